Context: an optimization exercise on an open-source flow, tuned for small area and a short achievable clock period. The choices shown serve that exercise and are no tape-out recipe.
Where RTL was checked, it was by simulation tests only, not by an equivalence proof against the original.
Runs are listed by start time; runs that overlapped did not see each other's results, and the first one shown may already differ from the original design.
The series may have gaps, and a smaller design here may also do less where the tests do not look.
For runs 2 and 4 to 6, only the layout was checked, not whether the RTL still works.
Power and IR drop assume default switching activity.

<file path="config.mk">
export PLATFORM = sky130hd
export DESIGN_NAME = periph_top
export DESIGN_NICKNAME = periph_top
export VERILOG_FILES = /design/flow/design.v
export SDC_FILE = /design/flow/constraint.sdc
export NUM_CORES = 4
export LEC_CHECK = 0
export CAP_MARGIN = 20
export CORE_MARGIN = 2
export CORE_UTILIZATION = 40
export SLEW_MARGIN = 20
</file>
<file path="design.v">
`timescale 1ns/10ps
package periph_pkg;
  typedef logic [31:0] addr_t;
  typedef logic [31:0] data_t;
  typedef logic [3:0]  strb_t;
  typedef logic [63:0] mtime_t;
  typedef logic [$clog2(7+1)-1:0] prio_t;
  typedef logic [$clog2(32)-1:0] src_id_t;
  typedef logic [32-1:0] src_vec_t;
  typedef enum logic [1:0] {
    REGION_NONE,
    REGION_CLINT,
    REGION_PLIC
  } region_e;
  function automatic data_t apply_be(data_t cur, data_t wdata, strb_t be);
    data_t res;
    res = cur;
    for (int b = 0; b < 4; b++) begin
      if (be[b]) res[8*b +: 8] = wdata[8*b +: 8];
    end
    apply_be = res;
  endfunction
endpackage
`timescale 1ns/10ps
module plic_target (
  input  periph_pkg::src_vec_t                           pending_i,
  input  periph_pkg::src_vec_t                           enable_i,
  input  periph_pkg::prio_t [32-1:0]    prio_i,
  input  periph_pkg::prio_t                              threshold_i,
  output periph_pkg::src_id_t                            claim_id_o,
  output logic                                           eip_o
);
  periph_pkg::src_vec_t active;
  periph_pkg::prio_t    best_prio;
  periph_pkg::src_id_t  best_id;
  assign active = pending_i & enable_i;
  always_comb begin
    best_prio = threshold_i;
    best_id   = '0;
    for (int i = 1; i < 32; i++) begin
      if (active[i] && prio_i[i] > best_prio) begin
        best_prio = prio_i[i];
        best_id   = periph_pkg::src_id_t'(i);
      end
    end
  end
  assign claim_id_o = best_id;
  assign eip_o      = (best_id != '0);
endmodule
`timescale 1ns/10ps
module plic_gateway (
  input  logic                  clk_i,
  input  logic                  ndmreset_n,
  input  periph_pkg::src_vec_t  irq_sources_i,
  input  logic                  claim_i,
  input  periph_pkg::src_id_t   claim_id_i,
  input  logic                  complete_i,
  input  periph_pkg::src_id_t   complete_id_i,
  output periph_pkg::src_vec_t  pending_o
);
  localparam periph_pkg::src_vec_t SRC_MASK = ~periph_pkg::src_vec_t'(1);
  periph_pkg::src_vec_t pending_q, inflight_q;
  periph_pkg::src_vec_t claim_mask, complete_mask;
  always_comb begin
    claim_mask    = '0;
    complete_mask = '0;
    if (claim_i) claim_mask[claim_id_i] = 1'b1;
    if (complete_i) complete_mask[complete_id_i] = 1'b1;
  end
  always_ff @(posedge clk_i or negedge ndmreset_n) begin
    if (!ndmreset_n) begin
      pending_q  <= '0;
      inflight_q <= '0;
    end else begin
      pending_q  <= (pending_q | (irq_sources_i & ~inflight_q)) & ~claim_mask & SRC_MASK;
      inflight_q <= (inflight_q | claim_mask) & ~complete_mask & SRC_MASK;
    end
  end
  assign pending_o = pending_q;
endmodule
`timescale 1ns/10ps
module plic (
  input  logic                            clk_i,
  input  logic                            ndmreset_n,
  input  logic                bus_req_i,
  input  logic                bus_we_i,
  input  periph_pkg::addr_t   bus_addr_i,
  input  periph_pkg::strb_t   bus_be_i,
  input  periph_pkg::data_t   bus_wdata_i,
  output periph_pkg::data_t   bus_rdata_o,
  input  periph_pkg::src_vec_t            irq_sources_i,
  output logic [2-1:0]  eip_o
);
  localparam int    NS             = 32;
  localparam int    NT             = 2;
  localparam periph_pkg::addr_t ENABLE_STRIDE  = 32'h80;
  localparam periph_pkg::addr_t CONTEXT_STRIDE = 32'h1000;
  periph_pkg::prio_t    [NS-1:0] prio_q;
  periph_pkg::src_vec_t [NT-1:0] enable_q;
  periph_pkg::prio_t    [NT-1:0] threshold_q;
  periph_pkg::src_id_t  [NT-1:0] claim_ids;
  periph_pkg::src_vec_t          pending;
  periph_pkg::addr_t             prio_ofs;
  logic              prio_hit;
  periph_pkg::src_id_t           prio_idx;
  logic     [NT-1:0] en_hit, thr_hit, clm_hit;
  periph_pkg::data_t             rd_data, rdata_q;
  periph_pkg::src_id_t           claim_id;
  logic              claim, complete;
  always_comb begin
    prio_ofs = bus_addr_i - 32'h0000_0000;
    prio_hit = prio_ofs < periph_pkg::addr_t'(4 * NS);
    prio_idx = prio_ofs[2 +: $clog2(NS)];
    rd_data  = '0;
    claim_id = '0;
    if (prio_hit) rd_data = periph_pkg::data_t'(prio_q[prio_idx]);
    if (bus_addr_i == 32'h0000_1000) rd_data = pending;
    for (int t = 0; t < NT; t++) begin
      en_hit[t]  = bus_addr_i == 32'h0000_2000 + ENABLE_STRIDE * periph_pkg::addr_t'(t);
      thr_hit[t] = bus_addr_i == 32'h0020_0000 + CONTEXT_STRIDE * periph_pkg::addr_t'(t);
      clm_hit[t] = bus_addr_i == 32'h0020_0000 + CONTEXT_STRIDE * periph_pkg::addr_t'(t) + 4;
      if (en_hit[t]) rd_data = enable_q[t];
      if (thr_hit[t]) rd_data = periph_pkg::data_t'(threshold_q[t]);
      if (clm_hit[t]) begin
        rd_data  = periph_pkg::data_t'(claim_ids[t]);
        claim_id = claim_ids[t];
      end
    end
  end
  assign claim    = bus_req_i && !bus_we_i && |clm_hit;
  assign complete = bus_req_i && bus_we_i && |clm_hit;
  always_ff @(posedge clk_i or negedge ndmreset_n) begin
    if (!ndmreset_n) begin
      prio_q      <= '0;
      enable_q    <= '0;
      threshold_q <= '0;
      rdata_q     <= '0;
    end else begin
      rdata_q <= (bus_req_i && !bus_we_i) ? rd_data : '0;
      if (bus_req_i && bus_we_i) begin
        if (prio_hit && prio_idx != '0 && bus_be_i[0]) prio_q[prio_idx] <= periph_pkg::prio_t'(bus_wdata_i);
        for (int t = 0; t < NT; t++) begin
          if (en_hit[t]) begin
            enable_q[t] <= periph_pkg::apply_be(enable_q[t], bus_wdata_i, bus_be_i) & ~periph_pkg::src_vec_t'(1);
          end
          if (thr_hit[t] && bus_be_i[0]) threshold_q[t] <= periph_pkg::prio_t'(bus_wdata_i);
        end
      end
    end
  end
  assign bus_rdata_o = rdata_q;
  plic_gateway u_gateway (
    .clk_i         (clk_i),
    .ndmreset_n    (ndmreset_n),
    .irq_sources_i (irq_sources_i),
    .claim_i       (claim),
    .claim_id_i    (claim_id),
    .complete_i    (complete),
    .complete_id_i (periph_pkg::src_id_t'(bus_wdata_i)),
    .pending_o     (pending)
  );
  for (genvar t = 0; t < NT; t++) begin : g_target
    plic_target u_target (
      .pending_i   (pending),
      .enable_i    (enable_q[t]),
      .prio_i      (prio_q),
      .threshold_i (threshold_q[t]),
      .claim_id_o  (claim_ids[t]),
      .eip_o       (eip_o[t])
    );
  end
endmodule
`timescale 1ns/10ps
module clint (
  input  logic          clk_i,
  input  logic          ndmreset_n,
  input  logic                bus_req_i,
  input  logic                bus_we_i,
  input  periph_pkg::addr_t   bus_addr_i,
  input  periph_pkg::strb_t   bus_be_i,
  input  periph_pkg::data_t   bus_wdata_i,
  output periph_pkg::data_t   bus_rdata_o,
  output logic          timer_irq_o,
  output logic          ipi_o
);
  logic   tick_q;
  periph_pkg::mtime_t mtime_q;
  periph_pkg::mtime_t mtimecmp_q;
  logic   msip_q;
  logic   timer_irq_q;
  periph_pkg::data_t  rd_data;
  periph_pkg::data_t  rdata_q;
  logic   wr;
  assign wr = bus_req_i && bus_we_i;
  always_comb begin
    rd_data = '0;
    case (bus_addr_i)
      32'h0000_0000:         rd_data = periph_pkg::data_t'(msip_q);
      32'h0000_4000:     rd_data = mtimecmp_q[31:0];
      32'h0000_4000 + 4: rd_data = mtimecmp_q[63:32];
      32'h0000_BFF8:        rd_data = mtime_q[31:0];
      32'h0000_BFF8 + 4:    rd_data = mtime_q[63:32];
      default:                  rd_data = '0;
    endcase
  end
  always_ff @(posedge clk_i or negedge ndmreset_n) begin
    if (!ndmreset_n) begin
      tick_q      <= 1'b0;
      mtime_q     <= '0;
      mtimecmp_q  <= '1;
      msip_q      <= 1'b0;
      timer_irq_q <= 1'b0;
      rdata_q     <= '0;
    end else begin
      tick_q <= ~tick_q;
      if (wr && bus_addr_i == 32'h0000_BFF8) begin
        mtime_q[31:0] <= periph_pkg::apply_be(mtime_q[31:0], bus_wdata_i, bus_be_i);
      end else if (wr && bus_addr_i == 32'h0000_BFF8 + 4) begin
        mtime_q[63:32] <= periph_pkg::apply_be(mtime_q[63:32], bus_wdata_i, bus_be_i);
      end else if (!tick_q) begin
        mtime_q <= mtime_q + 1'b1;
      end
      timer_irq_q <= (mtime_q >= mtimecmp_q);
      rdata_q     <= (bus_req_i && !bus_we_i) ? rd_data : '0;
      if (wr && bus_addr_i == 32'h0000_0000 && bus_be_i[0]) msip_q <= bus_wdata_i[0];
      if (wr && bus_addr_i == 32'h0000_4000) begin
        mtimecmp_q[31:0] <= periph_pkg::apply_be(mtimecmp_q[31:0], bus_wdata_i, bus_be_i);
      end
      if (wr && bus_addr_i == 32'h0000_4000 + 4) begin
        mtimecmp_q[63:32] <= periph_pkg::apply_be(mtimecmp_q[63:32], bus_wdata_i, bus_be_i);
      end
    end
  end
  assign bus_rdata_o = rdata_q;
  assign timer_irq_o = timer_irq_q;
  assign ipi_o       = msip_q;
endmodule
`timescale 1ns/10ps
module reg_bus_decoder (
  input  logic                clk_i,
  input  logic                ndmreset_n,
  input  logic                req_i,
  input  logic                we_i,
  input  periph_pkg::addr_t   addr_i,
  input  periph_pkg::strb_t   be_i,
  input  periph_pkg::data_t   wdata_i,
  output periph_pkg::data_t   rdata_o,
  output logic                clint_req_o,
  output logic                clint_we_o,
  output periph_pkg::addr_t   clint_addr_o,
  output periph_pkg::strb_t   clint_be_o,
  output periph_pkg::data_t   clint_wdata_o,
  input  periph_pkg::data_t   clint_rdata_i,
  output logic                plic_req_o,
  output logic                plic_we_o,
  output periph_pkg::addr_t   plic_addr_o,
  output periph_pkg::strb_t   plic_be_o,
  output periph_pkg::data_t   plic_wdata_o,
  input  periph_pkg::data_t   plic_rdata_i
);
  localparam periph_pkg::addr_t CLINT_END = 32'h0200_0000 + 32'h000C_0000;
  localparam periph_pkg::addr_t PLIC_END  = 32'h0C00_0000 + 32'h0400_0000;
  periph_pkg::region_e region;
  periph_pkg::region_e rd_region_q;
  always_comb begin
    region = periph_pkg::REGION_NONE;
    if (addr_i >= 32'h0200_0000 && addr_i < CLINT_END) begin
      region = periph_pkg::REGION_CLINT;
    end else if (addr_i >= 32'h0C00_0000 && addr_i < PLIC_END) begin
      region = periph_pkg::REGION_PLIC;
    end
  end
  assign clint_req_o   = req_i && (region == periph_pkg::REGION_CLINT);
  assign clint_we_o    = we_i;
  assign clint_addr_o  = addr_i - 32'h0200_0000;
  assign clint_be_o    = be_i;
  assign clint_wdata_o = wdata_i;
  assign plic_req_o    = req_i && (region == periph_pkg::REGION_PLIC);
  assign plic_we_o     = we_i;
  assign plic_addr_o   = addr_i - 32'h0C00_0000;
  assign plic_be_o     = be_i;
  assign plic_wdata_o  = wdata_i;
  always_ff @(posedge clk_i or negedge ndmreset_n) begin
    if (!ndmreset_n) begin
      rd_region_q <= periph_pkg::REGION_NONE;
    end else begin
      rd_region_q <= (req_i && !we_i) ? region : periph_pkg::REGION_NONE;
    end
  end
  always_comb begin
    case (rd_region_q)
      periph_pkg::REGION_CLINT: rdata_o = clint_rdata_i;
      periph_pkg::REGION_PLIC:  rdata_o = plic_rdata_i;
      default:      rdata_o = '0;
    endcase
  end
endmodule
`timescale 1ns/10ps
module periph_top (
  input  logic                            clk_i,
  input  logic                            ndmreset_n,
  input  logic                            req_i,
  input  logic                            we_i,
  input  logic [31:0]                     addr_i,
  input  logic [3:0]                      be_i,
  input  logic [31:0]                     wdata_i,
  output logic [31:0]                     rdata_o,
  input  logic [32-1:0]  irq_sources_i,
  output logic                            timer_irq_o,
  output logic                            ipi_o,
  output logic [2-1:0]  eip_o
);
  logic  clint_req, clint_we, plic_req, plic_we;
  periph_pkg::addr_t clint_addr, plic_addr;
  periph_pkg::strb_t clint_be, plic_be;
  periph_pkg::data_t clint_wdata, clint_rdata, plic_wdata, plic_rdata;
  reg_bus_decoder u_decoder (
    .clk_i         (clk_i),
    .ndmreset_n    (ndmreset_n),
    .req_i         (req_i),
    .we_i          (we_i),
    .addr_i        (addr_i),
    .be_i          (be_i),
    .wdata_i       (wdata_i),
    .rdata_o       (rdata_o),
    .clint_req_o   (clint_req),
    .clint_we_o    (clint_we),
    .clint_addr_o  (clint_addr),
    .clint_be_o    (clint_be),
    .clint_wdata_o (clint_wdata),
    .clint_rdata_i (clint_rdata),
    .plic_req_o    (plic_req),
    .plic_we_o     (plic_we),
    .plic_addr_o   (plic_addr),
    .plic_be_o     (plic_be),
    .plic_wdata_o  (plic_wdata),
    .plic_rdata_i  (plic_rdata)
  );
  clint u_clint (
    .clk_i       (clk_i),
    .ndmreset_n  (ndmreset_n),
    .bus_req_i   (clint_req),
    .bus_we_i    (clint_we),
    .bus_addr_i  (clint_addr),
    .bus_be_i    (clint_be),
    .bus_wdata_i (clint_wdata),
    .bus_rdata_o (clint_rdata),
    .timer_irq_o (timer_irq_o),
    .ipi_o       (ipi_o)
  );
  plic u_plic (
    .clk_i         (clk_i),
    .ndmreset_n    (ndmreset_n),
    .bus_req_i     (plic_req),
    .bus_we_i      (plic_we),
    .bus_addr_i    (plic_addr),
    .bus_be_i      (plic_be),
    .bus_wdata_i   (plic_wdata),
    .bus_rdata_o   (plic_rdata),
    .irq_sources_i (irq_sources_i),
    .eip_o         (eip_o)
  );
endmodule
</file>
<file path="constraint.sdc">
create_clock -name core_clock -period 60.0 [get_ports {clk_i}]
set_input_delay 12.0000 -clock core_clock [delete_from_list [all_inputs] [get_ports {clk_i}]]
set_output_delay 12.0000 -clock core_clock [all_outputs]
set_load 0.01 [all_outputs]
</file>
<file path="run.sh">
#!/bin/bash
# synth_recipe.tcl (not shown) runs the flow's synth.tcl, then flattens the netlist and writes it again
# the make line also repeats each setting of config.mk as NAME=value (left out here)
make -C /OpenROAD-flow-scripts/flow DESIGN_CONFIG=/design/flow/config.mk WORK_HOME=/design/flow/orfs CLKGATE_MAP_FILE= SYNTH_SCRIPT=/design/flow/synth_recipe.tcl finish
</file>
==> run notes, run 1 <==
Mapped Cells: 3,776
Yosys warns: 5
Fin crit period: 57.07 ns
Sw Ratio: 23.5%
Worst-case clock buffer depth: 3
Non-filler cells, final: 4,906
Post-synth top area share: 28.5%
Final hold violation count: 0
Crit Path Class: reg -> out
Hold-fix buffers at CTS: 0
Multi-input gate area: 0.0197 mm²
Final setup fails: 0
Clock Power Share: 50.7%
Vias in the first global route: 28.5k
Combinational Power Share: 4.6%
Synth area leader: dfrtp_1
Synthesized flop and latch total: 423
Grt ovf: 0
Synth Cell Area: 0.0315 mm²
First-pass GRT wire length: 180 mm
Top FF cell, synth: dfrtp_1
Core region area: 0.0777 mm²
CP Launch Type: flop
TritonCTS sink count: 423
Number of cell rows: 102
Int Pwr: 0.488 mW
Post-layout nets: 4,085
DR vias: 30.6k
HP Class: reg -> reg
DIE AREA: 0.0811 mm²
Relative slew margins: 16.2%
IO Pins: 140
CP arrival: 45.07 ns
Fill cells: 7,622
Register area share after synthesis: 33.8%
Overall Power: 0.638 mW
Net Count, Synth: 4,035
CP max FO: 13
Iter 0 DRT Violations: 3,117
Syn Area/Cell: 8.35 µm²
Final instance area: 0.0358 mm²
PnR worst setup slack: 2.93 ns
Leading cell types in the layout, fill and taps excluded: 450 x nand2_1, 356 x dfrtp_1, 317 x a21oi_1
WL/cell: 24.3 µm
Status: finished clean
Total Wirelength: 119 mm
Dpl hpwl: 89.9 mm
Period utilization: 95.1%
Root Driver: clkbuf_16
Slew Viols, Final: 0
Ys async rst share: 100%
H-tree depth: 2
Share of layout cells above drive strength 1: 13.6%
# DRC: 0
Layout area overhead: 13.6%
FMAX: 17.5 MHz
Clock buffer count from CTS: 50
Post-synth EDFFs: 0
Seq pwr share: 44.8%
Placed cell area: 0.0338 mm²
CP max-delay cell: or4_1
Synth top area cells: dfrtp_1 28%, ha_1 6.1%, mux2_2 5.4%
Req. time, crit path: 48.00 ns
Yosys cell types: 123
Later-pin clock latency in the skew report: 0.60 ns
Max IR drop VDD: 0.0185 mV
Slowest stage delay, CP: 0.62 ns
Die Y: 285 µm
CTS tree: done
Seq. cell area: 0.0107 mm²
Die width: 285 µm
Setup crit end kind: primary output
RD Place Congestion: 0.977
Clock skew: 0.0146 ns
Switching power: 0.150 mW
Placed cell count: 4,806
Router iterations before antenna repair: 9
Pwr/cell area: 17.8 mW/mm²
Clk slew on worst S/H paths: 0.06 ns
Via-to-Cell Ratio: 6.23
Total track usage: 28.6%
Worst-margin pin slew: 1.25 ns
Most common cell after layout, fill and taps aside: nand2_1
Static leakage: 14.4 nW
Starting Density: 40.6%
Diode count: 0
Port bufs: 138
Pre-CTS setup slack: 1.24 ns
Largest net degree at the start of global routing: 103
Initial antenna violation count: 1
Antenna violation net count after detailed routing: 0
Max-cap violations: 0
-- power groups by stage --
| stage | Combinational, mW | Clock (mW) | Sequential, mW |
|---|---|---|---|
| after global placement | 0.0289 | 0 | 0.291 |
| after global routing | 0.0310 | 0.339 | 0.285 |
| after detailed placement | 0.0290 | 0 | 0.291 |
| after CTS | 0.0291 | 0.327 | 0.286 |
| final | 0.0291 | 0.323 | 0.286 |
| after floorplan | 0.00754 | 0 | 0.291 |
-- cell usage after synthesis (29+ instances only) --
library cell / instances
nand2b_1: 47
nor2_1: 310
ha_1: 155
o21a_1: 50
a222oi_1: 32
o211ai_1: 41
dfstp_2: 64
a21oi_1: 321
and3_1: 68
and2_1: 39
o21ai_0: 243
a22oi_1: 84
nor3_1: 100
a21o_1: 37
nand2_1: 452
inv_1: 199
dfrtp_1: 359
clkbuf_1: 145
or3_1: 41
nand3_1: 176
mux4_2: 30
or2_2: 29
a31oi_1: 63
nand4_1: 47
mux2_2: 152
o22ai_1: 39
-- routing by layer --
layer	global-route usage (%)	up-vias	part of all wire, %
li1	-	14100	-
met1	39.2	14900	43
met2	44.3	1258	44
met3	4.44	230	7.6
met4	13.2	0	5.2
met5	0	-	0
-- worst paths after layout --
check	startpoint	end	slack, ns	cells after the start
min reg2reg	u_clint.tick_q	u_clint.tick_q	0.45	1
max reg2reg	u_plic.prio_q[5]	u_plic.u_gateway.inflight_q[30]	14.55	211
max in group asynchronous	ndmreset_n	u_plic.u_gateway.pending_q[10]	46.38	3
min	u_clint.tick_q	u_clint.tick_q	0.45	1
min in group asynchronous	ndmreset_n	u_clint.mtime_q[57]	11.44	1
max	u_plic.prio_q[5]	eip_o[1]	2.93	207
-- sequential cells by signal, summed over array words and instances (netlist names) --
register                     count
u_clint.mtimecmp_q              64
u_plic.u_gateway.inflight_q     31
u_clint.tick_q                   1
u_clint.timer_irq_q              1
u_plic.enable_q                 62
u_plic.u_gateway.pending_q      31
u_clint.msip_q                   1
u_clint.mtime_q                 64
u_clint.rdata_q                 32
u_decoder.rd_region_q            2
u_plic.prio_q                   96
u_plic.rdata_q                  32
u_plic.threshold_q               6
-- area by class of cell --
cell class | instances | share of cell area (%)
inverter | 199 | 2.09
tap | 1040 | 3.63
multi-input combinational | 2975 | 55.0
sequential | 423 | 29.8
clock buffer | 70 | 3.90
timing repair buffer | 177 | 4.68
clock inverter | 22 | 0.901
-- cell families (layout without fill, tap and decap cells) --
logic type / after synthesis / in the layout / synth area share, %
buffers and inverters: 378 / 468 / 4.67
adders and majority gates: 175 / 175 / 6.79
xor gates and xnor gates: 9 / 9 / 0.250
AOI/OAI and AO/OA: 1179 / 1179 / 24.9
and+or+nand+nor: 1419 / 1419 / 21.6
muxes: 193 / 193 / 8.00
DFF: 423 / 423 / 33.8
-- worst max-delay path: cells and delay by family (launching register included) --
family	cells	cell delay, ns
AND/OR/NAND/NOR	81	13.43
buffers and inverters	4	0.96
flip-flops	1	0.59
AO/OA/AOI/OAI	73	14.75
multiplexers	8	2.80
adder cells (fa/ha/maj)	41	11.89
-- through the flow --
stage / setup TNS [ns] / util (%) / hold slack (ns)
3_3_place_gp: 0 / 43.4 / 0.432
6_report: 0 / 46.1 / 0.452
2_1_floorplan: 0 / - / 0.418
3_5_place_dp: 0 / 43.4 / 0.438
5_1_grt: -0.0961 / 46.1 / 0.470
4_1_cts: 0 / 45.7 / 0.451
-- repair_timing --
item	in CTS	in global routing
setup buffers	0	7
gates resized for setup	0	59
endpoints found under the setup margin	0	2
==> run 2: changes to the inputs <==
==> design.v (replaced) <==
`timescale 1ns/10ps
package periph_pkg;
  typedef logic [31:0] addr_t;
  typedef logic [31:0] data_t;
  typedef logic [3:0]  strb_t;
  typedef logic [63:0] mtime_t;
  typedef logic [$clog2(7+1)-1:0] prio_t;
  typedef logic [$clog2(32)-1:0] src_id_t;
  typedef logic [32-1:0] src_vec_t;
  typedef enum logic [1:0] {
    REGION_NONE,
    REGION_CLINT,
    REGION_PLIC
  } region_e;
  function automatic data_t apply_be(data_t cur, data_t wdata, strb_t be);
    data_t res;
    res = cur;
    for (int b = 0; b < 4; b++) begin
      if (be[b]) res[8*b +: 8] = wdata[8*b +: 8];
    end
    apply_be = res;
  endfunction
endpackage
`timescale 1ns/10ps
module periph_top (
  input  logic                            clk_i,
  input  logic                            ndmreset_n,
  input  logic                            req_i,
  input  logic                            we_i,
  input  logic [31:0]                     addr_i,
  input  logic [3:0]                      be_i,
  input  logic [31:0]                     wdata_i,
  output logic [31:0]                     rdata_o,
  input  logic [32-1:0]  irq_sources_i,
  output logic                            timer_irq_o,
  output logic                            ipi_o,
  output logic [2-1:0]  eip_o
);
  localparam logic [31:0] CB = 32'h0200_0000;
  localparam logic [31:0] PB = 32'h0C00_0000;
  logic        tick_q;
  logic [63:0] mtime_q;
  logic [63:0] mtimecmp_q;
  logic        msip_q;
  logic        timer_q;
  logic [31:0] rdata_q;
  logic [2:0]  prio_q [1:31];
  logic [31:1] en0_q, en1_q;
  logic [2:0]  thr0_q, thr1_q;
  logic [31:1] pend_q, infl_q;
  logic rd, wr;
  assign rd = req_i & ~we_i;
  assign wr = req_i &  we_i;
  logic hit_msip, hit_cmplo, hit_cmphi, hit_mtlo, hit_mthi;
  logic hit_prio, hit_pend, hit_en0, hit_en1, hit_thr0, hit_thr1, hit_clm0, hit_clm1;
  logic [4:0] prio_idx;
  assign hit_msip  = addr_i == CB + 32'h0000_0000;
  assign hit_cmplo = addr_i == CB + 32'h0000_4000;
  assign hit_cmphi = addr_i == CB + 32'h0000_4000 + 32'd4;
  assign hit_mtlo  = addr_i == CB + 32'h0000_BFF8;
  assign hit_mthi  = addr_i == CB + 32'h0000_BFF8 + 32'd4;
  assign hit_prio  = addr_i[31:7] == PB[31:7];
  assign prio_idx  = addr_i[6:2];
  assign hit_pend  = addr_i == PB + 32'h0000_1000;
  assign hit_en0   = addr_i == PB + 32'h0000_2000;
  assign hit_en1   = addr_i == PB + 32'h0000_2000 + 32'h80;
  assign hit_thr0  = addr_i == PB + 32'h0020_0000;
  assign hit_clm0  = addr_i == PB + 32'h0020_0000 + 32'd4;
  assign hit_thr1  = addr_i == PB + 32'h0020_0000 + 32'h1000;
  assign hit_clm1  = addr_i == PB + 32'h0020_0000 + 32'h1004;
  logic [31:1] p2, p1, p0;
  always_comb begin
    for (int i = 1; i < 32; i++) begin
      p2[i] = prio_q[i][2];
      p1[i] = prio_q[i][1];
      p0[i] = prio_q[i][0];
    end
  end
  logic [4:0] best0, best1;
  logic       eip0, eip1;
  plic_arb u_arb0 (.act_i(pend_q & en0_q), .p2_i(p2), .p1_i(p1), .p0_i(p0),
                   .thr_i(thr0_q), .id_o(best0), .eip_o(eip0));
  plic_arb u_arb1 (.act_i(pend_q & en1_q), .p2_i(p2), .p1_i(p1), .p0_i(p0),
                   .thr_i(thr1_q), .id_o(best1), .eip_o(eip1));
  logic        claim, complete;
  logic [4:0]  sel_id;
  logic [31:1] sel_mask;
  assign claim    = rd & (hit_clm0 | hit_clm1);
  assign complete = wr & (hit_clm0 | hit_clm1);
  assign sel_id   = we_i ? wdata_i[4:0]
                         : (({5{hit_clm0}} & best0) | ({5{hit_clm1}} & best1));
  always_comb begin
    for (int i = 1; i < 32; i++) sel_mask[i] = (sel_id == 5'(i));
  end
  logic [31:0] rd_data;
  logic [2:0]  prio_rd;
  always_comb begin
    prio_rd = (prio_idx == 5'd0) ? 3'd0 : prio_q[prio_idx];
    rd_data = '0;
    rd_data    |= {32{hit_msip}}  & {31'd0, msip_q};
    rd_data    |= {32{hit_cmplo}} & mtimecmp_q[31:0];
    rd_data    |= {32{hit_cmphi}} & mtimecmp_q[63:32];
    rd_data    |= {32{hit_mtlo}}  & mtime_q[31:0];
    rd_data    |= {32{hit_mthi}}  & mtime_q[63:32];
    rd_data    |= {32{hit_prio}}  & {29'd0, prio_rd};
    rd_data    |= {32{hit_pend}}  & {pend_q, 1'b0};
    rd_data    |= {32{hit_en0}}   & {en0_q, 1'b0};
    rd_data    |= {32{hit_en1}}   & {en1_q, 1'b0};
    rd_data    |= {32{hit_thr0}}  & {29'd0, thr0_q};
    rd_data    |= {32{hit_thr1}}  & {29'd0, thr1_q};
    rd_data    |= {32{hit_clm0}}  & {27'd0, best0};
    rd_data    |= {32{hit_clm1}}  & {27'd0, best1};
  end
  logic        wr_mtlo, wr_mthi;
  logic [63:0] mtime_inc;
  assign wr_mtlo   = wr & hit_mtlo;
  assign wr_mthi   = wr & hit_mthi;
  assign mtime_inc = mtime_q + {63'd0, ~tick_q & ~wr_mtlo & ~wr_mthi};
  always_ff @(posedge clk_i or negedge ndmreset_n) begin
    if (!ndmreset_n) begin
      tick_q     <= 1'b0;
      mtime_q    <= '0;
      mtimecmp_q <= '1;
      msip_q     <= 1'b0;
      timer_q    <= 1'b0;
      rdata_q    <= '0;
    end else begin
      tick_q  <= ~tick_q;
      timer_q <= mtime_q >= mtimecmp_q;
      rdata_q <= rd ? rd_data : 32'd0;
      for (int b = 0; b < 4; b++) begin
        mtime_q[8*b +: 8]    <= (wr_mtlo & be_i[b]) ? wdata_i[8*b +: 8] : mtime_inc[8*b +: 8];
        mtime_q[32+8*b +: 8] <= (wr_mthi & be_i[b]) ? wdata_i[8*b +: 8] : mtime_inc[32+8*b +: 8];
        if (wr & hit_cmplo & be_i[b]) mtimecmp_q[8*b +: 8]    <= wdata_i[8*b +: 8];
        if (wr & hit_cmphi & be_i[b]) mtimecmp_q[32+8*b +: 8] <= wdata_i[8*b +: 8];
      end
      if (wr & hit_msip & be_i[0]) msip_q <= wdata_i[0];
    end
  end
  always_ff @(posedge clk_i or negedge ndmreset_n) begin
    if (!ndmreset_n) begin
      for (int i = 1; i < 32; i++) prio_q[i] <= 3'd0;
      en0_q  <= '0;
      en1_q  <= '0;
      thr0_q <= 3'd0;
      thr1_q <= 3'd0;
      pend_q <= '0;
      infl_q <= '0;
    end else begin
      for (int i = 1; i < 32; i++)
        if (wr & hit_prio & be_i[0] & (prio_idx == 5'(i))) prio_q[i] <= wdata_i[2:0];
      for (int i = 1; i < 32; i++)
        if (wr & hit_en0 & be_i[i/8]) en0_q[i] <= wdata_i[i];
      for (int i = 1; i < 32; i++)
        if (wr & hit_en1 & be_i[i/8]) en1_q[i] <= wdata_i[i];
      if (wr & hit_thr0 & be_i[0]) thr0_q <= wdata_i[2:0];
      if (wr & hit_thr1 & be_i[0]) thr1_q <= wdata_i[2:0];
      pend_q <= (pend_q | (irq_sources_i[31:1] & ~infl_q)) & ~({31{claim}} & sel_mask);
      infl_q <= (infl_q | ({31{claim}} & sel_mask)) & ~({31{complete}} & sel_mask);
    end
  end
  assign rdata_o     = rdata_q;
  assign timer_irq_o = timer_q;
  assign ipi_o       = msip_q;
  assign eip_o       = {eip1, eip0};
endmodule
module plic_arb (
  input  logic [31:1] act_i,
  input  logic [31:1] p2_i,
  input  logic [31:1] p1_i,
  input  logic [31:1] p0_i,
  input  logic [2:0]  thr_i,
  output logic [4:0]  id_o,
  output logic        eip_o
);
  logic [31:1] c2, c1, c0;
  logic        m2, m1, m0, t2, t1, t0;
  assign m2 = (|(act_i & p2_i)) | thr_i[2];
  assign t2 = thr_i[2] | ~m2;
  assign c2 = m2 ? (act_i & p2_i) : act_i;
  assign m1 = (|(c2 & p1_i)) | (t2 & thr_i[1]);
  assign t1 = t2 & (thr_i[1] | ~m1);
  assign c1 = m1 ? (c2 & p1_i) : c2;
  assign m0 = (|(c1 & p0_i)) | (t1 & thr_i[0]);
  assign t0 = t1 & (thr_i[0] | ~m0);
  assign c0 = m0 ? (c1 & p0_i) : c1;
  always_comb begin
    id_o = 5'd0;
    for (int i = 31; i >= 1; i--)
      if (c0[i]) id_o = 5'(i);
    if (t0) id_o = 5'd0;
  end
  assign eip_o = ~t0;
endmodule
--- a/config.mk
+++ b/config.mk
@@ -5,6 +5,7 @@
 export SDC_FILE = /design/flow/constraint.sdc
 export NUM_CORES = 4
 export LEC_CHECK = 0
+export ABC_AREA = 1
 export CAP_MARGIN = 20
 export CORE_MARGIN = 2
 export CORE_UTILIZATION = 40
==> run 2 against run 1 <==
Still clean on timing, DRC and antenna. First-iteration DRC count decreased by 13%. Critical path depth decreased by 174. Combinational power decreased by 13%. Worst setup slack improved by 37 ns. Routed wire length decreased by 21%. Sequential cell count decreased by 37. Largest cell class unchanged. Highest routed layer is now met5.
==> run notes, run 2 <==
Final setup fails: 0
Worst R2R Path Depth: 37
First-pass GRT wire length: 143 mm
IO Pins: 140
Setup TNS: 0 ns
Later-pin clock latency in the skew report: 0.61 ns
DIE AREA: 0.0631 mm²
Root Driver: clkbuf_16
Top FF cell, synth: dfrtp_1
Grt ovf: 0
Yosys cell types: 60
# DRC: 0
Most flop-heavy register: prio_q
Total Wirelength: 94.7 mm
Clock skew: 0.0320 ns
Largest net degree at the start of global routing: 148
Diode count: 0
Slowest stage delay, CP: 0.73 ns
Non-filler cells, final: 4,287
HP Class: reg -> reg
Layout area overhead: 14.2%
Iter 0 DRT Violations: 2,713
Dpl hpwl: 71.4 mm
CP max-delay cell: clkdlybuf4s50_1
Post CTS Setup Buffer Count: 0
TritonCTS sink count: 386
Post-synth top area share: 33.0%
Static leakage: 12.6 nW
Synth top area cells: dfrtp_1 33%, nand2_1 15%, o21ai_0 7.2%
CTS tree: done
Period utilization: 33.2%
Die Y: 251 µm
Overall Power: 0.562 mW
Synth area leader: dfrtp_1
Crit-path most repeated cell: nor4_1
Setup crit end kind: flop
Ys async rst share: 100%
Clock buffer count from CTS: 46
Post-CTS Resized: 0
DR vias: 24.8k
Net Count, Synth: 3,551
Crit Path Class: in -> reg
Clk slew on worst S/H paths: 0.06 ns
Register area share after synthesis: 39.8%
Most Crowded Layer GR: met2
Total track usage: 29.7%
CP max FO: 10
Core region area: 0.0604 mm²
RSZ-0062 raised after global routing: false
Syn Area/Cell: 7.23 µm²
Worst-margin pin slew: 1.37 ns
Met2 Track Usage GR: 44.7%
Number of cell rows: 90
Die width: 251 µm
Status: finished clean
Max FFs per register: 93
Share of layout cells above drive strength 1: 6.45%
Placed cell count: 4,206
Router iterations before antenna repair: 7
CP Buf/Inv Count: 6
CP arrival: 20.39 ns
Via-to-Cell Ratio: 5.79
RD Place Congestion: 1.00
Starting Density: 40.5%
Vias in the first global route: 22.7k
Worst-case clock buffer depth: 3
Port bufs: 138
Mapped Cells: 3,381
Pwr/cell area: 20.1 mW/mm²
Yosys warns: 6
FMAX: 50.2 MHz
Max-cap violations: 0
Worst path top cell family by delay: simple AND/OR/NAND/NOR gates
Synth Cell Area: 0.0244 mm²
Antenna violation net count after detailed routing: 0
Pre-CTS setup slack: 39.60 ns
Post-layout nets: 3,642
Slew Viols, Final: 0
Leading cell types in the layout, fill and taps excluded: 970 x nand2_1, 353 x o21ai_0, 322 x dfrtp_1
WP depth: 33
Top flop regs: prio_q (93), mtime_q (64), mtimecmp_q (64)
Relative slew margins: 6.03%
Post-synth EDFFs: 0
WL/cell: 22.1 µm
Worst hold path depth: 1
Req. time, crit path: 60.47 ns
Most frequent cells after synthesis: 970 x nand2_1, 353 x o21ai_0, 322 x dfrtp_1
Synthesized flop and latch total: 386
Most numerous cell in the Yosys netlist: nand2_1
Met3 Track Usage GR: 6.88%
Fin crit period: 19.92 ns
H-tree depth: 2
CP Launch Type: input pin
Max IR drop VDD: 0.0213 mV
PnR worst setup slack: 40.08 ns
Initial antenna violation count: 1
Most common cell after layout, fill and taps aside: nand2_1
Met1 usage: 41.9%
Hold-fix buffers at CTS: 0
Final hold violation count: 0
## run 2: final cells by class
type | instances | area [µm²]
Tap cell | 782 | 978
Inverter | 318 | 1190
Clock inverter | 16 | 165
Sequential cell | 386 | 9740
Clock buffer | 65 | 1290
Multi-Input combinational cell | 2555 | 12900
Timing Repair Buffer | 165 | 1600
Fill cell | 6184 | 32500
## run 2: cells by family (layout without fill, tap and decap cells)
kind of cell,after synthesis,count (layout),share of synthesized area [%]
AOI/OAI and AO/OA,710,710,16.9
xor gates and xnor gates,43,43,1.54
adders and majority gates,66,66,3.38
buffers and inverters,440,564,7.37
DFF,386,386,39.8
muxes,2,2,0.0921
and+or+nand+nor,1734,1734,30.9
## run 2: where the power goes
part	switching [mW]	total, mW	internal [mW]
logic	0.0179	0.0253	0.00742
registers	0.00000000739	0.261	0.261
clock network	0.118	0.276	0.159
total	0.135	0.562	0.427
## run 2: through the flow
| stage | hold slack [ns] | utilization, % | cell area (µm²) |
|---|---|---|---|
| final | 0.460 | 46.2 | 27900 |
| after global routing | 0.468 | 46.2 | 27900 |
| after CTS | 0.453 | 46.2 | 27900 |
| after detailed placement | 0.441 | 43.8 | 26400 |
| after global placement | 0.439 | 43.8 | 26400 |
| after floorplan | 0.396 | - | 24400 |
## run 2: routing by layer
layer	vias up	routed length, µm
li1	11700	-
met1	11800	40800
met2	1155	40400
met3	183	9880
met4	2	3540
met5	-	8
## run 2: worst paths after layout
kind,start,slack [ns],end
min in group asynchronous,ndmreset_n,11.43,mtime_q[62]
worst min-delay path,tick_q,0.46,tick_q
worst max register to register,pend_q[6],49.97,infl_q[4]
worst min register to register,tick_q,0.46,tick_q
worst max-delay path,addr_i[3],40.08,mtime_q[62]
max in group asynchronous,ndmreset_n,47.09,prio_q[3][0]
==> run 3: changes to the inputs <==
--- a/design.v
+++ b/design.v
@@ -115,7 +115,14 @@
   logic [63:0] mtime_inc;
   assign wr_mtlo   = wr & hit_mtlo;
   assign wr_mthi   = wr & hit_mthi;
-  assign mtime_inc = mtime_q + {63'd0, ~tick_q & ~wr_mtlo & ~wr_mthi};
+  logic       mt_en;
+  logic [8:0] mt_pre;
+  assign mt_en     = ~tick_q & ~wr_mtlo & ~wr_mthi;
+  assign mt_pre[0] = 1'b1;
+  for (genvar g = 0; g < 8; g++) begin : g_mt
+    assign mt_pre[g+1] = mt_pre[g] & (&mtime_q[8*g +: 8]);
+    assign mtime_inc[8*g +: 8] = mtime_q[8*g +: 8] + {7'd0, mt_en & mt_pre[g]};
+  end
   always_ff @(posedge clk_i or negedge ndmreset_n) begin
     if (!ndmreset_n) begin
       tick_q     <= 1'b0;
==> run 3 against run 2 <==
Global-route usage rose by 1.1 points. Count of clock-buffer cells in the layout did not move. Via count fell by 1.6%. Core utilization rose by 0.41 points. First-iteration DRC count fell by 3.3%. Total power rose by 2.5%. Fmax rose by 5.2%. Sequential share of layout area rose by 0.35 points. Critical endpoint is now eip_o[1]. Largest cell class unchanged. Worst setup slack improved by 0.99 ns. Still clean.
==> run notes, run 3 <==
Status: finished clean
Xor/xnor cell area share of the yosys netlist: 1.75%
CP max FO: 33
Yosys cell types: 53
Top FF cell, synth: dfrtp_1
Most frequent cells after synthesis: 959 x nand2_1, 347 x o21ai_0, 322 x dfrtp_1
DR vias: 24.4k
Slowest stage delay, CP: 1.01 ns
Via-to-Cell Ratio: 5.80
Mapped Cells: 3,304
Ys async rst share: 100%
RSZ-0062 raised after global routing: false
Post CTS Setup Buffer Count: 0
Cell Chain, Critical Path: nand3_1 -> nand2_1 -> nor2_1 -> nand2_1 -> nor2_4 -> nand3_2 -> a21oi_1 -> nand2_1 -> nand2_1 -> nor2_1 -> nand2_1 -> nor2_8 -> nand3_4 -> nand2_1 -> nand3_1 -> nand2_1 -> nor2_1 -> nand2_1 -> nor2_2 -> nand2_1 -> inv_1 -> o21ai_0 -> clkdlybuf4s50_1
Register area share after synthesis: 40.5%
Worst path top cell family by delay: simple AND/OR/NAND/NOR gates
DIE AREA: 0.0621 mm²
FMAX: 52.8 MHz
Adder-cell share of the synthesized area: 4.16%
Most common cell after layout, fill and taps aside: nand2_1
Final setup fails: 0
Clk slew on worst S/H paths: 0.06 ns
WL/cell: 23.1 µm
Largest net degree at the start of global routing: 159
Layout area overhead: 15.0%
Fill cells: 6,059
Yosys warns: 6
Final hold violation count: 0
Reg-to-reg setup timing slack: 50.27 ns
CP arrival: 6.93 ns
Largest family of logic cells by synthesized area: simple AND/OR/NAND/NOR gates
Static leakage: 12.5 nW
CP Buf/Inv Count: 2
Seq. cell area: 0.00974 mm²
Crit Path Class: reg -> out
Vias in the first global route: 22.8k
HP Class: reg -> reg
Hold Path Sink: tick_q
Max FFs per register: 93
Hold-fix buffers at CTS: 0
CP Launch Type: flop
Synthesized flop and latch total: 386
Worst hold path depth: 1
Router iterations before antenna repair: 6
Slew Viols, Final: 0
TritonCTS sink count: 386
Starting Density: 40.6%
Crit Reg-Reg Startpoint: pend_q[4]
Dpl hpwl: 72.3 mm
Clock buffer count from CTS: 46
Synth Cell Area: 0.0240 mm²
Hold_sp: tick_q
Simple-gate area share of the yosys netlist: 30.3%
Post-synth EDFFs: 0
Iter 0 DRT Violations: 2,624
Total track usage: 30.9%
Antenna violation net count after detailed routing: 0
Initial antenna violation count: 4
Req. time, crit path: 48.00 ns
Relative slew margins: 12.0%
Worst-case clock buffer depth: 3
Setup TNS: 0 ns
Post-synth top area share: 33.5%
Synth area leader: dfrtp_1
Fin crit period: 18.93 ns
Root Driver: clkbuf_16
Setup crit end kind: primary output
Max IR drop VDD: 0.0197 mV
RD Place Congestion: 1.01
Leading cell types in the layout, fill and taps excluded: 958 x nand2_1, 346 x o21ai_0, 322 x dfrtp_1
R2R Path End: infl_q[28]
Die Y: 249 µm
Multi-input gate area: 0.0127 mm²
Hold slack: 0.399 ns
Die width: 249 µm
Period utilization: 31.5%
H-tree depth: 2
IO Pins: 140
Worst R2R Path Depth: 38
Post-CTS Resized: 0
Syn Area/Cell: 7.27 µm²
Share of layout cells above drive strength 1: 5.88%
CTS tree: done
Core region area: 0.0592 mm²
Worst-margin pin slew: 1.30 ns
Pwr/cell area: 20.9 mW/mm²
# DRC: 0
Number of cell rows: 89
Total Wirelength: 97.2 mm
Most flop-heavy register: prio_q
Top flop regs: prio_q (93), mtime_q (64), mtimecmp_q (64)
Net Count, Synth: 3,488
Max-cap violations: 0
Post-synthesis compound-gate area fraction: 16.5%
CP max-delay cell: nand3_2
Post-layout nets: 3,584
Crit-path most repeated cell: nand2_1
Clock skew: 0.0259 ns
Port bufs: 138
First-pass GRT wire length: 145 mm
Synth top area cells: dfrtp_1 34%, nand2_1 15%, o21ai_0 7.2%
Most numerous cell in the Yosys netlist: nand2_1
Later-pin clock latency in the skew report: 0.63 ns
Post-synthesis mux area share: 0%
Grt ovf: 0
==> run 3: power by group <==
| group | switching (mW) | total [mW] | internal [mW] |
|---|---|---|---|
| clock network | 0.122 | 0.291 | 0.168 |
| registers | 0.0000000130 | 0.261 | 0.261 |
| logic | 0.0177 | 0.0251 | 0.00747 |
| total | 0.140 | 0.576 | 0.436 |
==> run 3: layer usage <==
metal  share of wire (%)  up-vias  track usage (%)
li1                    -    11400                -
met5               0.035        -                0
met1                  41    11600             40.5
met3                 9.0      253             6.21
met2                  44     1139             47.9
met4                 5.8        4             16.7
==> run 3: through the flow <==
stage	setup slack [ns]	std cells	util (%)	power, mW	area [µm²]
final	41.07	4211	46.6	0.576	27600
after global routing	40.95	4209	46.6	0.593	27600
after CTS	41.34	4208	46.6	0.581	27600
after detailed placement	41.91	4124	44.0	0.290	26100
after global placement	41.90	4124	44.0	0.290	26100
after floorplan	44.72	3304	-	0.271	24000
==> run 3: how the worst max path moves through the flow <==
stage	start	endpoint	slack [ns]	cells past startpoint
2_1_floorplan	addr_i[6]	mtime_q[63]	44.72	21
3_3_place_gp	addr_i[6]	mtime_q[63]	41.90	23
3_5_place_dp	addr_i[6]	mtime_q[63]	41.91	23
4_1_cts	pend_q[30]	eip_o[1]	41.34	23
5_1_grt	pend_q[29]	eip_o[1]	40.95	23
6_report	pend_q[4]	eip_o[1]	41.07	23
==> run 3: area by class of cell <==
class / instances / area share (%)
multi-input combinational: 2509 / 45.8
sequential: 386 / 35.2
timing repair buffer: 164 / 5.76
clock buffer: 65 / 4.79
inverter: 293 / 3.98
tap: 773 / 3.50
clock inverter: 19 / 0.888
antenna: 2 / 0.0181
==> run 3: logic make-up after synthesis <==
| logic type | after synthesis |
|---|---|
| AOI/OAI and AO/OA | 681 |
| xor gates and xnor gates | 48 |
| adders and majority gates | 80 |
| buffers and inverters | 409 |
| DFF | 386 |
| and+or+nand+nor | 1700 |
==> run 4: changes to the inputs <==
--- a/design.v
+++ b/design.v
@@ -40,7 +40,7 @@
   localparam logic [31:0] PB = 32'h0C00_0000;
   logic        tick_q;
   logic [63:0] mtime_q;
-  logic [63:0] mtimecmp_q;
+  logic [63:0] ncmp_q;       
   logic        msip_q;
   logic        timer_q;
   logic [31:0] rdata_q;
@@ -87,8 +87,7 @@
   logic [31:1] sel_mask;
   assign claim    = rd & (hit_clm0 | hit_clm1);
   assign complete = wr & (hit_clm0 | hit_clm1);
-  assign sel_id   = we_i ? wdata_i[4:0]
-                         : (({5{hit_clm0}} & best0) | ({5{hit_clm1}} & best1));
+  assign sel_id   = we_i ? wdata_i[4:0] : (addr_i[12] ? best1 : best0);
   always_comb begin
     for (int i = 1; i < 32; i++) sel_mask[i] = (sel_id == 5'(i));
   end
@@ -98,8 +97,8 @@
     prio_rd = (prio_idx == 5'd0) ? 3'd0 : prio_q[prio_idx];
     rd_data = '0;
     rd_data    |= {32{hit_msip}}  & {31'd0, msip_q};
-    rd_data    |= {32{hit_cmplo}} & mtimecmp_q[31:0];
-    rd_data    |= {32{hit_cmphi}} & mtimecmp_q[63:32];
+    rd_data    |= {32{hit_cmplo}} & ~ncmp_q[31:0];
+    rd_data    |= {32{hit_cmphi}} & ~ncmp_q[63:32];
     rd_data    |= {32{hit_mtlo}}  & mtime_q[31:0];
     rd_data    |= {32{hit_mthi}}  & mtime_q[63:32];
     rd_data    |= {32{hit_prio}}  & {29'd0, prio_rd};
@@ -123,23 +122,25 @@
     assign mt_pre[g+1] = mt_pre[g] & (&mtime_q[8*g +: 8]);
     assign mtime_inc[8*g +: 8] = mtime_q[8*g +: 8] + {7'd0, mt_en & mt_pre[g]};
   end
+  logic [64:0] ge_sum;
+  assign ge_sum = {1'b0, mtime_q} + {1'b0, ncmp_q} + 65'd1;
   always_ff @(posedge clk_i or negedge ndmreset_n) begin
     if (!ndmreset_n) begin
       tick_q     <= 1'b0;
       mtime_q    <= '0;
-      mtimecmp_q <= '1;
+      ncmp_q     <= '0;
       msip_q     <= 1'b0;
       timer_q    <= 1'b0;
       rdata_q    <= '0;
     end else begin
       tick_q  <= ~tick_q;
-      timer_q <= mtime_q >= mtimecmp_q;
+      timer_q <= ge_sum[64];
       rdata_q <= rd ? rd_data : 32'd0;
       for (int b = 0; b < 4; b++) begin
         mtime_q[8*b +: 8]    <= (wr_mtlo & be_i[b]) ? wdata_i[8*b +: 8] : mtime_inc[8*b +: 8];
         mtime_q[32+8*b +: 8] <= (wr_mthi & be_i[b]) ? wdata_i[8*b +: 8] : mtime_inc[32+8*b +: 8];
-        if (wr & hit_cmplo & be_i[b]) mtimecmp_q[8*b +: 8]    <= wdata_i[8*b +: 8];
-        if (wr & hit_cmphi & be_i[b]) mtimecmp_q[32+8*b +: 8] <= wdata_i[8*b +: 8];
+        if (wr & hit_cmplo & be_i[b]) ncmp_q[8*b +: 8]    <= ~wdata_i[8*b +: 8];
+        if (wr & hit_cmphi & be_i[b]) ncmp_q[32+8*b +: 8] <= ~wdata_i[8*b +: 8];
       end
       if (wr & hit_msip & be_i[0]) msip_q <= wdata_i[0];
     end
==> flow/run.sh (new file) <==
#!/bin/bash
# The standard layout (standard.sh, unchanged synthesis and steps), with two settings
# passed through the environment:
#  - port buffers are buf_2 cells instead of the default delay-buffer choice;
#  - timing repair (floorplan, CTS, global route) aims for a setup slack of
#    SETUP_SLACK_MARGIN ns at the design's own clock and constraints.
set -euo pipefail
export BUFFER_PORTS_ARGS="-buffer_cell sky130_fd_sc_hd__buf_2"
export SETUP_SLACK_MARGIN=45
bash standard.sh > standard.log 2>&1
==> standard.sh (new file) <==
#!/bin/bash
# synth_recipe.tcl (not shown) runs the flow's synth.tcl, then flattens the netlist and writes it again
# the make line also repeats each setting of config.mk as NAME=value (left out here)
make -C /OpenROAD-flow-scripts/flow DESIGN_CONFIG=/design/flow/config.mk WORK_HOME=/design/flow/orfs CLKGATE_MAP_FILE= SYNTH_SCRIPT=/design/flow/synth_recipe.tcl "${@:-finish}"
removed: run.sh
==> run 4 against run 3 <==
Fmax rose by 16%. Critical path depth rose by 3. Via count rose by 4.3%. Worst setup slack improved by 2.6 ns. Clock power fell by 7%. Synthesized cell count rose by 0.21%. Global-route usage rose by 1.4 points. Combinational power fell by 5%. Design area rose by 4.9%. Sequential power barely moved. Die area fell by 0.36%. Critical endpoint unchanged.
==> run notes, run 4 <==
Status: finished clean
Clk slew on worst S/H paths: 0.06 ns
Most flop-heavy register: prio_q
WL/cell: 23.4 µm
CTS tree: done
Req. time, crit path: 48.00 ns
Synth area leader: dfrtp_1
HP Class: reg -> reg
Static leakage: 14.0 nW
WP depth: 26
Vias in the first global route: 23.8k
CP max FO: 15
Total track usage: 32.3%
Leading cell types in the layout, fill and taps excluded: 960 x nand2_1, 370 x o21ai_0, 342 x dfrtp_1
Most frequent cells after synthesis: 989 x nand2_1, 386 x dfrtp_1, 380 x o21ai_0
Net Count, Synth: 3,494
Layout area overhead: 21.0%
Worst R2R Path Depth: 41
Starting Density: 40.5%
Ys async rst share: 100%
FMAX: 61.2 MHz
Top FF cell, synth: dfrtp_1
Later-pin clock latency in the skew report: 0.61 ns
Most common cell after layout, fill and taps aside: nand2_1
DR vias: 25.5k
Iter 0 DRT Violations: 3,067
H-tree depth: 2
Most numerous cell in the Yosys netlist: nand2_1
Fin crit period: 16.34 ns
Die width: 249 µm
Initial antenna violation count: 4
Setup crit end kind: primary output
Slew Viols, Final: 0
Synthesized flop and latch total: 386
Total Wirelength: 101 mm
Slowest stage delay, CP: 0.50 ns
Crit-path most repeated cell: nand2_1
CP max-delay cell: dfrtp_2
Crit Path Class: reg -> out
RSZ-0062 raised after global routing: true
Via-to-Cell Ratio: 5.87
Diode count: 0
Post-layout nets: 3,719
Core region area: 0.0591 mm²
Die Y: 249 µm
Worst hold path depth: 1
Hold slack: 0.440 ns
Root Driver: clkbuf_16
Final setup fails: 0
Dpl hpwl: 71.9 mm
DIE AREA: 0.0618 mm²
CP Launch Type: flop
# DRC: 0
Syn Area/Cell: 7.23 µm²
Post-synth top area share: 40.3%
Grt ovf: 0
Pwr/cell area: 19.2 mW/mm²
Share of layout cells above drive strength 1: 16.7%
Max IR drop VDD: 0.0215 mV
Clock skew: 0.0462 ns
Period utilization: 27.2%
Max-cap violations: 0
Number of cell rows: 89
Register area share after synthesis: 40.3%
Yosys warns: 6
Mapped Cells: 3,311
IO Pins: 140
Final hold violation count: 0
RD Place Congestion: 1.00
Worst-case clock buffer depth: 3
Port bufs: 138
Top flop regs: prio_q (93), mtime_q (64), ncmp_q (64)
Worst path top cell family by delay: simple AND/OR/NAND/NOR gates
TritonCTS sink count: 386
Max FFs per register: 93
Hold-fix buffers at CTS: 0
CP Buf/Inv Count: 6
Antenna violation net count after detailed routing: 0
CP arrival: 4.34 ns
Synth top area cells: dfrtp_1 40%, nand2_1 16%, o21ai_0 7.9%
Fill cells: 5,913
Largest net degree at the start of global routing: 106
Worst-margin pin slew: 1.33 ns
Yosys cell types: 54
Synth Cell Area: 0.0239 mm²
First-pass GRT wire length: 151 mm
Relative slew margins: 10.2%
Setup TNS: 0 ns
Post-synth EDFFs: 0
Clock buffer count from CTS: 45
Router iterations before antenna repair: 25
## run 4: layer usage
layer,vias to the layer above,track usage (%),routed length (µm)
met1,12100,42.4,41100
met3,312,9.11,11400
li1,11700,-,-
met4,8,15.5,5640
met5,-,0,56
met2,1356,49.0,43300
## run 4: worst reg2reg max path: cells and delay by family (launching register included)
kind	cells	cell delay, ns
buf+inv	5	1.13
flops	1	0.51
compound gates	5	1.37
simple gates	31	4.84
## run 4: worst paths after layout
kind	slack (ns)	endpoint	from
worst max-delay path	43.66	eip_o[1]	pend_q[3]
worst min-delay path	0.44	tick_q	tick_q
worst max register to register	52.07	infl_q[13]	pend_q[5]
worst min register to register	0.44	tick_q	tick_q
max in group asynchronous	46.17	en1_q[15]	ndmreset_n
min in group asynchronous	11.48	ncmp_q[7]	ndmreset_n
## run 4: kinds of logic after synthesis
family | after synthesis | share of synthesized area (%)
simple gates | 1722 | 30.9
compound gates | 696 | 16.4
flops | 386 | 40.3
buf+inv | 380 | 6.42
fa+ha+maj | 79 | 4.13
xor+xnor | 48 | 1.76
## run 4: through the flow
| stage | worst slack, ns | util [%] | total power, mW | cells | area (µm²) |
|---|---|---|---|---|---|
| final | 43.66 | 49.0 | 0.556 | 4340 | 29000 |
| after CTS | 43.85 | 48.2 | 0.559 | 4322 | 28500 |
| after detailed placement | 42.33 | 42.8 | 0.287 | 4132 | 25300 |
| after floorplan | 45.01 | - | 0.272 | 3311 | 24000 |
| after global routing | 43.50 | 49.0 | 0.573 | 4340 | 29000 |
| after global placement | 42.30 | 42.8 | 0.288 | 4132 | 25300 |
## run 4: layout make-up
type	instances	area [µm²]	share of cell area (%)
flip-flops and latches	386	9710	33.5
clock buffers	63	1250	4.33
multi-input cells	2559	13700	47.2
clock inverters	15	180	0.622
well taps	773	967	3.34
repair buffers	282	2190	7.57
inverters	262	988	3.41
## run 4: repair_timing
item                                    in CTS  in global routing
pin swaps                                   69                 36
resized for setup                          219                 75
endpoints found under the setup margin      75                 36
gates cloned                                18                  0
setup buffers                               94                 18
hold endpoints to repair                     0                  0
## run 4: where the power goes
part | leakage [nW] | switching, mW | internal [mW]
Combinational | 8.23 | 0.0188 | 0.00496
Sequential | 5.09 | 0.0000000138 | 0.260
Clock | 0.692 | 0.117 | 0.155
==> run 5: changes to the inputs <==
--- a/design.v
+++ b/design.v
@@ -181,22 +181,49 @@
   output logic [4:0]  id_o,
   output logic        eip_o
 );
-  logic [31:1] c2, c1, c0;
-  logic        m2, m1, m0, t2, t1, t0;
-  assign m2 = (|(act_i & p2_i)) | thr_i[2];
-  assign t2 = thr_i[2] | ~m2;
-  assign c2 = m2 ? (act_i & p2_i) : act_i;
-  assign m1 = (|(c2 & p1_i)) | (t2 & thr_i[1]);
-  assign t1 = t2 & (thr_i[1] | ~m1);
-  assign c1 = m1 ? (c2 & p1_i) : c2;
-  assign m0 = (|(c1 & p0_i)) | (t1 & thr_i[0]);
-  assign t0 = t1 & (thr_i[0] | ~m0);
-  assign c0 = m0 ? (c1 & p0_i) : c1;
-  always_comb begin
+  logic [31:0] act, q2, q1, q0;
+  assign act = {act_i, 1'b0};
+  assign q2  = {p2_i, 1'b0};
+  assign q1  = {p1_i, 1'b0};
+  assign q0  = {p0_i, 1'b0};
+  logic [2:0] gmax [4];
+  logic [2:0] gid  [4];
+  logic [3:0] gabove;
+  for (genvar g = 0; g < 4; g++) begin : g_grp
+    logic [7:0] a, c2, c1, c0;
+    logic       m2, m1, m0;
+    assign a  = act[8*g +: 8];
+    assign m2 = |(a & q2[8*g +: 8]);
+    assign c2 = m2 ? (a & q2[8*g +: 8]) : a;
+    assign m1 = |(c2 & q1[8*g +: 8]);
+    assign c1 = m1 ? (c2 & q1[8*g +: 8]) : c2;
+    assign m0 = |(c1 & q0[8*g +: 8]);
+    assign c0 = m0 ? (c1 & q0[8*g +: 8]) : c1;
+    assign gmax[g] = {m2, m1, m0};
+    always_comb begin
+      gid[g] = 3'd0;
+      for (int i = 7; i >= 0; i--)
+        if (c0[i]) gid[g] = 3'(i);
+    end
+    assign gabove[g] = (m2 & ~thr_i[2]) | ((m2 | ~thr_i[2]) &
+                       ((m1 & ~thr_i[1]) | ((m1 | ~thr_i[1]) & m0 & ~thr_i[0])));
+  end
+  assign eip_o = |gabove;
+  logic [3:0] s2, s1, s0;
+  logic       n2, n1, n0;
+  always_comb begin
+    for (int g = 0; g < 4; g++) s2[g] = gmax[g][2];
+    n2 = |s2;
+    for (int g = 0; g < 4; g++) s2[g] = n2 ? gmax[g][2] : 1'b1;
+    for (int g = 0; g < 4; g++) s1[g] = s2[g] & gmax[g][1];
+    n1 = |s1;
+    for (int g = 0; g < 4; g++) s1[g] = n1 ? s1[g] : s2[g];
+    for (int g = 0; g < 4; g++) s0[g] = s1[g] & gmax[g][0];
+    n0 = |s0;
+    for (int g = 0; g < 4; g++) s0[g] = n0 ? s0[g] : s1[g];
     id_o = 5'd0;
-    for (int i = 31; i >= 1; i--)
-      if (c0[i]) id_o = 5'(i);
-    if (t0) id_o = 5'd0;
-  end
-  assign eip_o = ~t0;
+    for (int g = 3; g >= 0; g--)
+      if (s0[g]) id_o = {2'(g), gid[g]};
+    if (!eip_o) id_o = 5'd0;
+  end
 endmodule
--- a/flow/run.sh
+++ b/flow/run.sh
@@ -6,5 +6,5 @@
 #    SETUP_SLACK_MARGIN ns at the design's own clock and constraints.
 set -euo pipefail
 export BUFFER_PORTS_ARGS="-buffer_cell sky130_fd_sc_hd__buf_2"
-export SETUP_SLACK_MARGIN=45
+export SETUP_SLACK_MARGIN=46
 bash standard.sh > standard.log 2>&1
==> run 5 against run 4 <==
Hold slack worse by 0.0085 ns. Routed wire length is 7.2% higher. Synthesized cell count increased by 6.5%. Combinational power rose by about 20%. Sequential cell count did not move. Sequential share of layout area is 5.5 points lower. Critical path depth down 5. Total power grew 6.7%. Via count rose by 9.5%. Clock skew down 0.033 ns. Still clean on timing, DRC and antenna. Final cell count is 13% higher. Highest routed layer unchanged.
==> run notes, run 5 <==
Starting Density: 40.3%
Setup TNS: 0 ns
Total Wirelength: 109 mm
Max-cap violations: 0
Most flop-heavy register: prio_q
Crit Path Class: reg -> out
Grt ovf: 0
Vias in the first global route: 25.8k
H-tree depth: 2
Via-to-Cell Ratio: 5.72
Die Y: 255 µm
Clock buffer count from CTS: 46
Iter 0 DRT Violations: 2,912
Status: finished clean
Post-synth top area share: 38.2%
Antenna violation net count after detailed routing: 0
Most frequent cells after synthesis: 1,060 x nand2_1, 391 x nand3_1, 386 x dfrtp_1
Fill cells: 5,784
Placed cell count: 4,441
Synth area leader: dfrtp_1
CP max FO: 5
TritonCTS sink count: 386
Synth top area cells: dfrtp_1 38%, nand2_1 16%, nand3_1 7.7%
Placed cell area: 0.0271 mm²
Worst-case clock buffer depth: 3
WL/cell: 22.3 µm
Top FF cell, synth: dfrtp_1
Final instance area: 0.0347 mm²
FMAX: 64.8 MHz
Slew Viols, Final: 0
Pwr/cell area: 17.1 mW/mm²
Dpl hpwl: 73.7 mm
Max IR drop VDD: 0.0234 mV
Leading cell types in the layout, fill and taps excluded: 941 x nand2_1, 324 x o21ai_0, 320 x dfrtp_1
Core region area: 0.0627 mm²
DR vias: 27.9k
Hold_sp: tick_q
Period utilization: 25.7%
Non-filler cells, final: 4,883
Router iterations before antenna repair: 11
HP Class: reg -> reg
Clk slew on worst S/H paths: 0.06 ns
Initial antenna violation count: 3
Crit-path most repeated cell: nand3_4
Layout area overhead: 37.4%
Die width: 255 µm
Relative slew margins: 19.7%
Cell Chain, Critical Path: nand3_4 -> nand2_2 -> nor2_4 -> buf_6 -> nand3_4 -> nand3_4 -> nand2_4 -> nor2_4 -> buf_6 -> nand3_4 -> nand3_4 -> nand2_4 -> nor2_4 -> nand2_4 -> nand2_2 -> o22ai_1 -> o22ai_1 -> nand2_1 -> nor2_4 -> inv_2 -> buf_6
Static leakage: 16.4 nW
Seq. cell area: 0.00974 mm²
Req. time, crit path: 48.00 ns
Worst Setup SP: prio_q[24][2]
IO Pins: 140
Max FFs per register: 93
Post-synth EDFFs: 0
Root Driver: clkbuf_16
Yosys cell types: 57
Yosys warns: 8
Most common cell after layout, fill and taps aside: nand2_1
Most numerous cell in the Yosys netlist: nand2_1
First-pass GRT wire length: 160 mm
Port bufs: 138
Largest net degree at the start of global routing: 106
CP Launch Type: flop
Register area share after synthesis: 38.2%
Worst-margin pin slew: 1.19 ns
Share of layout cells above drive strength 1: 32.1%
Final hold violation count: 0
Net Count, Synth: 3,709
Multi-input gate area: 0.0171 mm²
Setup crit end kind: primary output
Total track usage: 32.0%
Ys async rst share: 100%
Synth Cell Area: 0.0253 mm²
Later-pin clock latency in the skew report: 0.61 ns
DIE AREA: 0.0652 mm²
Slowest stage delay, CP: 0.49 ns
CP max-delay cell: dfrtp_2
Clock skew: 0.0128 ns
RSZ-0062 raised after global routing: true
Fin crit period: 15.43 ns
Top flop regs: prio_q (93), mtime_q (64), ncmp_q (64)
# DRC: 0
CTS tree: done
Final setup fails: 0
Post-layout nets: 4,182
Synthesized flop and latch total: 386
Syn Area/Cell: 7.17 µm²
Number of cell rows: 92
CP arrival: 3.43 ns
Mapped Cells: 3,526
RD Place Congestion: 1.02
Crit Reg-Reg Startpoint: prio_q[14][2]
run 5: changes by cell type after synthesis, sizes merged, moves of 16 or more:
cell | previous run | this run
nand3 | 218 | 410
nand2 | 994 | 1108
nand4 | 130 | 55
inv | 255 | 309
o21ai | 418 | 394
buf | 39 | 18
o22ai | 18 | 34
run 5: final timing paths:
check,cells past startpoint,slack [ns],endpoint
worst max-delay path,21,44.57,eip_o[0]
worst min-delay path,1,0.43,tick_q
worst max register to register,42,54.14,pend_q[26]
worst min register to register,1,0.43,tick_q
max in group asynchronous,3,46.43,en1_q[23]
min in group asynchronous,1,11.48,prio_q[30][0]
run 5: worst max-delay path, delay by kind of cell (launching register included):
| family | cells | cell delay (ns) |
|---|---|---|
| AOI/OAI and AO/OA | 2 | 0.18 |
| and+or+nand+nor | 15 | 1.62 |
| DFF | 1 | 0.49 |
| buffers and inverters | 4 | 0.53 |
run 5: through the flow:
stage          worst slack (ns)  hold slack, ns  power [mW]  utilization, %
2_1_floorplan             45.53           0.393       0.274               -
3_3_place_gp              42.95           0.402       0.290            43.1
3_5_place_dp              42.96           0.406       0.290            43.1
4_1_cts                   44.65           0.435       0.594            52.4
5_1_grt                   44.43           0.444       0.608            55.4
6_report                  44.57           0.432       0.593            55.4
run 5: cell families (layout without fill, tap and decap cells):
family / count (synthesis) / after routing / share of synthesized area (%)
DFF: 386 / 386 / 38.2
other: 0 / 1 / 0
and+or+nand+nor: 1940 / 1959 / 34.7
adders and majority gates: 79 / 79 / 3.91
AOI/OAI and AO/OA: 675 / 675 / 15.3
xor gates and xnor gates: 47 / 47 / 1.63
buffers and inverters: 399 / 890 / 6.30
run 5: cell type report:
cell class	instances	area share, %
multi-input cells	2760	49.3
flip-flops and latches	386	28.0
repair buffers	491	11.4
clock buffers	56	3.60
inverters	312	3.51
well taps	846	3.05
clock inverters	29	1.05
repair inverters	2	0.0360
diodes	1	0.00720
run 5: layer usage:
| layer | wire, µm | share of wire [%] | vias up | global-route usage (%) |
|---|---|---|---|---|
| met1 | 46700 | 43 | 13300 | 45.7 |
| met3 | 10300 | 9.5 | 305 | 6.25 |
| met5 | 10 | 0.0092 | - | 0 |
| met4 | 6880 | 6.3 | 2 | 16.5 |
| met2 | 44900 | 41 | 1401 | 45.8 |
| li1 | - | - | 12900 | - |
run 5: repair_timing:
action,CTS,global route
gates resized for setup,540,263
hold endpoints to repair,0,0
setup buffers,240,94
setup endpoints to repair,372,297
hold buffers,0,0
pin swaps,197,146
gates cloned,18,4
run 5: report_power, final:
part	total, mW	switching, mW	internal [mW]	leakage (nW)
Clock	0.304	0.124	0.180	0.792
Sequential	0.261	0.000232	0.260	4.95
Combinational	0.0286	0.0222	0.00647	10.7
Total	0.593	0.147	0.447	16.4
==> run 6: changes to the inputs <==
--- a/design.v
+++ b/design.v
@@ -181,49 +181,22 @@
   output logic [4:0]  id_o,
   output logic        eip_o
 );
-  logic [31:0] act, q2, q1, q0;
-  assign act = {act_i, 1'b0};
-  assign q2  = {p2_i, 1'b0};
-  assign q1  = {p1_i, 1'b0};
-  assign q0  = {p0_i, 1'b0};
-  logic [2:0] gmax [4];
-  logic [2:0] gid  [4];
-  logic [3:0] gabove;
-  for (genvar g = 0; g < 4; g++) begin : g_grp
-    logic [7:0] a, c2, c1, c0;
-    logic       m2, m1, m0;
-    assign a  = act[8*g +: 8];
-    assign m2 = |(a & q2[8*g +: 8]);
-    assign c2 = m2 ? (a & q2[8*g +: 8]) : a;
-    assign m1 = |(c2 & q1[8*g +: 8]);
-    assign c1 = m1 ? (c2 & q1[8*g +: 8]) : c2;
-    assign m0 = |(c1 & q0[8*g +: 8]);
-    assign c0 = m0 ? (c1 & q0[8*g +: 8]) : c1;
-    assign gmax[g] = {m2, m1, m0};
-    always_comb begin
-      gid[g] = 3'd0;
-      for (int i = 7; i >= 0; i--)
-        if (c0[i]) gid[g] = 3'(i);
-    end
-    assign gabove[g] = (m2 & ~thr_i[2]) | ((m2 | ~thr_i[2]) &
-                       ((m1 & ~thr_i[1]) | ((m1 | ~thr_i[1]) & m0 & ~thr_i[0])));
-  end
-  assign eip_o = |gabove;
-  logic [3:0] s2, s1, s0;
-  logic       n2, n1, n0;
-  always_comb begin
-    for (int g = 0; g < 4; g++) s2[g] = gmax[g][2];
-    n2 = |s2;
-    for (int g = 0; g < 4; g++) s2[g] = n2 ? gmax[g][2] : 1'b1;
-    for (int g = 0; g < 4; g++) s1[g] = s2[g] & gmax[g][1];
-    n1 = |s1;
-    for (int g = 0; g < 4; g++) s1[g] = n1 ? s1[g] : s2[g];
-    for (int g = 0; g < 4; g++) s0[g] = s1[g] & gmax[g][0];
-    n0 = |s0;
-    for (int g = 0; g < 4; g++) s0[g] = n0 ? s0[g] : s1[g];
+  logic [31:1] c2, c1, c0;
+  logic        m2, m1, m0, t2, t1, t0;
+  assign m2 = (|(act_i & p2_i)) | thr_i[2];
+  assign t2 = thr_i[2] | ~m2;
+  assign c2 = m2 ? (act_i & p2_i) : act_i;
+  assign m1 = (|(c2 & p1_i)) | (t2 & thr_i[1]);
+  assign t1 = t2 & (thr_i[1] | ~m1);
+  assign c1 = m1 ? (c2 & p1_i) : c2;
+  assign m0 = (|(c1 & p0_i)) | (t1 & thr_i[0]);
+  assign t0 = t1 & (thr_i[0] | ~m0);
+  assign c0 = m0 ? (c1 & p0_i) : c1;
+  always_comb begin
     id_o = 5'd0;
-    for (int g = 3; g >= 0; g--)
-      if (s0[g]) id_o = {2'(g), gid[g]};
-    if (!eip_o) id_o = 5'd0;
-  end
+    for (int i = 31; i >= 1; i--)
+      if (c0[i]) id_o = 5'(i);
+    if (t0) id_o = 5'd0;
+  end
+  assign eip_o = ~t0;
 endmodule
==> run.sh (new file) <==
#!/bin/bash
# synth_recipe.tcl (not shown) runs the flow's synth.tcl, then flattens the netlist and writes it again
# the make line also repeats each setting of config.mk as NAME=value (left out here)
make -C /OpenROAD-flow-scripts/flow DESIGN_CONFIG=/design/flow/config.mk WORK_HOME=/design/flow/orfs CLKGATE_MAP_FILE= SYNTH_SCRIPT=/design/flow/synth_recipe.tcl finish
--- a/config.mk
+++ b/config.mk
@@ -5,7 +5,7 @@
 export SDC_FILE = /design/flow/constraint.sdc
 export NUM_CORES = 4
 export LEC_CHECK = 0
-export ABC_AREA = 1
+export ABC_CLOCK_PERIOD_IN_PS = 2500
 export CAP_MARGIN = 20
 export CORE_MARGIN = 2
 export CORE_UTILIZATION = 40
removed: flow/run.sh
removed: standard.sh
==> run 6 against run 5 <==
Design area is 16% lower. Routed wire length is 28% higher. Register-to-register slack worse by 3.1 ns. Hold slack worse by 0.019 ns. Sequential share of layout area is 5.1 points higher. Global-route usage is 9.6 points higher. Clock skew is 0.0082 ns higher. Area after synthesis is 0.27% higher. Sequential cell count stayed put. Fmax is 19% lower. Die area is 0.26% higher. Final cell count is 22% lower. Largest cell class unchanged.
==> run notes, run 6 <==
Fill cells: 6,170
# DRC: 0
RD Place Congestion: 1.07
Clock skew: 0.0210 ns
Static leakage: 12.7 nW
Vias in the first global route: 25.1k
Fin crit period: 18.97 ns
Met2 WL: 57.5 mm
Cell Chain, Critical Path: and2_1 -> a221oi_1 -> nand2_1 -> nor2_2 -> buf_4 -> a21oi_1 -> nand4_2 -> nor2_4 -> buf_4 -> o221ai_1 -> o2111ai_1 -> nor4_4 -> buf_4 -> a31oi_1 -> nand2b_1 -> clkdlybuf4s50_1
Clock Power Share: 50.9%
Slowest stage delay, CP: 0.62 ns
Post-synth EDFFs: 0
CP Launch Type: flop
M1 WL: 57.0 mm
Antenna violation net count after detailed routing: 0
FMAX: 52.7 MHz
Hold-fix buffers at CTS: 0
Max FFs per register: 93
DR WL met3: 16.3 mm
CP max-delay cell: dfrtp_1
Worst-margin pin slew: 1.23 ns
HP Class: reg -> reg
IO Pins: 140
Switching power: 0.143 mW
Relative slew margins: 17.3%
Period utilization: 31.6%
Port bufs: 138
Die width: 256 µm
Clock buffer count from CTS: 47
Most numerous cell in the Yosys netlist: dfrtp_1
Leading cell types in the layout, fill and taps excluded: 386 x dfrtp_1, 254 x nand2_1, 240 x nor2_1
Post CTS Setup Buffer Count: 0
Sw Ratio: 24.5%
DIE AREA: 0.0654 mm²
CP Buf/Inv Count: 4
Final setup fails: 0
Overall Power: 0.586 mW
Max layer used: met5
Register area share after synthesis: 38.1%
Clk slew on worst S/H paths: 0.06 ns
Dpl hpwl: 106 mm
Total Wirelength: 140 mm
Slew Viols, Final: 0
H-tree depth: 2
Grt ovf: 0
Seq pwr share: 44.5%
CTS tree: done
First-pass GRT wire length: 194 mm
Synth Cell Area: 0.0254 mm²
Yosys warns: 6
Post-CTS Resized: 0
Syn Area/Cell: 8.84 µm²
Ys async rst share: 100%
Pwr/cell area: 20.1 mW/mm²
Initial antenna violation count: 8
Number of cell rows: 92
CP max FO: 41
Most flop-heavy register: prio_q
Via-to-Cell Ratio: 6.95
WL/cell: 36.6 µm
Setup TNS: 0 ns
Router iterations before antenna repair: 8
Net Count, Synth: 3,050
Max IR drop VDD: 0.0184 mV
Most frequent cells after synthesis: 386 x dfrtp_1, 254 x nand2_1, 242 x nor2_1
Worst-case clock buffer depth: 3
TritonCTS sink count: 386
Worst path top cell family by delay: simple AND/OR/NAND/NOR gates
CP arrival: 6.97 ns
Most common cell after layout, fill and taps aside: dfrtp_1
Later-pin clock latency in the skew report: 0.62 ns
Iter 0 DRT Violations: 3,400
Setup crit end kind: primary output
Crit Path Class: reg -> out
Root Driver: clkbuf_16
Int Pwr: 0.442 mW
Crit-path most repeated cell: buf_4
Post-layout nets: 3,114
Share of layout cells above drive strength 1: 13.1%
Final hold violation count: 0
Post-synth top area share: 38.1%
Status: finished clean
Top FF cell, synth: dfrtp_1
Total track usage: 41.7%
Synth area leader: dfrtp_1
RSZ-0062 raised after global routing: false
Req. time, crit path: 48.00 ns
Starting Density: 40.3%
Top flop regs: prio_q (93), mtime_q (64), ncmp_q (64)
Die Y: 256 µm
Yosys cell types: 100
Largest net degree at the start of global routing: 76
Layout area overhead: 14.9%
DR vias: 26.5k
Mapped Cells: 2,867
Combinational Power Share: 4.7%
Synth top area cells: dfrtp_1 38%, mux2_2 7.8%, a21oi_1 4.5%
Max-cap violations: 0
Core region area: 0.0629 mm²
Synthesized flop and latch total: 386
-- run 6: changes by cell type in the layout (fill, tap and decap cells not counted), sizes merged, moves of 137 or more --
| cell | before | now |
|---|---|---|
| clkdlybuf4s50 | 0 | 137 |
| inv | 305 | 87 |
| nand2 | 1117 | 256 |
| nand3 | 410 | 180 |
| buf | 489 | 74 |
| mux2 | 0 | 175 |
| o21ai | 394 | 131 |
-- run 6: cell type report --
type                            count  area (µm²)  area share (%)
Clock buffer                       68        1390            4.75
Inverter                           85         319            1.09
Timing Repair Buffer              211        1930            6.64
Multi-Input combinational cell   2200       14600            50.0
Antenna cell                        3        7.51          0.0258
Clock inverter                     15         213           0.730
Sequential cell                   386        9660            33.1
Tap cell                          846        1060            3.63
-- run 6: per-stage QoR --
step | util (%) | hold slack (ns) | cell area [µm²] | instances | worst slack [ns]
after floorplan | - | 0.395 | 25400 | 2867 | 44.60
after global placement | 43.8 | 0.409 | 27500 | 3728 | 42.04
after detailed placement | 43.8 | 0.409 | 27500 | 3728 | 42.03
after CTS | 46.4 | 0.416 | 29100 | 3811 | 41.34
after global routing | 46.4 | 0.460 | 29100 | 3811 | 41.03
final | 46.4 | 0.413 | 29100 | 3814 | 41.03
-- run 6: logic make-up (layout without fill, tap and decap cells) --
logic type,Yosys count,after routing,share of synthesized area [%]
compound gates,840,840,23.0
fa+ha+maj,79,79,3.90
xor+xnor,48,48,1.66
other cells,0,3,0
buf+inv,281,379,4.68
simple gates,1058,1058,20.8
mux,175,175,7.77
flops,386,386,38.1
-- run 6: metal layers --
layer	track usage [%]	vias up
met5	0	-
met4	21.0	6
met3	12.1	421
met2	60.3	1856
met1	56.6	13300
li1	-	10900
-- run 6: power groups by stage --
stage	combinational (mW)	sequential (mW)	clock, mW
floorplan	0.00639	0.265	0
global placement	0.0266	0.265	0
detailed placement	0.0269	0.265	0
CTS	0.0270	0.260	0.300
global route	0.0285	0.260	0.311
finish	0.0273	0.260	0.298
-- run 6: final timing paths --
check,startpoint,endpoint,slack (ns),cells after the start
min reg2reg,tick_q,tick_q,0.41,1
min,tick_q,tick_q,0.41,1
max in group asynchronous,ndmreset_n,prio_q[15][2],46.55,3
max reg2reg,pend_q[18],infl_q[17],51.06,20
max,pend_q[12],eip_o[1],41.03,16
min in group asynchronous,ndmreset_n,ncmp_q[19],11.33,1
==> run 7: changes to the inputs <==
--- a/design.v
+++ b/design.v
@@ -186,10 +186,17 @@
   assign m2 = (|(act_i & p2_i)) | thr_i[2];
   assign t2 = thr_i[2] | ~m2;
   assign c2 = m2 ? (act_i & p2_i) : act_i;
-  assign m1 = (|(c2 & p1_i)) | (t2 & thr_i[1]);
+  logic any1_1, any1_0, any0_11, any0_10, any0_01, any0_00;
+  assign any1_1  = |(act_i & p2_i & p1_i);
+  assign any1_0  = |(act_i & p1_i);
+  assign any0_11 = |(act_i & p2_i & p1_i & p0_i);
+  assign any0_10 = |(act_i & p2_i & p0_i);
+  assign any0_01 = |(act_i & p1_i & p0_i);
+  assign any0_00 = |(act_i & p0_i);
+  assign m1 = (m2 ? any1_1 : any1_0) | (t2 & thr_i[1]);
   assign t1 = t2 & (thr_i[1] | ~m1);
   assign c1 = m1 ? (c2 & p1_i) : c2;
-  assign m0 = (|(c1 & p0_i)) | (t1 & thr_i[0]);
+  assign m0 = (m2 ? (m1 ? any0_11 : any0_10) : (m1 ? any0_01 : any0_00)) | (t1 & thr_i[0]);
   assign t0 = t1 & (thr_i[0] | ~m0);
   assign c0 = m0 ? (c1 & p0_i) : c1;
   always_comb begin
==> flow/run.sh (new file) <==
#!/bin/bash
# The standard layout (standard.sh, unchanged synthesis and steps), with two settings
# passed through the environment:
#  - port buffers are buf_2 cells instead of the default delay-buffer choice;
#  - timing repair (floorplan, CTS, global route) aims for a setup slack of
#    SETUP_SLACK_MARGIN ns at the design's own clock and constraints.
set -euo pipefail
export BUFFER_PORTS_ARGS="-buffer_cell sky130_fd_sc_hd__buf_2"
export SETUP_SLACK_MARGIN=44.5
bash standard.sh > standard.log 2>&1
==> standard.sh (new file) <==
#!/bin/bash
# synth_recipe.tcl (not shown) runs the flow's synth.tcl, then flattens the netlist and writes it again
# the make line also repeats each setting of config.mk as NAME=value (left out here)
make -C /OpenROAD-flow-scripts/flow DESIGN_CONFIG=/design/flow/config.mk WORK_HOME=/design/flow/orfs CLKGATE_MAP_FILE= SYNTH_SCRIPT=/design/flow/synth_recipe.tcl "${@:-finish}"
--- a/config.mk
+++ b/config.mk
@@ -5,7 +5,7 @@
 export SDC_FILE = /design/flow/constraint.sdc
 export NUM_CORES = 4
 export LEC_CHECK = 0
-export ABC_CLOCK_PERIOD_IN_PS = 2500
+export ABC_AREA = 1
 export CAP_MARGIN = 20
 export CORE_MARGIN = 2
 export CORE_UTILIZATION = 40
removed: run.sh
==> run 7 against run 6 <==
Fmax is 22% higher. Still clean. Hold slack got worse by 0.012 ns. Register-to-register slack better by 1.8 ns. Sequential share of layout area is 1.1 points higher. Critical path type is now in -> reg. Sequential cell count unchanged. Worst setup slack improved by 3.4 ns. Clock skew increased by 0.012 ns. Non-clock buffer count fell by 37. Core utilization fell by 0.59 points. Sequential power hardly changed. Via count decreased by 1.6%. Final cell count is 17% higher.
==> run notes, run 7 <==
Later-pin clock latency in the skew report: 0.61 ns
Hold-fix buffers at CTS: 0
Int Pwr: 0.434 mW
Root Driver: clkbuf_16
Starting Density: 40.4%
DIE AREA: 0.0644 mm²
Ys async rst share: 100%
Sw Ratio: 24.1%
Pre-CTS setup slack: 42.04 ns
Syn Area/Cell: 7.15 µm²
CTS tree: done
Clock skew: 0.0326 ns
Via-to-Cell Ratio: 5.83
Worst-case clock buffer depth: 3
Switching power: 0.138 mW
IO Pins: 140
RSZ-0062 raised after global routing: true
Max IR drop VDD: 0.0198 mV
Clk slew on worst S/H paths: 0.05 ns
Total Wirelength: 112 mm
Synthesized flop and latch total: 386
Combinational Power Share: 4.0%
Core region area: 0.0617 mm²
Total track usage: 34.4%
Register area share after synthesis: 38.7%
Fin crit period: 15.59 ns
Relative slew margins: 21.6%
HP Class: reg -> reg
CP Launch Type: input pin
Crit Path Class: in -> reg
Clock buffer count from CTS: 45
Period utilization: 26.0%
Static leakage: 13.1 nW
Max FFs per register: 93
Worst-margin pin slew: 1.16 ns
Synth top area cells: dfrtp_1 39%, nand2_1 12%, o21ai_0 7.8%
Max-cap violations: 0
FMAX: 64.1 MHz
Vias in the first global route: 24.1k
CP arrival: 16.08 ns
PnR worst setup slack: 44.41 ns
Grt ovf: 0
Yosys warns: 6
Final setup fails: 0
Reg-to-reg setup timing slack: 52.91 ns
RD Place Congestion: 1.07
Layout area overhead: 13.3%
Number of cell rows: 91
Worst R2R Path Depth: 24
Synth Cell Area: 0.0249 mm²
# DRC: 0
Router iterations before antenna repair: 6
Final hold violation count: 0
Antenna violation net count after detailed routing: 0
TritonCTS sink count: 386
Die width: 254 µm
Port bufs: 138
CP max FO: 11
Setup crit end kind: flop
Mapped Cells: 3,490
Post-synth EDFFs: 0
Initial antenna violation count: 1
Yosys cell types: 60
Post-synth top area share: 38.7%
Most common cell after layout, fill and taps aside: nand2_1
Top FF cell, synth: dfrtp_1
Setup TNS: 0 ns
Status: finished clean
Top flop regs: prio_q (93), mtime_q (64), ncmp_q (64)
Worst hold path depth: 1
Net Count, Synth: 3,673
Synth area leader: dfrtp_1
Seq pwr share: 45.5%
First-pass GRT wire length: 162 mm
Leading cell types in the layout, fill and taps excluded: 799 x nand2_1, 419 x nor2_1, 384 x o21ai_0
Die Y: 254 µm
Req. time, crit path: 60.49 ns
Share of layout cells above drive strength 1: 9.92%
Slew Viols, Final: 0
DR vias: 26.1k
WL/cell: 25.0 µm
Most frequent cells after synthesis: 803 x nand2_1, 424 x nor2_1, 391 x o21ai_0
Most flop-heavy register: prio_q
Pwr/cell area: 20.2 mW/mm²
H-tree depth: 2
Dpl hpwl: 86.2 mm
Most numerous cell in the Yosys netlist: nand2_1
Clock Power Share: 50.5%
Largest net degree at the start of global routing: 76
Post-layout nets: 3,788
Iter 0 DRT Violations: 3,015
## run 7: changes by cell type in the layout (fill, tap and decap cells not counted), moves of 137 or more
cell / before / now
mux2_2: 175 / 0
nand2_1: 254 / 799
o21ai_0: 128 / 384
inv_1: 85 / 370
nor2_1: 240 / 419
buf_2: 0 / 137
clkdlybuf4s50_1: 137 / 0
## run 7: area by class of cell
class,count,area [µm²]
fill,6463,33500
multi-input combinational,2601,13500
sequential,386,9670
inverter,395,1510
clock buffer,64,1300
tap,837,1050
timing repair buffer,174,987
clock inverter,18,253
timing repair inverter,2,17.5
antenna,1,2.50
## run 7: worst paths after layout
kind	start	endpoint
setup / recovery	addr_i[6]	rdata_q[0]
hold / removal	tick_q	tick_q
setup reg to reg	pend_q[28]	infl_q[25]
hold reg to reg	tick_q	tick_q
max in group asynchronous	ndmreset_n	ncmp_q[11]
min in group asynchronous	ndmreset_n	prio_q[8][2]
## run 7: layer usage
layer	wire [µm]	GRT usage [%]	up-vias
li1	-	-	12100
met1	47900	47.5	12500
met2	48100	52.5	1308
met3	8940	4.72	246
met4	6930	18.5	2
met5	14	0	-
## run 7: stage by stage
stage / cell area [µm²] / utilization (%) / std cells / power [mW] / hold WS, ns
after floorplan: 24900 / - / 3490 / 0.272 / 0.379
after detailed placement: 26400 / 42.8 / 4382 / 0.288 / 0.390
after global routing: 28200 / 45.8 / 4477 / 0.589 / 0.427
final: 28300 / 45.8 / 4478 / 0.572 / 0.401
after global placement: 26400 / 42.7 / 4381 / 0.288 / 0.389
after CTS: 28100 / 45.6 / 4471 / 0.576 / 0.401
## run 7: timing repair
item / CTS / global route
setup buffers: 6 / 5
gates resized for setup: 34 / 25
pin swaps: 5 / 9
cloned: 1 / 1
setup endpoints to repair: 40 / 8
## run 7: cell families after synthesis
logic type                 after synthesis  synth area share, %
AOI/OAI and AO/OA                      884                 20.5
xor gates and xnor gates                48                 1.69
adders and majority gates               79                 3.96
buffers and inverters                  503                 8.01
DFF                                    386                 38.7
and+or+nand+nor                       1590                 27.2
## run 7: power by group through the flow
| stage | combinational, mW | sequential (mW) | clock (mW) |
|---|---|---|---|
| floorplan | 0.00656 | 0.265 | 0 |
| global placement | 0.0226 | 0.265 | 0 |
| detailed placement | 0.0226 | 0.265 | 0 |
| CTS | 0.0228 | 0.260 | 0.293 |
| global route | 0.0250 | 0.260 | 0.304 |
| finish | 0.0228 | 0.260 | 0.288 |
## run 7: critical path: stages
cell and delay (ns):
buf_2 0.29, inv_1 0.34, nand2_1 0.38, nor2_1 0.15, inv_1 0.17, o22ai_1 0.12
a221oi_1 0.66, o2111ai_1 0.35, nor4_1 0.96, nand3_1 0.19, a31oi_1 0.22, nand3_1 0.11
nand2_1 0.09, inv_1 0.04
==> run 8: changes to the inputs <==
--- a/config.mk
+++ b/config.mk
@@ -8,5 +8,9 @@
 export ABC_AREA = 1
 export CAP_MARGIN = 20
 export CORE_MARGIN = 2
-export CORE_UTILIZATION = 40
+export CORE_UTILIZATION = 55
+export CTS_BUF_LIST = sky130_fd_sc_hd__clkbuf_16
+export CTS_CLUSTER_DIAMETER = 60
+export CTS_CLUSTER_SIZE = 24
+export PLACE_DENSITY = 0.65
 export SLEW_MARGIN = 20
==> run 8 against run 7 <==
Global-route usage is 13 points higher. Non-clock buffer count did not move. Clock power fell by 14%. Count of clock-buffer cells in the layout decreased by 29. Routed wire length rose by 2.0%. Final cell count decreased by 5.8%. Register-to-register slack got worse by 0.07 ns. Clock skew shrank 0.0029 ns. Combinational power grew 4%. Worst setup slack better by 0.052 ns. Area after synthesis is the same.
==> run notes, run 8 <==
Root Driver: clkbuf_16
Pwr/cell area: 19.2 mW/mm²
CP max FO: 10
Post-synth top area share: 38.7%
Most Crowded Layer GR: met2
WL/cell: 27.1 µm
Later-pin clock latency in the skew report: 0.60 ns
# DRC: 0
PnR worst setup slack: 44.46 ns
Number of cell rows: 78
CP arrival: 15.99 ns
Router iterations before antenna repair: 8
Clk slew on worst S/H paths: 0.09 ns
RSZ-0062 raised after global routing: true
Grt ovf: 0
Total track usage: 47.6%
Status: finished clean
FMAX: 64.4 MHz
DR vias: 28.2k
Yosys warns: 6
Syn Area/Cell: 7.15 µm²
DIE AREA: 0.0471 mm²
Mapped Cells: 3,490
Req. time, crit path: 60.45 ns
CP Launch Type: input pin
Post-layout nets: 3,776
Seq pwr share: 48.7%
Fin crit period: 15.54 ns
Synthesized flop and latch total: 386
Static leakage: 13.0 nW
Clock skew: 0.0298 ns
Sw Ratio: 27.5%
Relative slew margins: 32.2%
Setup crit end kind: flop
Met1 usage: 61.7%
Max IR drop VDD: 0.0304 mV
Post-synth EDFFs: 0
Switching power: 0.147 mW
Worst-margin pin slew: 1.01 ns
TritonCTS sink count: 386
Via-to-Cell Ratio: 6.68
Int Pwr: 0.387 mW
Final setup fails: 0
Port bufs: 138
Most numerous cell in the Yosys netlist: nand2_1
Final hold violation count: 0
Die width: 217 µm
Net Count, Synth: 3,673
First-pass GRT wire length: 166 mm
Top flop regs: prio_q (93), mtime_q (64), ncmp_q (64)
Clock Power Share: 46.8%
Clock buffer count from CTS: 34
Iter 0 DRT Violations: 4,711
Ys async rst share: 100%
Most frequent cells after synthesis: 803 x nand2_1, 424 x nor2_1, 391 x o21ai_0
Dpl hpwl: 86.0 mm
Initial antenna violation count: 0
Most flop-heavy register: prio_q
Pre-CTS setup slack: 42.24 ns
Diode count: 0
Layout area overhead: 11.1%
Met3 Track Usage GR: 10.5%
Reg-to-reg setup timing slack: 52.84 ns
Period utilization: 25.9%
CTS tree: done
Starting Density: 55.3%
H-tree depth: 2
Total Wirelength: 114 mm
IO Pins: 140
Setup TNS: 0 ns
Share of layout cells above drive strength 1: 9.78%
Die Y: 217 µm
Core region area: 0.0451 mm²
Slew Viols, Final: 0
Leading cell types in the layout, fill and taps excluded: 800 x nand2_1, 417 x nor2_1, 385 x o21ai_0
Combinational Power Share: 4.5%
Met2 Track Usage GR: 72.0%
Fin util: 61.5%
Antenna violation net count after detailed routing: 0
HP Class: reg -> reg
Yosys cell types: 60
Synth top area cells: dfrtp_1 39%, nand2_1 12%, o21ai_0 7.8%
Max FFs per register: 93
RD Place Congestion: 1.14
Vias in the first global route: 26.2k
Register area share after synthesis: 38.7%
Largest net degree at the start of global routing: 121
Max-cap violations: 0
Most common cell after layout, fill and taps aside: nand2_1
Crit Path Class: in -> reg
Synth area leader: dfrtp_1
Synth Cell Area: 0.0249 mm²
Top FF cell, synth: dfrtp_1
Worst-case clock buffer depth: 3
run 8: timing repair:
action / in CTS / in global routing
resized for setup: 44 / 22
setup buffers: 7 / 5
hold buffers: 0 / 0
gates cloned: 0 / 1
pin swaps: 8 / 10
endpoints found under the setup margin: 38 / 16
run 8: power by group through the flow:
stage	clock, mW	sequential [mW]	combinational (mW)
6_report	0.249	0.260	0.0238
5_1_grt	0.259	0.260	0.0252
4_1_cts	0.250	0.260	0.0228
3_5_place_dp	0	0.265	0.0225
3_3_place_gp	0	0.265	0.0219
2_1_floorplan	0	0.265	0.00656
run 8: worst paths after layout:
check | from | endpoint | depth (start not counted)
max in group asynchronous | ndmreset_n | pend_q[7] | 3
min reg2reg | tick_q | tick_q | 1
max | addr_i[6] | mtime_q[55] | 23
min in group asynchronous | ndmreset_n | mtime_q[5] | 1
max reg2reg | pend_q[9] | infl_q[9] | 23
min | tick_q | tick_q | 1
run 8: metrics by stage:
stage / std cells / area (µm²) / total power [mW] / hold WS (ns)
floorplan: 3490 / 24900 / 0.272 / 0.379
global placement: 4144 / 26100 / 0.287 / 0.394
detailed placement: 4144 / 26100 / 0.288 / 0.416
CTS: 4213 / 27600 / 0.532 / 0.430
global route: 4219 / 27700 / 0.544 / 0.439
finish: 4219 / 27700 / 0.533 / 0.438
run 8: cells by family (layout without fill, tap and decap cells):
group	after synthesis	count (layout)	share of synthesized area, %
and+or+nand+nor	1590	1590	27.2
AOI/OAI and AO/OA	884	884	20.5
buffers and inverters	503	632	8.01
DFF	386	386	38.7
adders and majority gates	79	79	3.96
xor gates and xnor gates	48	48	1.69
run 8: worst max-delay path, cell delays in order:
cell and delay [ns]:
clkbuf_4 0.21, nand2_1 0.12, nor2_1 0.06, nand4_1 0.11, nor2_1 0.07, nand2_1 0.11, buf_8 0.11, nor2_4 0.07
nor4_4 0.43, and3_4 0.32, and3b_2 0.21, nor3b_4 0.42, nand2_2 0.16, nor3_4 0.19, buf_12 0.15, buf_4 0.11
ha_1 0.18, nand3_1 0.20, nor3_2 0.26, nand3_1 0.12, xor2_1 0.16, nand2_1 0.07, o21ai_0 0.12
run 8: final cells by class:
type / count / area, µm²
Clock buffer: 35 / 876
Clock inverter: 27 / 405
Fill cell: 4005 / 17400
Inverter: 395 / 1510
Multi-Input combinational cell: 2601 / 13500
Sequential cell: 386 / 9670
Tap cell: 600 / 751
Timing Repair Buffer: 174 / 1000
Timing Repair inverter: 1 / 8.76
run 8: routing by layer:
layer	vias up	wire length [µm]
met5	-	0
met4	0	10100
met3	583	13900
met2	2297	48200
met1	13300	41900
li1	12000	-
==> run 9: changes to the inputs <==
--- a/design.v
+++ b/design.v
@@ -115,15 +115,21 @@
   assign wr_mtlo   = wr & hit_mtlo;
   assign wr_mthi   = wr & hit_mthi;
   logic       mt_en;
-  logic [8:0] mt_pre;
-  assign mt_en     = ~tick_q & ~wr_mtlo & ~wr_mthi;
-  assign mt_pre[0] = 1'b1;
+  logic [7:0] mt_ones, mt_osum, mt_pre;
+  assign mt_en = ~tick_q & ~wr_mtlo & ~wr_mthi;
+  for (genvar g = 0; g < 8; g++) begin : g_ones
+    assign mt_ones[g] = &mtime_q[8*g +: 8];
+  end
+  assign mt_osum = mt_ones + 8'd1;
+  assign mt_pre  = mt_osum ^ mt_ones;
   for (genvar g = 0; g < 8; g++) begin : g_mt
-    assign mt_pre[g+1] = mt_pre[g] & (&mtime_q[8*g +: 8]);
     assign mtime_inc[8*g +: 8] = mtime_q[8*g +: 8] + {7'd0, mt_en & mt_pre[g]};
   end
-  logic [64:0] ge_sum;
-  assign ge_sum = {1'b0, mtime_q} + {1'b0, ncmp_q} + 65'd1;
+  logic [64:0] ge_c;
+  assign ge_c[0] = 1'b1;
+  for (genvar i = 0; i < 64; i++) begin : g_ge
+    assign ge_c[i+1] = mtime_q[i] ? (ncmp_q[i] | ge_c[i]) : (ncmp_q[i] & ge_c[i]);
+  end
   always_ff @(posedge clk_i or negedge ndmreset_n) begin
     if (!ndmreset_n) begin
       tick_q     <= 1'b0;
@@ -134,7 +140,7 @@
       rdata_q    <= '0;
     end else begin
       tick_q  <= ~tick_q;
-      timer_q <= ge_sum[64];
+      timer_q <= ge_c[64];
       rdata_q <= rd ? rd_data : 32'd0;
       for (int b = 0; b < 4; b++) begin
         mtime_q[8*b +: 8]    <= (wr_mtlo & be_i[b]) ? wdata_i[8*b +: 8] : mtime_inc[8*b +: 8];
==> run 9 against run 8 <==
First-iteration DRC count is 11% lower. Largest cell class unchanged. Hold slack gained 0.054 ns. Synthesized cell count fell by 2.6%.
==> run notes, run 9 <==
Period utilization: 26.3%
Root Driver: clkbuf_16
TritonCTS sink count: 386
Slew Viols, Final: 0
R2R Path End: infl_q[21]
Antenna violation net count after detailed routing: 0
Post-layout nets: 3,657
Leading cell types in the layout, fill and taps excluded: 775 x nand2_1, 419 x inv_1, 392 x o21ai_0
FMAX: 63.4 MHz
Setup crit end kind: primary output
Worst hold path depth: 2
DIE AREA: 0.0458 mm²
H-tree depth: 1
PnR worst setup slack: 44.22 ns
IO Pins: 140
Syn Area/Cell: 7.13 µm²
Port bufs: 138
Post-synth EDFFs: 0
Max-cap violations: 0
CP max-delay cell: dfrtp_1
Share of layout cells above drive strength 1: 12.9%
Worst path top cell family by delay: simple AND/OR/NAND/NOR gates
Most flop-heavy register: prio_q
Post-synth top area share: 39.8%
Die width: 214 µm
Initial antenna violation count: 4
Seq pwr share: 51.7%
CP Launch Type: flop
Starting Density: 56.0%
Worst-case clock buffer depth: 3
Final hold violation count: 0
Vias in the first global route: 25.7k
Total track usage: 44.9%
Die Y: 214 µm
Layout area overhead: 12.5%
DR vias: 27.1k
Reg-to-reg setup timing slack: 52.29 ns
CP Buf/Inv Count: 2
Core region area: 0.0433 mm²
Pwr/cell area: 18.4 mW/mm²
HP Class: reg -> reg
Combinational Power Share: 4.7%
Static leakage: 11.7 nW
Fin util: 63.0%
Crit Reg-Reg Startpoint: en0_q[3]
Yosys warns: 6
Final setup fails: 0
Relative slew margins: 26.2%
Clock Power Share: 43.6%
Pre-CTS setup slack: 43.46 ns
Total Wirelength: 105 mm
Dpl hpwl: 80.5 mm
Most frequent cells after synthesis: 790 x nand2_1, 418 x inv_1, 394 x o21ai_0
Later-pin clock latency in the skew report: 0.64 ns
Register area share after synthesis: 39.8%
Iter 0 DRT Violations: 4,174
Clock buffer count from CTS: 31
Hold-fix buffers at CTS: 0
Grt ovf: 0
Router iterations before antenna repair: 8
Switching power: 0.135 mW
RSZ-0062 raised after global routing: true
Worst-margin pin slew: 1.10 ns
Hold slack: 0.491 ns
Most common cell after layout, fill and taps aside: nand2_1
Synthesized flop and latch total: 386
Most numerous cell in the Yosys netlist: nand2_1
# DRC: 0
Synth Cell Area: 0.0242 mm²
Overall Power: 0.503 mW
Top FF cell, synth: dfrtp_1
Top flop regs: prio_q (93), mtime_q (64), ncmp_q (64)
Sw Ratio: 26.9%
Net Count, Synth: 3,522
Non-filler cells, final: 4,147
Mapped Cells: 3,401
Fill cells: 3,828
First-pass GRT wire length: 156 mm
Worst R2R Path Depth: 48
Max IR drop VDD: 0.0248 mV
Number of cell rows: 76
Placed cell area: 0.0255 mm²
Fin crit period: 15.78 ns
WL/cell: 25.2 µm
Status: finished clean
Largest net degree at the start of global routing: 88
Hold Path Sink: ncmp_q[20]
Cell Chain, Critical Path: inv_1 -> nor2_1 -> a221oi_2 -> nand4_1 -> nor4_4 -> nand4_1 -> a2111oi_4 -> a32o_2 -> o21ai_4 -> buf_6
Synth area leader: dfrtp_1
CP max FO: 7
Int Pwr: 0.367 mW
Placed cell count: 4,051
Yosys cell types: 65
Slowest stage delay, CP: 0.48 ns
Final instance area: 0.0273 mm²
Hold_sp: ncmp_q[20]
Via-to-Cell Ratio: 6.55
RD Place Congestion: 1.13
Req. time, crit path: 48.00 ns
Crit-path most repeated cell: nand4_1
CP arrival: 3.78 ns
Ys async rst share: 100%
Crit Path Class: reg -> out
Clock skew: 0.0397 ns
Synth top area cells: dfrtp_1 40%, nand2_1 12%, o21ai_0 8.1%
CTS tree: done
Setup TNS: 0 ns
Max FFs per register: 93
Clk slew on worst S/H paths: 0.09 ns
[run 9: cell count changes after synthesis, moves of 16 or more]
cell | before | now
nand2_2 | 13 | 31
nand3_2 | 16 | 0
nand4_1 | 63 | 33
inv_1 | 372 | 418
nor4_1 | 18 | 40
nor2_1 | 424 | 340
ha_1 | 79 | 17
inv_2 | 6 | 43
o2111ai_1 | 6 | 23
a31oi_1 | 9 | 35
o221ai_1 | 31 | 50
a21oi_1 | 221 | 183
nand3_1 | 161 | 108
[run 9: how the worst max path moves through the flow]
| stage | from | endpoint | slack, ns | cells after the start |
|---|---|---|---|---|
| after floorplan | addr_i[6] | mtime_q[54] | 45.51 | 18 |
| after global placement | addr_i[5] | mtime_q[63] | 43.51 | 22 |
| after detailed placement | addr_i[5] | mtime_q[63] | 43.46 | 22 |
| after CTS | pend_q[3] | eip_o[0] | 44.32 | 15 |
| after global routing | prio_q[18][0] | eip_o[0] | 44.24 | 10 |
| final | prio_q[18][0] | eip_o[0] | 44.22 | 10 |
[run 9: worst min-delay path, cell delays in order, from the launching register on]
cell	delay, ns
dfrtp_1	0.35
nand2_1	0.05
o21ai_0	0.06
[run 9: cells by family after synthesis]
family / share of synthesized area [%]
compound gates: 22.6
fa+ha+maj: 0.877
xor+xnor: 1.70
simple gates: 26.0
buf+inv: 9.04
flops: 39.8
[run 9: final cells by class]
cell class | count | area (µm²) | area share, %
antenna | 1 | 2.50 | 0.00918
clock buffer | 31 | 776 | 2.84
clock inverter | 27 | 305 | 1.12
inverter | 475 | 1810 | 6.65
multi-input combinational | 2444 | 12800 | 46.8
sequential | 386 | 9680 | 35.5
tap | 585 | 732 | 2.68
timing repair buffer | 196 | 1190 | 4.37
timing repair inverter | 2 | 15.0 | 0.0551
[run 9: power by group through the flow]
stage | Sequential [mW] | Combinational [mW] | Clock, mW
finish | 0.260 | 0.0235 | 0.219
global placement | 0.265 | 0.0219 | 0
global route | 0.260 | 0.0250 | 0.230
detailed placement | 0.265 | 0.0225 | 0
floorplan | 0.265 | 0.00698 | 0
CTS | 0.260 | 0.0226 | 0.219
[run 9: per-layer routing]
metal | global-route usage, % | share of wire [%]
met5 | 0 | 0.015
met4 | 26.8 | 7.5
met3 | 12.1 | 13
met2 | 67.8 | 43
met1 | 57.9 | 37
[run 9: repair_timing]
item,in CTS,in global routing
setup endpoints to repair,9,9
pin swaps,15,17
setup buffers,29,4
gates cloned,2,0
resized for setup,77,24
==> run 10: changes to the inputs <==
==> flow/run.sh (replaced) <==
#!/bin/bash
# The standard layout (standard.sh, unchanged synthesis and steps), with settings
# passed through the environment:
#  - port buffers are buf_2 cells instead of the default delay-buffer choice;
#  - timing repair (floorplan, CTS, global route) aims for a setup slack of
#    SETUP_SLACK_MARGIN ns at the design's own clock and constraints;
#  - clock tree: clkbuf_16 only, larger sink clusters, no dummy loads.
set -euo pipefail
export BUFFER_PORTS_ARGS="-buffer_cell sky130_fd_sc_hd__buf_2"
export SETUP_SLACK_MARGIN=44.5
export CTS_ARGS="-sink_clustering_enable -repair_clock_nets -buf_list sky130_fd_sc_hd__clkbuf_16 -sink_clustering_size 24 -sink_clustering_max_diameter 60 -dont_use_dummy_load"
bash standard.sh > standard.log 2>&1
--- a/config.mk
+++ b/config.mk
@@ -9,8 +9,7 @@
 export CAP_MARGIN = 20
 export CORE_MARGIN = 2
 export CORE_UTILIZATION = 55
-export CTS_BUF_LIST = sky130_fd_sc_hd__clkbuf_16
-export CTS_CLUSTER_DIAMETER = 60
-export CTS_CLUSTER_SIZE = 24
 export PLACE_DENSITY = 0.65
 export SLEW_MARGIN = 20
+export SYNTH_HIERARCHICAL = 1
+export SYNTH_MINIMUM_KEEP_SIZE = 0
==> run 10 against run 9 <==
Core utilization decreased by 2.7 points. Worst setup slack improved by 0.41 ns. Critical endpoint is now eip_o[1]. Design area decreased by 2.4%. Via count decreased by 1.2%. Final cell count increased by 2.8%. Routed wire length decreased by 4.3%. Clock power decreased by 16%. Global-route usage decreased by 2.1 points. Synthesized cell count increased by 4.9%. Sequential share of layout area increased by 0.78 points.
==> run notes, run 10 <==
H-tree depth: 1
Most frequent cells after synthesis: 1,060 x nand2_1, 520 x inv_1, 386 x dfrtp_1
RD Place Congestion: 1.03
Yosys warns: 12
# DRC: 0
Ys async rst share: 100%
Worst R2R Path Depth: 50
Worst-case clock buffer depth: 3
Crit Reg-Reg Startpoint: pend_q[18]
Final hold violation count: 0
Synth top area cells: dfrtp_1 39%, nand2_1 16%, inv_1 8.0%
Root Driver: clkbuf_16
Period utilization: 25.6%
Setup crit end kind: primary output
Static leakage: 12.7 nW
Fin crit period: 15.37 ns
Pwr/cell area: 17.5 mW/mm²
Req. time, crit path: 48.00 ns
DR vias: 26.8k
Dpl hpwl: 75.8 mm
Seq pwr share: 55.9%
Most flop-heavy register: prio_q
First-pass GRT wire length: 151 mm
Later-pin clock latency in the skew report: 0.63 ns
Synthesized flop and latch total: 386
Largest net degree at the start of global routing: 104
Vias in the first global route: 25.4k
Register area share after synthesis: 39.4%
IO Pins: 140
Die width: 215 µm
Share of layout cells above drive strength 1: 7.22%
Post-layout nets: 3,795
Syn Area/Cell: 6.87 µm²
Layout area overhead: 8.53%
Reg-to-reg setup timing slack: 53.03 ns
Top FF cell, synth: dfrtp_1
Crit-path most repeated cell: nand2_1
CP max FO: 9
FMAX: 65.0 MHz
Cell Chain, Critical Path: nand2_1 -> inv_1 -> nand2_1 -> nand2_1 -> nor2_1 -> nand2_1 -> nor2_1 -> nand2_2 -> nor2_8 -> nand2_4 -> nand3_4 -> nand2_2 -> nand3_2 -> nand2_2 -> o21ai_4 -> buf_2
Starting Density: 55.6%
Leading cell types in the layout, fill and taps excluded: 1,057 x nand2_1, 517 x inv_1, 386 x dfrtp_1
Hold-fix buffers at CTS: 0
RSZ-0062 raised after global routing: false
Die Y: 215 µm
Synth Cell Area: 0.0245 mm²
Most numerous cell in the Yosys netlist: nand2_1
CP arrival: 3.37 ns
Synth area leader: dfrtp_1
Post-synth EDFFs: 0
Hold Path Sink: tick_q
Most common cell after layout, fill and taps aside: nand2_1
Int Pwr: 0.354 mW
Slowest stage delay, CP: 0.55 ns
WL/cell: 23.5 µm
Via-to-Cell Ratio: 6.29
Core region area: 0.0441 mm²
Final setup fails: 0
TritonCTS sink count: 386
Slew Viols, Final: 0
Total track usage: 42.8%
Yosys cell types: 53
Total Wirelength: 100 mm
R2R Path End: infl_q[9]
Hold_sp: tick_q
Status: finished clean
CP max-delay cell: dfrtp_1
Initial antenna violation count: 1
Diode count: 0
Crit Path Class: reg -> out
Grt ovf: 0
Iter 0 DRT Violations: 3,654
Top flop regs: prio_q (93), mtime_q (64), ncmp_q (64)
Max FFs per register: 93
CP Launch Type: flop
DIE AREA: 0.0463 mm²
Port bufs: 138
Combinational Power Share: 4.7%
Worst-margin pin slew: 1.06 ns
Clk slew on worst S/H paths: 0.09 ns
Max-cap violations: 0
Fin util: 60.3%
CTS tree: done
Sw Ratio: 24.0%
Post-synth top area share: 39.4%
HP Class: reg -> reg
Relative slew margins: 29.1%
Router iterations before antenna repair: 6
Setup TNS: 0 ns
Antenna violation net count after detailed routing: 0
Clock buffer count from CTS: 31
Mapped Cells: 3,569
Net Count, Synth: 3,690
Max IR drop VDD: 0.0245 mV
Worst hold path depth: 1
Number of cell rows: 77
Clock skew: 0.0566 ns
Clock Power Share: 39.5%
Switching power: 0.112 mW
==> run 10: changes by cell type in the layout (fill, tap and decap cells not counted), moves of 35 or more <==
| cell | change |
|---|---|
| o22ai_1 | +38 |
| nand4_1 | +43 |
| nand2_1 | +282 |
| inv_1 | +98 |
| nand3_1 | +35 |
| nor2_1 | -61 |
==> run 10: how the worst max path moves through the flow <==
stage / from / end / slack (ns) / cells after the start
after floorplan: addr_i[16] / mtime_q[54] / 45.37 / 17
after global placement: addr_i[28] / mtime_q[62] / 43.50 / 18
after detailed placement: addr_i[28] / mtime_q[60] / 43.52 / 18
after CTS: pend_q[26] / eip_o[1] / 44.44 / 16
after global routing: pend_q[26] / eip_o[1] / 44.52 / 16
final: pend_q[26] / eip_o[1] / 44.63 / 16
==> run 10: power by group through the flow <==
stage / Sequential (mW) / Clock, mW / Combinational (mW)
2_1_floorplan: 0.265 / 0 / 0.00596
3_3_place_gp: 0.265 / 0 / 0.0206
3_5_place_dp: 0.265 / 0 / 0.0211
4_1_cts: 0.260 / 0.183 / 0.0212
5_1_grt: 0.260 / 0.194 / 0.0235
6_report: 0.260 / 0.184 / 0.0218
==> run 10: cell families after synthesis <==
kind of cell	after synthesis	synth area share, %
adders and majority gates	17	0.867
xor gates and xnor gates	44	1.57
buffers and inverters	629	9.79
DFF	386	39.4
and+or+nand+nor	1661	28.2
AOI/OAI and AO/OA	832	20.2
==> run 10: cell type report <==
cell class | count | area (µm²)
multi-input combinational | 2556 | 12600
timing repair buffer | 160 | 870
inverter | 539 | 2020
clock buffer | 31 | 776
sequential | 386 | 9660
fill | 4220 | 17500
tap | 592 | 741
==> run 10: what timing repair did <==
item | in CTS | in global routing
pin swaps | 2 | 1
setup buffers | 2 | 2
endpoints found under the setup margin | 19 | 13
cloned | 2 | 0
resized for setup | 7 | 6
==> run 10: metal layers <==
metal  vias to the layer above  wire, µm  global-route usage [%]
met5                         -        13                       0
met3                       417     11900                    9.23
met4                         2      8120                    28.8
li1                      12000         -                       -
met2                      1758     43700                    65.6
met1                     12600     36400                    54.6
==> run 10: through the flow <==
| step | cells | total power [mW] | instance area (µm²) | worst slack (ns) | hold WS, ns |
|---|---|---|---|---|---|
| final | 4264 | 0.466 | 26600 | 44.63 | 0.468 |
| after global routing | 4264 | 0.477 | 26600 | 44.52 | 0.483 |
| after CTS | 4262 | 0.464 | 26600 | 44.44 | 0.440 |
| after detailed placement | 4227 | 0.286 | 25700 | 43.52 | 0.427 |
| after global placement | 4227 | 0.286 | 25700 | 43.50 | 0.408 |
| after floorplan | 3569 | 0.271 | 24500 | 45.37 | 0.396 |
==> run 10: Yosys stat by module (local to each module, per instance) <==
module / cells / copies in the design
periph_top: 2463 / 1
plic_arb: 553 / 2
==> run 10: worst max-delay path, delay by kind of cell (launching register included) <==
family,cells,cell delay (ns)
AOI/OAI and AO/OA,1,0.24
and+or+nand+nor,13,1.58
buffers and inverters,2,0.36
DFF,1,0.55
==> run 11: changes to the inputs <==
--- a/flow/run.sh
+++ b/flow/run.sh
@@ -7,6 +7,6 @@
 #  - clock tree: clkbuf_16 only, larger sink clusters, no dummy loads.
 set -euo pipefail
 export BUFFER_PORTS_ARGS="-buffer_cell sky130_fd_sc_hd__buf_2"
-export SETUP_SLACK_MARGIN=44.5
+export SETUP_SLACK_MARGIN=45.2
 export CTS_ARGS="-sink_clustering_enable -repair_clock_nets -buf_list sky130_fd_sc_hd__clkbuf_16 -sink_clustering_size 24 -sink_clustering_max_diameter 60 -dont_use_dummy_load"
 bash standard.sh > standard.log 2>&1
==> run 11 against run 10 <==
Register-to-register slack better by 0.14 ns. Fmax is 2.7% higher. Synthesized cell count stayed put. Sequential power about the same. Total power is 0.24% higher. Area after synthesis did not move. Count of clock-buffer cells in the layout is the same. Clock skew grew 0.0097 ns. Hold slack improved by 0.021 ns. Sequential share of layout area is 0.71 points lower. Critical path type is now in -> reg. Largest cell class unchanged. Largest power group unchanged.
==> run notes, run 11 <==
Status: finished clean
Simple-gate area share of the yosys netlist: 28.2%
Root Driver: clkbuf_16
Later-pin clock latency in the skew report: 0.63 ns
WP depth: 12
Worst-case clock buffer depth: 3
Synthesized flop and latch total: 386
Initial antenna violation count: 1
Clock buffer count from CTS: 31
Hold slack: 0.489 ns
Iter 0 DRT Violations: 3,807
TritonCTS sink count: 386
Post-synth top area share: 39.4%
Worst R2R Path Depth: 48
Static leakage: 12.9 nW
H-tree depth: 1
Slew Viols, Final: 0
Port bufs: 138
Core region area: 0.0441 mm²
Synth top area cells: dfrtp_1 39%, nand2_1 16%, inv_1 8.0%
Leading cell types in the layout, fill and taps excluded: 1,017 x nand2_1, 498 x inv_1, 378 x dfrtp_1
Setup crit end kind: flop
Router iterations before antenna repair: 8
Most numerous cell in the Yosys netlist: nand2_1
Seq pwr share: 55.7%
Sw Ratio: 24.1%
Fin crit period: 14.97 ns
Setup TNS: 0 ns
RD Place Congestion: 1.03
Total Wirelength: 102 mm
Slowest stage delay, CP: 0.86 ns
Mapped Cells: 3,569
Hold-fix buffers at CTS: 0
Most flop-heavy register: prio_q
Syn Area/Cell: 6.87 µm²
Via-to-Cell Ratio: 6.32
Final hold violation count: 0
DIE AREA: 0.0463 mm²
Pwr/cell area: 17.2 mW/mm²
Max FFs per register: 93
Adder-cell share of the synthesized area: 0.867%
CP max FO: 16
Post-synth EDFFs: 0
Synth area leader: dfrtp_1
Yosys cell types: 53
Clock Power Share: 39.5%
Yosys warns: 12
CP max-delay cell: nor3_1
Post-synthesis compound-gate area fraction: 20.2%
Final setup fails: 0
Grt ovf: 0
Int Pwr: 0.354 mW
Switching power: 0.113 mW
Starting Density: 55.6%
Diode count: 0
Worst path top cell family by delay: simple AND/OR/NAND/NOR gates
Post-layout nets: 3,816
# DRC: 0
Clk slew on worst S/H paths: 0.09 ns
DR vias: 27.1k
Largest net degree at the start of global routing: 104
Period utilization: 24.9%
Layout area overhead: 10.8%
Req. time, crit path: 60.51 ns
Max-cap violations: 0
Clock skew: 0.0664 ns
Number of cell rows: 77
Worst hold path depth: 2
Worst-margin pin slew: 1.08 ns
CP arrival: 15.48 ns
Most common cell after layout, fill and taps aside: nand2_1
Xor/xnor cell area share of the yosys netlist: 1.57%
Top flop regs: prio_q (93), mtime_q (64), ncmp_q (64)
IO Pins: 140
HP Class: reg -> reg
Top FF cell, synth: dfrtp_1
Max IR drop VDD: 0.0246 mV
Total track usage: 43.2%
Antenna violation net count after detailed routing: 0
Register area share after synthesis: 39.4%
Share of layout cells above drive strength 1: 10.4%
Crit Path Class: in -> reg
Combinational Power Share: 4.8%
Most frequent cells after synthesis: 1,060 x nand2_1, 520 x inv_1, 386 x dfrtp_1
Relative slew margins: 27.5%
CP Launch Type: input pin
Die Y: 215 µm
First-pass GRT wire length: 152 mm
CTS tree: done
WL/cell: 23.8 µm
CP Buf/Inv Count: 5
Reg-to-reg setup timing slack: 53.17 ns
Die width: 215 µm
Vias in the first global route: 25.6k
RSZ-0062 raised after global routing: true
Dpl hpwl: 75.8 mm
Cell Chain, Critical Path: buf_2 -> nor2_1 -> inv_1 -> nor2_1 -> inv_1 -> nor2_1 -> inv_1 -> nor2_1 -> inv_1 -> nor3_1 -> nand3_1 -> o21ai_0
Synth Cell Area: 0.0245 mm²
Net Count, Synth: 3,690
Ys async rst share: 100%
FMAX: 66.8 MHz
Post-synthesis mux area share: 0%
Largest family of logic cells by synthesized area: simple AND/OR/NAND/NOR gates
## run 11: cell counts after synthesis
Identical to the previous run, type by type.
## run 11: logic make-up after synthesis
group / Yosys count
AOI/OAI and AO/OA: 832
xor gates and xnor gates: 44
adders and majority gates: 17
buffers and inverters: 629
DFF: 386
and+or+nand+nor: 1661
## run 11: layer usage
layer | part of all wire (%) | wire, µm | global-route usage [%] | up-vias
li1 | - | - | - | 12100
met1 | 36 | 37100 | 55.1 | 12700
met2 | 43 | 44300 | 65.6 | 1830
met3 | 12 | 11800 | 9.12 | 438
met4 | 8.6 | 8740 | 30.8 | 2
met5 | 0.015 | 15 | 0 | -
## run 11: final timing paths
check | startpoint | end
hold / removal | ncmp_q[52] | ncmp_q[52]
setup reg to reg | pend_q[4] | infl_q[9]
hold reg to reg | ncmp_q[52] | ncmp_q[52]
min in group asynchronous | ndmreset_n | prio_q[19][0]
max in group asynchronous | ndmreset_n | pend_q[26]
setup / recovery | addr_i[4] | en0_q[15]
## run 11: what timing repair did
item                                    CTS  global route
setup buffers                            15             9
pin swaps                                12            30
cloned                                    2             1
gates resized for setup                  63            82
endpoints found under the setup margin  237           126
## run 11: through the flow
stage               power, mW  util, %  instance area (µm²)  setup WS, ns  instances
CTS                     0.465     60.8                26800         45.10       4275
floorplan               0.271        -                24500         45.37       3569
finish                  0.467     61.6                27200         45.03       4285
detailed placement      0.286     58.3                25700         43.52       4227
global route            0.478     61.6                27200         45.06       4285
global placement        0.286     58.3                25700         43.50       4227
## run 11: area by class of cell
| class | count | area (µm²) |
|---|---|---|
| Clock buffer | 31 | 776 |
| Fill cell | 4147 | 16900 |
| Inverter | 539 | 2020 |
| Multi-Input combinational cell | 2556 | 12900 |
| Sequential cell | 386 | 9670 |
| Tap cell | 592 | 741 |
| Timing Repair Buffer | 181 | 1110 |
## run 11: worst min-delay path, stage by stage (launching register included)
cell     delay [ns]
dfrtp_1        0.34
nand2_1        0.05
o21ai_0        0.06
## run 11: power groups by stage
stage                     clock, mW  combinational (mW)  sequential (mW)
after detailed placement          0              0.0211            0.265
after floorplan                   0             0.00596            0.265
after global routing          0.193              0.0240            0.260
final                         0.184              0.0223            0.260
after CTS                     0.183              0.0213            0.260
after global placement            0              0.0206            0.265
## run 11: modules after synthesis (local to each module, per instance)
module      flip-flops and latches  cell area (µm²)  times used  cells
periph_top                     386            19300           1   2463
plic_arb                         0             2620           2    553
==> run 12: changes to the inputs <==
--- a/flow/run.sh
+++ b/flow/run.sh
@@ -8,5 +8,5 @@
 set -euo pipefail
 export BUFFER_PORTS_ARGS="-buffer_cell sky130_fd_sc_hd__buf_2"
 export SETUP_SLACK_MARGIN=45.2
-export CTS_ARGS="-sink_clustering_enable -repair_clock_nets -buf_list sky130_fd_sc_hd__clkbuf_16 -sink_clustering_size 24 -sink_clustering_max_diameter 60 -dont_use_dummy_load"
+export CTS_ARGS="-sink_clustering_enable -repair_clock_nets -buf_list sky130_fd_sc_hd__clkbuf_16 -sink_clustering_size 32 -sink_clustering_max_diameter 80 -dont_use_dummy_load"
 bash standard.sh > standard.log 2>&1
==> run 12 against run 11 <==
Still clean on timing, DRC and antenna. Final cell count about the same. Register-to-register slack worse by 0.12 ns. Clock power down 12%. Hold slack better by 0.0037 ns. Critical path type is now reg -> out.
==> run notes, run 12 <==
TritonCTS sink count: 386
Most numerous cell in the Yosys netlist: nand2_1
Syn Area/Cell: 6.87 µm²
Later-pin clock latency in the skew report: 0.62 ns
Reg-to-reg setup timing slack: 53.05 ns
Max IR drop VDD: 0.0214 mV
Seq. cell area: 0.00967 mm²
Slew Viols, Final: 0
Antenna violation net count after detailed routing: 0
Register area share after synthesis: 39.4%
Pre-CTS setup slack: 43.52 ns
IO Pins: 140
HP Class: reg -> reg
DIE AREA: 0.0463 mm²
Post-layout nets: 3,814
Hold_sp: ncmp_q[4]
Top flop regs: prio_q (93), mtime_q (64), ncmp_q (64)
Vias in the first global route: 25.6k
RD Place Congestion: 1.03
Worst-case clock buffer depth: 3
Static leakage: 12.8 nW
Req. time, crit path: 48.00 ns
Layout area overhead: 10.0%
Total Wirelength: 101 mm
DR vias: 26.9k
Crit Reg-Reg Startpoint: pend_q[21]
CP Launch Type: flop
Worst Setup SP: pend_q[18]
Non-filler cells, final: 4,283
Top FF cell, synth: dfrtp_1
Final hold violation count: 0
Port bufs: 138
Synth Cell Area: 0.0245 mm²
WL/cell: 23.6 µm
Clock buffer count from CTS: 24
Share of layout cells above drive strength 1: 9.62%
Status: finished clean
Fill cells: 4,145
Die Y: 215 µm
CTS tree: done
Mapped Cells: 3,569
Fin crit period: 14.91 ns
Most frequent cells after synthesis: 1,060 x nand2_1, 520 x inv_1, 386 x dfrtp_1
Yosys cell types: 53
# DRC: 0
Initial antenna violation count: 2
Final setup fails: 0
PnR worst setup slack: 45.09 ns
FMAX: 67.1 MHz
Multi-input gate area: 0.0128 mm²
Setup TNS: 0 ns
CP max FO: 15
Number of cell rows: 77
Most flop-heavy register: prio_q
Relative slew margins: 28.5%
Yosys warns: 12
Iter 0 DRT Violations: 3,505
Net Count, Synth: 3,690
Final instance area: 0.0270 mm²
Ys async rst share: 100%
Worst-margin pin slew: 1.06 ns
Placed cell area: 0.0257 mm²
Synthesized flop and latch total: 386
Max FFs per register: 93
Post-synth EDFFs: 0
Core region area: 0.0441 mm²
Synth top area cells: dfrtp_1 39%, nand2_1 16%, inv_1 8.0%
Pwr/cell area: 16.4 mW/mm²
Diode count: 0
Overall Power: 0.443 mW
Leading cell types in the layout, fill and taps excluded: 1,032 x nand2_1, 505 x inv_1, 379 x dfrtp_1
Largest net degree at the start of global routing: 104
Grt ovf: 0
Hold-fix buffers at CTS: 0
Post-synth top area share: 39.4%
Max-cap violations: 0
Die width: 215 µm
Synth area leader: dfrtp_1
Root Driver: clkbuf_16
Clock skew: 0.0860 ns
Via-to-Cell Ratio: 6.28
Fin util: 61.2%
Hold slack: 0.493 ns
H-tree depth: 1
RSZ-0062 raised after global routing: true
CP arrival: 2.91 ns
Dpl hpwl: 75.8 mm
Setup crit end kind: primary output
Most common cell after layout, fill and taps aside: nand2_1
Router iterations before antenna repair: 6
Starting Density: 55.6%
Period utilization: 24.9%
Placed cell count: 4,227
First-pass GRT wire length: 151 mm
Clk slew on worst S/H paths: 0.10 ns
Crit Path Class: reg -> out
Total track usage: 42.8%
Worst hold path depth: 2
Worst R2R Path Depth: 51
==> run 12: cell types whose count changed in the layout (fill, tap and decap cells not counted), moves of 2 or more <==
| cell | delta |
|---|---|
| buf_4 | +6 |
| clkbuf_16 | -7 |
| clkinvlp_4 | +2 |
| inv_1 | +7 |
| inv_2 | -9 |
| nand2_1 | +15 |
| nand2_2 | -14 |
| nor2_1 | +6 |
| nor2_2 | -5 |
==> run 12: path summary, 6_finish.rpt <==
path,to
max,eip_o[1]
min,ncmp_q[4]
max reg2reg,infl_q[22]
min reg2reg,ncmp_q[4]
max in group asynchronous,pend_q[25]
min in group asynchronous,en0_q[19]
==> run 12: per-module statistics from Yosys, one instance, submodules excluded <==
module | cells inside | times used | flops+latches | area [µm²]
periph_top | 2463 | 1 | 386 | 19300
plic_arb | 553 | 2 | 0 | 2620
==> run 12: timing repair <==
action	CTS	global route
resized for setup	45	70
endpoints found under the hold margin	0	0
setup endpoints to repair	266	128
setup buffers	14	15
cloned	2	1
pin swaps	9	32
==> run 12: cells by family after synthesis <==
group	synth area share (%)
AO/OA/AOI/OAI	20.2
AND/OR/NAND/NOR	28.2
XOR/XNOR	1.57
buffers and inverters	9.79
flip-flops	39.4
adder cells (fa/ha/maj)	0.867
==> run 12: final cells by class <==
type | count | share of cell area, %
inverter | 539 | 7.53
multi-input combinational | 2556 | 47.4
sequential | 386 | 35.8
clock buffer | 24 | 2.23
tap | 592 | 2.75
timing repair buffer | 186 | 4.22
==> run 12: critical path, stage by stage (launching register included) <==
cell,delay [ns]
dfrtp_2,0.53
nand2_1,0.10
inv_1,0.11
nand2_1,0.14
inv_2,0.05
nor2_1,0.13
nand2_2,0.12
nor2_2,0.13
nand2_2,0.12
nor2_8,0.15
buf_4,0.15
buf_12,0.15
nand3_2,0.10
nand2_4,0.09
o21ai_4,0.08
buf_6,0.14
==> run 12: layer usage <==
metal	routed length (µm)	global-route usage, %	up-vias
li1	-	-	12100
met1	36700	53.8	12600
met3	11800	9.64	414
met2	44200	65.5	1829
met5	29	0	-
met4	8430	30.4	4
==> run 12: power by group <==
part / switching (mW) / leakage, nW / internal [mW] / total (mW)
sequential: 0.0000370 / 5.04 / 0.260 / 0.260
clock: 0.0898 / 0.296 / 0.0708 / 0.161
combinational: 0.0182 / 7.50 / 0.00407 / 0.0223
total: 0.108 / 12.8 / 0.335 / 0.443
==> run 13: changes to the inputs <==
--- a/flow/run.sh
+++ b/flow/run.sh
@@ -8,5 +8,5 @@
 set -euo pipefail
 export BUFFER_PORTS_ARGS="-buffer_cell sky130_fd_sc_hd__buf_2"
 export SETUP_SLACK_MARGIN=45.2
-export CTS_ARGS="-sink_clustering_enable -repair_clock_nets -buf_list sky130_fd_sc_hd__clkbuf_16 -sink_clustering_size 32 -sink_clustering_max_diameter 80 -dont_use_dummy_load"
+export CTS_ARGS="-sink_clustering_enable -repair_clock_nets -buf_list sky130_fd_sc_hd__clkbuf_16 -sink_clustering_size 28 -sink_clustering_max_diameter 70 -dont_use_dummy_load"
 bash standard.sh > standard.log 2>&1
--- a/config.mk
+++ b/config.mk
@@ -8,8 +8,8 @@
 export ABC_AREA = 1
 export CAP_MARGIN = 20
 export CORE_MARGIN = 2
-export CORE_UTILIZATION = 55
-export PLACE_DENSITY = 0.65
+export CORE_UTILIZATION = 65
+export PLACE_DENSITY = 0.74
 export SLEW_MARGIN = 20
 export SYNTH_HIERARCHICAL = 1
 export SYNTH_MINIMUM_KEEP_SIZE = 0
==> run 13 against run 12 <==
Sequential cell count did not move. Critical endpoint is now eip_o[0]. Global-route usage rose by 7.5 points. First-iteration DRC count is 32% higher. Fmax barely moved. Via count increased by 2.8%. Highest routed layer unchanged. Largest cell class unchanged. Die area fell by 15%. Sequential share of layout area hardly changed.
==> run notes, run 13 <==
Status: finished clean
Total track usage: 50.3%
Vias in the first global route: 26.0k
Placed cell count: 4,151
Sw Ratio: 24.2%
CP max-delay cell: dfrtp_2
Via-to-Cell Ratio: 6.57
Worst-case clock buffer depth: 3
Worst-margin pin slew: 1.14 ns
Top flop regs: prio_q (93), mtime_q (64), ncmp_q (64)
HP Class: reg -> reg
Crit Path Class: reg -> out
Total Wirelength: 99.0 mm
Most frequent cells after synthesis: 1,060 x nand2_1, 520 x inv_1, 386 x dfrtp_1
Worst path top cell family by delay: simple AND/OR/NAND/NOR gates
Pwr/cell area: 16.9 mW/mm²
Most common cell after layout, fill and taps aside: nand2_1
Post-layout nets: 3,820
Int Pwr: 0.346 mW
WL/cell: 23.5 µm
Port bufs: 138
Clock skew: 0.106 ns
Dpl hpwl: 71.4 mm
RSZ-0062 raised after global routing: true
Fin crit period: 14.92 ns
Post-synth EDFFs: 0
Clk slew on worst S/H paths: 0.09 ns
H-tree depth: 1
Pre-CTS setup slack: 43.73 ns
Router iterations before antenna repair: 9
Antenna violation net count after detailed routing: 0
Relative slew margins: 23.6%
Mapped Cells: 3,569
Core region area: 0.0374 mm²
PnR worst setup slack: 45.08 ns
Register area share after synthesis: 39.4%
Clock buffer count from CTS: 28
Post-synth top area share: 39.4%
RD Place Congestion: 1.13
Net Count, Synth: 3,690
CP arrival: 2.92 ns
IO Pins: 140
Later-pin clock latency in the skew report: 0.65 ns
Cell Chain, Critical Path: nand2_4 -> inv_1 -> nand2_1 -> nand2_1 -> nor2_2 -> nand2_2 -> nor2_1 -> nand2_2 -> nor2_8 -> buf_4 -> buf_12 -> nand3_2 -> nand2_4 -> o21ai_4 -> buf_2
Ys async rst share: 100%
Fin util: 72.1%
Final hold violation count: 0
Max IR drop VDD: 0.0249 mV
Placed cell area: 0.0257 mm²
Synth top area cells: dfrtp_1 39%, nand2_1 16%, inv_1 8.0%
Non-filler cells, final: 4,211
First-pass GRT wire length: 149 mm
Max-cap violations: 0
Root Driver: clkbuf_16
Layout area overhead: 9.92%
Yosys warns: 12
DIE AREA: 0.0393 mm²
Starting Density: 65.6%
CP Launch Type: flop
Iter 0 DRT Violations: 4,618
Initial antenna violation count: 3
Number of cell rows: 71
Die Y: 198 µm
Largest net degree at the start of global routing: 114
CP Buf/Inv Count: 4
Switching power: 0.110 mW
Syn Area/Cell: 6.87 µm²
DR vias: 27.7k
Most flop-heavy register: prio_q
CP max FO: 15
Share of layout cells above drive strength 1: 9.98%
Req. time, crit path: 48.00 ns
Slowest stage delay, CP: 0.52 ns
Clock Power Share: 38.3%
Synth area leader: dfrtp_1
Leading cell types in the layout, fill and taps excluded: 1,019 x nand2_1, 504 x inv_1, 375 x dfrtp_1
Period utilization: 24.9%
Setup crit end kind: primary output
Seq pwr share: 57.0%
Most numerous cell in the Yosys netlist: nand2_1
Static leakage: 12.9 nW
CTS tree: done
# DRC: 0
Grt ovf: 0
Yosys cell types: 53
Combinational Power Share: 4.8%
TritonCTS sink count: 386
Slew Viols, Final: 0
FMAX: 67.0 MHz
Final setup fails: 0
Setup TNS: 0 ns
Synthesized flop and latch total: 386
Synth Cell Area: 0.0245 mm²
Final instance area: 0.0270 mm²
Top FF cell, synth: dfrtp_1
Die width: 198 µm
Max FFs per register: 93
-- run 13: cell counts after synthesis --
No cell type changed its count.
-- run 13: layout make-up --
class	count	area, µm²
diodes	3	7.51
clock buffers	28	701
fillers	2994	10400
flip-flops and latches	386	9670
multi-input cells	2556	12800
repair buffers	188	1120
well taps	511	639
inverters	539	2030
-- run 13: through the flow --
step | hold slack [ns] | power [mW]
5_1_grt | 0.508 | 0.465
3_5_place_dp | 0.423 | 0.286
4_1_cts | 0.437 | 0.452
2_1_floorplan | 0.396 | 0.271
3_3_place_gp | 0.407 | 0.285
6_report | 0.474 | 0.456
-- run 13: metal layers --
layer / GRT usage, % / share of wire (%) / up-vias / routed length (µm)
li1: - / - / 12100 / -
met2: 75.3 / 43 / 2318 / 42100
met1: 61.0 / 33 / 12600 / 32500
met5: 0 / 0.013 / - / 13
met4: 38.9 / 9.8 / 2 / 9730
met3: 15.0 / 15 / 658 / 14600
-- run 13: modules after synthesis (local to each module, per instance) --
module | flops+latches | copies in the design
periph_top | 386 | 1
plic_arb | 0 | 2
-- run 13: worst paths after layout --
path                             from             to  slack [ns]  depth (start not counted)
max in group asynchronous  ndmreset_n     pend_q[24]       46.58                          3
min reg2reg                    tick_q         tick_q        0.47                          1
min                            tick_q         tick_q        0.47                          1
min in group asynchronous  ndmreset_n  prio_q[22][1]       11.44                          1
max reg2reg                 pend_q[4]     infl_q[23]       53.42                         53
max                        pend_q[25]       eip_o[0]       45.08                         15
-- run 13: worst reg2reg max path: cells and delay by family (launching register included) --
kind | cells | cell delay (ns)
simple gates | 44 | 4.44
compound gates | 5 | 0.95
buf+inv | 4 | 0.66
flops | 1 | 0.46
-- run 13: power by group through the flow --
stage	Combinational, mW	Sequential [mW]	Clock (mW)
floorplan	0.00596	0.265	0
global placement	0.0198	0.265	0
detailed placement	0.0205	0.265	0
CTS	0.0206	0.260	0.172
global route	0.0231	0.260	0.181
finish	0.0217	0.260	0.175
-- run 13: logic make-up (layout without fill, tap and decap cells) --
kind of cell / Yosys count / count (layout) / share of synthesized area (%)
compound gates: 832 / 832 / 20.2
buf+inv: 629 / 755 / 9.79
xor+xnor: 44 / 44 / 1.57
other cells: 0 / 3 / 0
fa+ha+maj: 17 / 17 / 0.867
flops: 386 / 386 / 39.4
simple gates: 1661 / 1663 / 28.2
-- run 13: repair_timing --
| item | in CTS | in global routing |
|---|---|---|
| pin swaps | 12 | 19 |
| gates resized for setup | 60 | 63 |
| endpoints found under the setup margin | 97 | 32 |
| cloned | 2 | 0 |
| hold buffers | 0 | 0 |
| setup buffers | 14 | 13 |
==> run 14: changes to the inputs <==
--- a/config.mk
+++ b/config.mk
@@ -8,8 +8,8 @@
 export ABC_AREA = 1
 export CAP_MARGIN = 20
 export CORE_MARGIN = 2
-export CORE_UTILIZATION = 65
-export PLACE_DENSITY = 0.74
+export CORE_UTILIZATION = 55
+export PLACE_DENSITY = 0.65
 export SLEW_MARGIN = 20
 export SYNTH_HIERARCHICAL = 1
 export SYNTH_MINIMUM_KEEP_SIZE = 0
==> run 14 against run 13 <==
Total power down 0.16%. Register-to-register slack worse by 0.25 ns. Sequential cell count did not move. Via count down 2.7%. Fmax shrank 0.40%. Hold slack better by 0.020 ns. Critical path depth unchanged. Worst setup slack worse by 0.060 ns. Clock power hardly changed. Sequential power about the same.
==> run notes, run 14 <==
Total Wirelength: 101 mm
Top FF cell, synth: dfrtp_1
Via-to-Cell Ratio: 6.29
Share of layout cells above drive strength 1: 9.93%
Final hold violation count: 0
Fill cells: 4,159
Pre-CTS setup slack: 43.52 ns
Overall Power: 0.456 mW
Total track usage: 43.0%
Hold_sp: ncmp_q[4]
HP Class: reg -> reg
Pwr/cell area: 16.9 mW/mm²
Final instance area: 0.0270 mm²
Port bufs: 138
TritonCTS sink count: 386
Iter 0 DRT Violations: 3,667
Leading cell types in the layout, fill and taps excluded: 1,026 x nand2_1, 501 x inv_1, 377 x dfrtp_1
Yosys warns: 12
Post-synth EDFFs: 0
Max IR drop VDD: 0.0218 mV
FMAX: 66.8 MHz
Worst-margin pin slew: 1.12 ns
Largest net degree at the start of global routing: 104
DR vias: 26.9k
Relative slew margins: 24.9%
Synth top area cells: dfrtp_1 39%, nand2_1 16%, inv_1 8.0%
Worst R2R Path Depth: 50
Syn Area/Cell: 6.87 µm²
Final setup fails: 0
CP arrival: 2.98 ns
CP Launch Type: flop
Ys async rst share: 100%
Static leakage: 12.9 nW
Fin util: 61.3%
Crit Reg-Reg Startpoint: pend_q[22]
Synth area leader: dfrtp_1
RSZ-0062 raised after global routing: true
Router iterations before antenna repair: 8
Register area share after synthesis: 39.4%
Clock skew: 0.0634 ns
Post-synth top area share: 39.4%
Placed cell area: 0.0257 mm²
CP max FO: 15
Clock buffer count from CTS: 28
Non-filler cells, final: 4,279
Most frequent cells after synthesis: 1,060 x nand2_1, 520 x inv_1, 386 x dfrtp_1
Setup TNS: 0 ns
IO Pins: 140
Root Driver: clkbuf_16
Initial antenna violation count: 4
Crit Path Class: reg -> out
Most numerous cell in the Yosys netlist: nand2_1
Grt ovf: 0
Synth Cell Area: 0.0245 mm²
Max FFs per register: 93
Diode count: 0
Setup crit end kind: primary output
Mapped Cells: 3,569
Later-pin clock latency in the skew report: 0.62 ns
H-tree depth: 1
Number of cell rows: 77
Yosys cell types: 53
Hold slack: 0.494 ns
Slew Viols, Final: 0
Die width: 215 µm
Net Count, Synth: 3,690
Top flop regs: prio_q (93), mtime_q (64), ncmp_q (64)
Most common cell after layout, fill and taps aside: nand2_1
Dpl hpwl: 75.8 mm
CTS tree: done
Most flop-heavy register: prio_q
Placed cell count: 4,227
Starting Density: 55.6%
# DRC: 0
First-pass GRT wire length: 151 mm
Fin crit period: 14.98 ns
Post-layout nets: 3,810
Vias in the first global route: 25.5k
Die Y: 215 µm
PnR worst setup slack: 45.02 ns
Hold-fix buffers at CTS: 0
Status: finished clean
Synthesized flop and latch total: 386
RD Place Congestion: 1.03
Req. time, crit path: 48.00 ns
Worst hold path depth: 2
Period utilization: 25.0%
Clk slew on worst S/H paths: 0.10 ns
Max-cap violations: 0
Worst Setup SP: en1_q[7]
Core region area: 0.0441 mm²
Layout area overhead: 10.2%
Antenna violation net count after detailed routing: 0
WL/cell: 23.7 µm
Worst-case clock buffer depth: 3
DIE AREA: 0.0463 mm²
## run 14: cell count changes in the layout (fill, tap and decap cells not counted), moves of 3 or more
cell,before,now
buf_4,44,35
nand2_1,1019,1026
nand2_2,47,40
inv_2,27,33
nor2_1,259,254
diode_2,3,0
inv_1,504,501
nand3_1,138,135
nand3_2,5,8
nor2_2,19,22
nor4_1,18,15
## run 14: layer usage
layer | up-vias | global-route usage, % | routed length (µm)
met5 | - | 0 | 38
met4 | 6 | 30.2 | 8180
met3 | 402 | 8.73 | 11300
met2 | 1821 | 65.7 | 44500
met1 | 12600 | 54.7 | 37300
li1 | 12100 | - | -
## run 14: Yosys stat by module (local to each module, per instance)
module / cells inside / flops+latches / times used / area (µm²)
periph_top: 2463 / 386 / 1 / 19300
plic_arb: 553 / 0 / 2 / 2620
## run 14: logic make-up after synthesis
family                     synth area share [%]
and+or+nand+nor                            28.2
AOI/OAI and AO/OA                          20.2
buffers and inverters                      9.79
DFF                                        39.4
xor gates and xnor gates                   1.57
adders and majority gates                 0.867
## run 14: report_power, final
part / switching [mW] / internal (mW) / leakage (nW)
clock network: 0.0915 / 0.0818 / 0.345
logic: 0.0182 / 0.00407 / 7.47
registers: 0.0000384 / 0.260 / 5.04
total: 0.110 / 0.346 / 12.9
## run 14: worst paths after layout
kind                       slack (ns)            end
max                             45.02       eip_o[1]
min                              0.49      ncmp_q[4]
max reg2reg                     53.17      infl_q[9]
min reg2reg                      0.49      ncmp_q[4]
max in group asynchronous       45.78     pend_q[25]
min in group asynchronous       11.46  prio_q[19][0]
## run 14: final cells by class
cell class | instances | area [µm²] | area share (%)
clock buffer | 28 | 701 | 2.59
inverter | 539 | 2020 | 7.48
multi-input combinational | 2556 | 12900 | 47.5
sequential | 386 | 9670 | 35.8
tap | 592 | 741 | 2.74
timing repair buffer | 178 | 1050 | 3.89
## run 14: worst max-delay path, stage by stage (launching register included)
cell	delay (ns)
dfrtp_1	0.42
nand2_1	0.19
inv_1	0.18
nand2_1	0.12
nand2_1	0.08
nor2_1	0.17
nand2_1	0.09
nor2_2	0.09
nand2_2	0.12
nor2_8	0.15
buf_4	0.16
buf_12	0.15
nand3_2	0.08
nand2_2	0.11
o21ai_4	0.09
buf_2	0.16
## run 14: what timing repair did
| item | 4_1_cts | 5_1_grt |
|---|---|---|
| pin swaps | 11 | 27 |
| setup endpoints to repair | 252 | 147 |
| gates cloned | 2 | 0 |
| gates resized for setup | 66 | 67 |
| endpoints found under the hold margin | 0 | 0 |
| setup buffers | 15 | 7 |

-- separate check: timing with driven ports --
How much do the figures lean on ideal ports? The routed layouts below were timed once more, with nothing changed but the port constraints.
Step 1 sets driving cells, clkbuf_16 on the clock port and buf_2 on the other inputs (assumed; they add their load-dependent delay and slew).
Step 2 also shifts input and output timing later by t, the mid clock arrival at the registers, as if the neighbouring blocks saw the same clock.
Slacks: ideal / step 1 / step 2; pairs: ideal / step 1.
| run | shift t [ns] | setup WS [ns] | latest minus earliest clock arrival (ns) |
|---|---|---|---|
| run 1 | 0.661 | 2.934 / 2.871 / 3.532 | 0.017 / 0.017 |
| run 2 | 0.653 | 40.082 / 40.112 / 39.459 | 0.032 / 0.033 |
| run 3 | 0.676 | 41.071 / 41.008 / 41.680 | 0.031 / 0.031 |
| run 4 | 0.645 | 43.664 / 43.604 / 44.249 | 0.050 / 0.050 |
| run 5 | 0.665 | 44.568 / 44.502 / 44.879 | 0.015 / 0.016 |
| run 6 | 0.675 | 41.034 / 40.967 / 41.642 | 0.021 / 0.021 |
| run 7 | 0.661 | 44.408 / 44.450 / 43.789 | 0.034 / 0.033 |
| run 8 | 0.645 | 44.460 / 44.408 / 43.849 | 0.031 / 0.031 |
| run 9 | 0.683 | 44.222 / 44.160 / 44.030 | 0.039 / 0.040 |
| run 10 | 0.663 | 44.627 / 44.562 / 44.108 | 0.056 / 0.057 |
| run 11 | 0.667 | 45.034 / 45.067 / 44.405 | 0.066 / 0.067 |
| run 12 | 0.637 | 45.087 / 45.024 / 44.527 | 0.086 / 0.086 |
| run 13 | 0.656 | 45.079 / 45.020 / 44.588 | 0.110 / 0.110 |
| run 14 | 0.653 | 45.019 / 44.956 / 44.628 | 0.064 / 0.064 |
After both steps every run listed still meets setup and hold. The setup slack of run 11, which loses most, moves by +0.033 ns with the drivers and by -0.629 ns with both steps.
